Background: an optimization exercise with open tools, aiming at small area, a short achievable clock period and few clock cycles per item. Do not read the settings as production practice. RTL that was checked went through simulation tests only; none was proved equivalent to the original. Order is by start time. A run may have started before the one above it ended, and the first run may already hold edits. The series may have gaps, and a smaller design here may also do less where the tests do not look. The RTL of run 4 was laid out without a check of its function. Power figures rest on the tool's default switching activity, not on a simulated workload.

**flow/config.mk**
```make
export PLATFORM = sky130hd
export DESIGN_NAME = moving_average_filter_unit
export DESIGN_NICKNAME = moving_average_filter_unit
export VERILOG_FILES = /design/flow/design.v
export SDC_FILE = /design/flow/constraint.sdc
export NUM_CORES = 4
export LEC_CHECK = 0
export CAP_MARGIN = 20
export CORE_MARGIN = 2
export CORE_UTILIZATION = 40
export SLEW_MARGIN = 20
```
**flow/design.v**
```verilog
package maf_pkg;
  localparam int SampleW = 16;
  localparam int CountW = 7;
  localparam int CfgIdxW = 1;
  localparam int CfgDataW = 7;
  typedef enum logic [0:0] {
    OP_SAMPLE = 1'b0,
    OP_CLEAR  = 1'b1
  } op_t;
  typedef enum logic [0:0] {
    REG_WINDOW = 1'b0,
    REG_RECENT = 1'b1
  } reg_idx_t;
  typedef struct packed {
    logic                       clear;
    logic signed [SampleW-1:0]  sample;
  } cmd_t;
  typedef enum logic [2:0] {
    ST_IDLE,
    ST_SUM,
    ST_DIV_AVG,
    ST_DIV_REC,
    ST_OUT
  } back_state_t;
endpackage
module maf_front (
  input  logic        clk,
  input  logic        rst,
  input  logic        in_valid,
  input  logic        in_ready,
  input  logic [0:0]  in_op,
  input  logic [15:0] in_sample,
  input  logic        adv,
  output logic        cmd_clear,
  output logic [15:0] cmd_sample,
  output logic        cmd_valid
);
  always_ff @(posedge clk) begin
    if (adv) begin
      cmd_clear <= (in_op == maf_pkg::OP_CLEAR);
      cmd_sample <= in_sample;
    end
    if (rst) cmd_valid <= 1'b0;
    else if (adv) cmd_valid <= in_valid && in_ready;
  end
endmodule
module maf_back #(
  parameter logic [15:0] CUT = 16'b0010_0100_1001_0010
) (
  input  logic               clk,
  input  logic               rst,
  input  logic               cmd_clear,
  input  logic [15:0]        cmd_sample,
  input  logic               cmd_valid,
  output logic               adv,
  output logic               in_ready,
  input  logic               cfg_valid,
  output logic               cfg_ready,
  input  logic [0:0]         cfg_index,
  input  logic [6:0]         cfg_data,
  output logic               out_valid,
  input  logic               out_ready,
  output logic [15:0]        out_average,
  output logic [15:0]        out_recent_average,
  output logic [6:0]         out_held_count
);
  logic [6:0]  win;         
  logic [5:0]  wm;          
  logic [6:0]  rlen;        
  logic [6:0]  fill;        
  logic [15:0] sh [64];     
  logic [5:0]  raddr;       
  assign cfg_ready = 1'b1;
  function automatic logic [5:0] amap(input logic [5:0] a, input logic [5:0] m);
    logic [6:0] base;
    logic [6:0] k;
    logic       found;
    amap = '0;
    base = '0;
    found = 1'b0;
    k = {1'b0, a} - 7'd1;
    if (a != '0) begin
      for (int j = 0; j < 6; j++) begin
        if (m[j] && !found && (k < base + 7'(1 << j))) begin
          amap = 6'((1 << j) + (k - base));
          found = 1'b1;
        end
        if (m[j]) base = base + 7'(1 << j);
      end
    end
  endfunction
  logic [15:0] seg_in [7];
  always_comb begin
    for (int j = 0; j < 7; j++) begin
      seg_in[j] = sh[0];
      for (int k = 0; k < j; k++)
        if (wm[k]) seg_in[j] = sh[(2 << k) - 1];
    end
  end
  logic        v1, c1;
  logic [15:0] u1;
  logic        full1, dropw1, dropr1, rok1;
  logic [6:0]  fa1;
  logic        rok_base;
  logic [15:0] rmux;
  assign v1 = cmd_valid;
  assign c1 = cmd_clear;
  assign u1 = {~cmd_sample[15], cmd_sample[14:0]};
  assign full1 = (fill == win);
  assign fa1 = c1 ? 7'd0 : full1 ? win : fill + 7'd1;
  assign rok_base = (rlen != '0) && (rlen <= win);
  assign dropw1 = full1;
  assign dropr1 = rok_base && (fill >= rlen);
  assign rok1 = !c1 && rok_base && (rlen <= fa1);
  assign rmux = sh[raddr];
  logic       rc_busy, rc_v1, rc_v2;
  logic [5:0] rc_age, rc_last;
  logic       cfg_w, cfg_r;
  logic [6:0] rc_n;
  assign cfg_w = cfg_valid && (cfg_index == maf_pkg::REG_WINDOW);
  assign cfg_r = cfg_valid && (cfg_index == maf_pkg::REG_RECENT);
  assign rc_n = (cfg_data < fill) ? cfg_data : fill;
  logic        v2, c2, rok2;
  logic [15:0] u2, owm2, orm2;
  logic [6:0]  fa2;
  logic [21:0] tsum, rsum;
  logic        v3, rok3;
  logic [6:0]  fa3;
  function automatic logic [21:0] dstep(input logic [21:0] w, input logic [6:0] d);
    logic [7:0] t;
    t = {1'b0, w[21:15]} - {1'b0, d};
    if (!t[7]) dstep = {t[5:0], w[14:0], 1'b1};
    else dstep = {w[20:0], 1'b0};
  endfunction
  logic [21:0] wa [17];
  logic [21:0] wr [17];
  logic [6:0]  fd [17];
  logic        rk [17];
  logic        vv [17];
  assign wa[0] = tsum;
  assign wr[0] = rsum;
  assign fd[0] = fa3;
  assign rk[0] = rok3;
  assign vv[0] = v3;
  for (genvar i = 0; i < 16; i++) begin : g_div
    logic [21:0] na, nr;
    assign na = dstep(wa[i], fd[i]);
    assign nr = dstep(wr[i], rlen);
    if (CUT[i]) begin : g_reg
      logic [21:0] qa, qr;
      logic [6:0]  qf;
      logic        qk, qv;
      always_ff @(posedge clk) begin
        if (adv) begin
          qa <= na;
          qr <= nr;
          qf <= fd[i];
          qk <= rk[i];
        end
        if (rst) qv <= 1'b0;
        else if (adv) qv <= vv[i];
      end
      assign wa[i+1] = qa;
      assign wr[i+1] = qr;
      assign fd[i+1] = qf;
      assign rk[i+1] = qk;
      assign vv[i+1] = qv;
    end else begin : g_comb
      assign wa[i+1] = na;
      assign wr[i+1] = nr;
      assign fd[i+1] = fd[i];
      assign rk[i+1] = rk[i];
      assign vv[i+1] = vv[i];
    end
  end
  logic [15:0] qa_f, qr_f, avg_n, rec_n;
  logic [38:0] res_n;
  assign qa_f = wa[16][15:0];
  assign qr_f = wr[16][15:0];
  assign avg_n = (fd[16] == '0) ? 16'd0
               : {~qa_f[15], qa_f[14:0]} + 16'(~qa_f[15] && (wa[16][21:16] != '0));
  assign rec_n = !rk[16] ? 16'd0
               : {~qr_f[15], qr_f[14:0]} + 16'(~qr_f[15] && (wr[16][21:16] != '0));
  assign res_n = {avg_n, rec_n, fd[16]};
  logic        hv, sv, push, pop;
  logic [38:0] head, skid;
  logic        hv_n, sv_n;
  assign push = adv && vv[16];
  assign pop = hv && out_ready;
  assign out_valid = hv;
  assign {out_average, out_recent_average, out_held_count} = head;
  always_comb begin
    hv_n = hv;
    sv_n = sv;
    if (!hv) begin
      hv_n = push;
    end else if (!sv) begin
      if (pop && !push) hv_n = 1'b0;
      if (!pop && push) sv_n = 1'b1;
    end else if (pop) begin
      sv_n = 1'b0;
    end
  end
  always_ff @(posedge clk) begin
    if ((!hv && push) || (hv && !sv && pop && push)) head <= res_n;
    else if (hv && sv && pop) head <= skid;
    if (hv && !sv && !pop && push) skid <= res_n;
  end
  always_ff @(posedge clk) begin
    if (adv) begin
      u2 <= u1;
      c2 <= c1;
      fa2 <= fa1;
      rok2 <= rok1;
      owm2 <= (v1 && dropw1) ? seg_in[6] : 16'd0;
      orm2 <= ((v1 && dropr1) || rc_v1) ? rmux : 16'd0;
      fa3 <= fa2;
      rok3 <= rok2;
    end
    if (adv && v1) begin
      sh[0] <= u1;
      for (int j = 0; j < 6; j++) begin
        sh[1 << j] <= seg_in[j];
        for (int p = (1 << j) + 1; p < (2 << j); p++) sh[p] <= sh[p-1];
      end
    end
    raddr <= amap(rc_busy ? rc_age : 6'(rlen - 7'd1), wm);
    if (rst) begin
      win <= 7'd64;
      wm <= 6'd63;
      rlen <= 7'd1;
      fill <= '0;
      tsum <= '0;
      rsum <= '0;
      v2 <= 1'b0;
      v3 <= 1'b0;
      hv <= 1'b0;
      sv <= 1'b0;
      adv <= 1'b1;
      in_ready <= 1'b1;
      rc_busy <= 1'b0;
      rc_v1 <= 1'b0;
      rc_v2 <= 1'b0;
      rc_age <= '0;
      rc_last <= '0;
    end else begin
      hv <= hv_n;
      sv <= sv_n;
      adv <= !sv_n;
      if (adv) begin
        v2 <= v1;
        v3 <= v2;
        if (v1) fill <= fa1;
        if (v2) begin
          if (c2) begin
            tsum <= '0;
            rsum <= '0;
          end else begin
            tsum <= tsum + 22'(u2) - 22'(owm2);
            rsum <= rsum + 22'(u2) - 22'(orm2);
          end
        end else if (rc_v2) begin
          rsum <= rsum + 22'(orm2);
        end
      end
      rc_v1 <= rc_busy;
      rc_v2 <= rc_v1;
      if (rc_busy) begin
        rc_age <= rc_age + 6'd1;
        if (rc_age == rc_last) rc_busy <= 1'b0;
      end
      if (cfg_w) begin
        win <= (cfg_data == '0) ? 7'd1 : (cfg_data > 7'd64) ? 7'd64 : cfg_data;
        wm <= (cfg_data == '0) ? 6'd0 : (cfg_data > 7'd64) ? 6'd63 : 6'(cfg_data - 7'd1);
        fill <= '0;
        tsum <= '0;
        rsum <= '0;
        rc_busy <= 1'b0;
        rc_v1 <= 1'b0;
        rc_v2 <= 1'b0;
      end
      if (cfg_r) begin
        rlen <= cfg_data;
        rsum <= '0;
        rc_busy <= (cfg_data != '0) && (cfg_data <= win) && (fill != '0);
        rc_age <= '0;
        rc_last <= 6'(rc_n - 7'd1);
        rc_v1 <= 1'b0;
        rc_v2 <= 1'b0;
      end
      in_ready <= !sv_n && !(cfg_r && (cfg_data != '0) && (cfg_data <= win) && (fill != '0))
                  && !(rc_busy && !(cfg_w || cfg_r)) && !(rc_v1 && !(cfg_w || cfg_r));
    end
  end
endmodule
module moving_average_filter_unit #(
  parameter int MaxWindow = 64
) (
  input  logic        clk,
  input  logic        rst,
  input  logic        in_valid,
  output logic        in_ready,
  input  logic [0:0]  in_op,
  input  logic [15:0] in_sample,
  input  logic        cfg_valid,
  output logic        cfg_ready,
  input  logic [0:0]  cfg_index,
  input  logic [6:0]  cfg_data,
  output logic        out_valid,
  input  logic        out_ready,
  output logic [15:0] out_average,
  output logic [15:0] out_recent_average,
  output logic [6:0]  out_held_count
);
  logic        cmd_clear;
  logic [15:0] cmd_sample;
  logic        cmd_valid;
  logic        adv;
  maf_front u_front (
    .clk(clk), .rst(rst), .in_valid(in_valid), .in_ready(in_ready),
    .in_op(in_op), .in_sample(in_sample), .adv(adv),
    .cmd_clear(cmd_clear), .cmd_sample(cmd_sample), .cmd_valid(cmd_valid)
  );
  maf_back u_back (
    .clk(clk), .rst(rst), .cmd_clear(cmd_clear), .cmd_sample(cmd_sample),
    .cmd_valid(cmd_valid), .adv(adv), .in_ready(in_ready),
    .cfg_valid(cfg_valid), .cfg_ready(cfg_ready), .cfg_index(cfg_index),
    .cfg_data(cfg_data),
    .out_valid(out_valid), .out_ready(out_ready), .out_average(out_average),
    .out_recent_average(out_recent_average), .out_held_count(out_held_count)
  );
endmodule
```
**flow/constraint.sdc**
```tcl
create_clock -name core_clock -period 7.0 [get_ports {clk}]
set_input_delay 1.4000 -clock core_clock [delete_from_list [all_inputs] [get_ports {clk}]]
set_output_delay 1.4000 -clock core_clock [all_outputs]
set_load 0.01 [all_outputs]
```
**flow/run.sh**
```bash
#!/bin/bash
# synth_recipe.tcl (not shown) runs the flow's synth.tcl, then flattens the netlist and writes it again
# the make line also repeats each setting of config.mk as NAME=value (left out here)
make -C /OpenROAD-flow-scripts/flow DESIGN_CONFIG=/design/flow/config.mk WORK_HOME=/design/flow/orfs CLKGATE_MAP_FILE= SYNTH_SCRIPT=/design/flow/synth_recipe.tcl finish
```
==> run summary, run 1 <==
Critical Path End Type=register; Pre-antenna DRT Iters=9; Post-Route Skew=69.1 ps; row count=about 160; drt wl/cell=roughly 27 microns; FF/Latch Area=0.0454 sq mm; Synth top area share=0.606; Routed Antenna Nets=0; Final GP Congestion=slightly above 0.9; fillers=between 15000 and 20000; Hold Path Class=reg2reg; CP peak stage delay=450 ps; clock latency on the worst-skew pair=830 ps; vias post-DR=47300; PnR Total Power=33.5 mW; register bit count reported by yosys=1548; routed length on met2=99.9 mm; clk buf depth=3; total grt overflow=0; Setup TNS=0 ps; top cells by area, synth=edfxtp_1, ha_1, a22oi_1; fin crit share=0.919; Synthesis Warnings=9; CP Class=reg2reg; drt total wl=about 220 mm; maxcap violations=0; WL met3=23.1 mm; Layout area overhead=13.8%; Post-synth EDFFs=1444; CTS root buffer=clkbuf_16; Die Area=0.182 sq mm; Chip Height=between 400 and 500 microns; average cell area after synthesis=13.5 sq um; core box area=about 0.18 sq mm; clock tree sinks=1548; Iter 0 DRT Violations=6856; vias in the first global route=45500; # IOs=72; Crit Path Max Fanout=10; DRC Markers=0; Distinct cells, synth=78; FMAX=roughly 0.16 GHz; P per Cell Area=411 mW/mm^2; CTS Hold Bufs=0; wire length on met1=82.6 mm; max_slew headroom=0.176; CTS tree=built; VDD IR max=351 uV; top_reg_cell synth=edfxtp_1; GR Util All Layers=0.235; Worst-path clk slew=60 ps; crit path DAT=approximately 7000 ps; H-Tree Depth=4; Leakage=29.5 nW; status=finished clean; most used cell, CP=o21ai_0; Initial Util=0.402; pins over their slew limit=0; CP required=7600 ps; total CTS buffers=159; final hold viol count=0; leading area contributor after synthesis=edfxtp_1; Core Util, Final=0.457; Antenna diodes=0; share of layout cells above drive strength 1=0.113; Syn Nets=5766; Synth async-reset ratio=0; CP max-delay cell=edfxtp_1; nets=5958; Tmin final=between 6000 and 7000 ps; HPWL Detailed=143 mm; count leader, synth=edfxtp_1; setup violators final=0; Seq/Total Area, Yosys=0.635; port bufs=70; Slew @ Worst Pin=1230 ps; via/cell ratio=5.93; Syn Std Cell Area=0.0715 sq mm; first-pass GRT wire length=311 mm; Mapped Cells=5302; Worst Setup Start Kind=register; top post-synthesis cells by count=edfxtp_1, a22oi_1, inv_1, ha_1, nand2_1; Multi-input gate area=0.0242 sq mm; initial antenna violation count=8; pin count of the biggest net entering global routing=188; Max Used Layer=met5; Die Wd=427 microns
-- power by group --
group,switching (mW),total (mW),internal (mW)
registers,0.554,12.1,11.5
logic,7.34,12.8,5.46
clock network,3.81,8.61,4.79
total,11.7,33.5,21.8
-- registers in the layout (all words and copies together) (netlist names), 16 cells and up --
signal                 flops
u_back.head               39
u_back.g_div.g_reg.qa    110
u_back.g_div.g_reg.qf     35
u_back.tsum               22
u_back.skid               39
u_back.sh               1024
u_back.g_div.g_reg.qr    110
u_front.cmd_sample        16
u_back.orm2               16
u_back.u2                 16
u_back.owm2               16
u_back.rsum               22
-- per-layer routing --
layer | vias up | global-route usage
met5 | - | 0
li1 | 20600 | -
met3 | 611 | 0.0542
met2 | 2704 | 0.371
met1 | 23400 | 0.301
met4 | 6 | 0.121
-- logic make-up after synthesis --
group,Yosys count,share of synthesized area
buf+inv,607,0.0321
flops,1548,0.635
other cells,1,0.0000524
xor+xnor,200,0.0246
fa+ha+maj,437,0.0836
mux,208,0.0314
compound gates,1247,0.121
simple gates,1054,0.0724
-- per-stage QoR --
step | area (sq um) | worst slack, ps | cells | hold slack, ps
after floorplan | 71600 | -4.89 | 5302 | 400
after global placement | 75800 | 238 | 7677 | 400
after detailed placement | 75900 | 129 | 7680 | 405
after CTS | 81200 | 94.2 | 7973 | 404
after global routing | 81400 | -76.8 | 7981 | 412
final | 81400 | 565 | 7981 | 398
-- worst paths after layout --
check | cells past startpoint | startpoint | endpoint | slack [ps]
setup / recovery | 30 | u_back.g_div[4].g_reg.qr[16] | u_back.g_div[7].g_reg.qr[20] | 570
hold / removal | 0 | u_back.g_div[10].g_reg.qr[2] | u_back.g_div[13].g_reg.qr[5] | 400
setup reg to reg | 30 | u_back.g_div[4].g_reg.qr[16] | u_back.g_div[7].g_reg.qr[20] | 570
hold reg to reg | 0 | u_back.g_div[10].g_reg.qr[2] | u_back.g_div[13].g_reg.qr[5] | 400
-- critical path, delay by kind of cell (launching register included) --
family	cells	cell delay, ps
DFF	1	450
AOI/OAI and AO/OA	16	2940
and+or+nand+nor	7	1270
buffers and inverters	2	170
muxes	2	680
adders and majority gates	3	740
-- cell type report --
type                            instances  area share
Sequential cell                      1548       0.558
Multi-Input combinational cell       3147       0.297
Inverter                              442      0.0208
Clock inverter                         96      0.0135
Tap cell                             2355      0.0362
Timing Repair Buffer                  196      0.0226
Clock buffer                          197      0.0514
-- layout by cell type, fill, tap and decap left out, types with 52 or more instances in the layout --
cell type | synthesis | layout
a21oi_1 | 213 | 213
a22oi_1 | 464 | 464
buf_4 | 1 | 113
clkbuf_16 | 0 | 161
clkdlybuf4s50_1 | 0 | 69
dfxtp_1 | 104 | 102
edfxtp_1 | 1444 | 1444
fa_1 | 69 | 69
ha_1 | 365 | 365
inv_1 | 435 | 429
mux2_2 | 134 | 134
mux2i_1 | 74 | 71
nand2_1 | 290 | 284
nand2b_1 | 74 | 63
nand3_1 | 87 | 86
nand4_1 | 123 | 123
nor2_1 | 255 | 191
o21ai_0 | 165 | 151
xnor2_1 | 147 | 147
xor2_1 | 52 | 52
-- repair_timing --
item | CTS | global route
resized for setup | 0 | 47
setup buffers | 0 | 4
setup endpoints to repair | 0 | 76
Testbench counts, summed over its fixed seeds: cycles 6,976, items 6,400.
==> run 2, diff against run 1 <==
==> flow/design.v (replaced) <==
package maf_pkg;
  localparam int SampleW = 16;
  localparam int CountW = 7;
  localparam int CfgIdxW = 1;
  localparam int CfgDataW = 7;
  typedef enum logic [0:0] {
    OP_SAMPLE = 1'b0,
    OP_CLEAR  = 1'b1
  } op_t;
  typedef enum logic [0:0] {
    REG_WINDOW = 1'b0,
    REG_RECENT = 1'b1
  } reg_idx_t;
  typedef struct packed {
    logic                       clear;
    logic signed [SampleW-1:0]  sample;
  } cmd_t;
  typedef enum logic [2:0] {
    ST_IDLE,
    ST_SUM,
    ST_DIV_AVG,
    ST_DIV_REC,
    ST_OUT
  } back_state_t;
endpackage
module maf_front (
  input  logic        clk,
  input  logic        shift,
  input  logic [15:0] sample_in,
  input  logic [5:0]  wm,
  input  logic [6:0]  osel,
  input  logic        full,
  input  logic [5:0]  raddr,
  output logic [15:0] oldest,
  output logic [15:0] rsel
);
  logic [15:0] sh [64];
  logic [15:0] seg_in [6];
  always_comb begin
    for (int j = 0; j < 6; j++) begin
      seg_in[j] = sh[0];
      for (int k = 5; k > j; k--)
        if (wm[k]) seg_in[j] = sh[(2 << k) - 1];
    end
    oldest = (osel[6] && full) ? sh[0] : 16'd0;
    for (int k = 0; k < 6; k++)
      oldest = oldest | ((osel[k] && full) ? sh[(2 << k) - 1] : 16'd0);
  end
  always_ff @(posedge clk) begin
    if (shift) begin
      sh[0] <= sample_in;
      for (int j = 0; j < 6; j++) begin
        sh[1 << j] <= seg_in[j];
        for (int p = (1 << j) + 1; p < (2 << j); p++) sh[p] <= sh[p-1];
      end
    end
  end
  assign rsel = sh[raddr];
endmodule
module maf_back (
  input  logic               clk,
  input  logic               rst,
  input  logic               in_valid,
  output logic               in_ready,
  input  logic [0:0]         in_op,
  input  logic [15:0]        in_sample,
  input  logic               cfg_valid,
  output logic               cfg_ready,
  input  logic [0:0]         cfg_index,
  input  logic [6:0]         cfg_data,
  output logic               out_valid,
  input  logic               out_ready,
  output logic [15:0]        out_average,
  output logic [15:0]        out_recent_average,
  output logic [6:0]         out_held_count
);
  function automatic logic [8:0] ks_sub8(input logic [7:0] x, input logic [7:0] y);
    logic [7:0] p, g, gg, pp, gn, pn;
    logic [8:0] c;
    p = x ^ ~y;
    g = x & ~y;
    gg = g;
    pp = p;
    for (int s = 1; s < 8; s = s * 2) begin
      gn = gg;
      pn = pp;
      for (int i = s; i < 8; i++) begin
        gn[i] = gg[i] | (pp[i] & gg[i-s]);
        pn[i] = pp[i] & pp[i-s];
      end
      gg = gn;
      pp = pn;
    end
    c[0] = 1'b1;
    for (int i = 0; i < 8; i++) c[i+1] = gg[i] | pp[i];
    ks_sub8 = {c[8], p ^ c[7:0]};
  endfunction
  function automatic logic [21:0] ks_add22(input logic [21:0] a, input logic [21:0] b);
    logic [21:0] p, g, gg, pp, gn, pn;
    logic [22:0] c;
    p = a ^ b;
    g = a & b;
    gg = g;
    pp = p;
    for (int s = 1; s < 22; s = s * 2) begin
      gn = gg;
      pn = pp;
      for (int i = s; i < 22; i++) begin
        gn[i] = gg[i] | (pp[i] & gg[i-s]);
        pn[i] = pp[i] & pp[i-s];
      end
      gg = gn;
      pp = pn;
    end
    c[0] = 1'b0;
    for (int i = 0; i < 22; i++) c[i+1] = gg[i];
    ks_add22 = p ^ c[21:0];
  endfunction
  function automatic logic [16:0] ks_sub16(input logic [15:0] x, input logic [15:0] y);
    logic [15:0] p, g, gg, pp, gn, pn;
    logic [16:0] c;
    p = x ^ ~y;
    g = x & ~y;
    gg = g;
    pp = p;
    for (int s = 1; s < 16; s = s * 2) begin
      gn = gg;
      pn = pp;
      for (int i = s; i < 16; i++) begin
        gn[i] = gg[i] | (pp[i] & gg[i-s]);
        pn[i] = pp[i] & pp[i-s];
      end
      gg = gn;
      pp = pn;
    end
    c[0] = 1'b1;
    for (int i = 0; i < 16; i++) c[i+1] = gg[i] | pp[i];
    ks_sub16 = {~c[16], p ^ c[15:0]};
  endfunction
  function automatic logic [13:0] inc14(input logic [13:0] x);
    logic [14:0] c;
    c[0] = 1'b1;
    for (int i = 0; i < 14; i++) c[i+1] = c[i] & x[i];
    inc14 = x ^ c[13:0];
  endfunction
  function automatic logic [22:0] r4step(input logic [21:0] w, input logic [6:0] d,
                                         input logic [7:0] d3);
    logic [8:0] x1, x2, x3;
    logic       ge1, ge2, ge3, rz;
    logic [5:0] rem;
    logic [7:0] x;
    x = w[21:14];
    x1 = ks_sub8(x, {1'b0, d});
    x2 = ks_sub8(x, {d, 1'b0});
    x3 = ks_sub8(x, d3);
    ge1 = x1[8];
    ge2 = x2[8];
    ge3 = x3[8];
    rz = (x == 8'd0) || (x == {1'b0, d}) || (x == {d, 1'b0}) || (x == d3);
    rem = ge3 ? x3[5:0] : ge2 ? x2[5:0] : ge1 ? x1[5:0] : x[5:0];
    r4step = {rz, rem, w[13:0], ge2, ge3 || (ge1 && !ge2)};
  endfunction
  function automatic logic [15:0] r4last(input logic [21:0] w, input logic [6:0] d,
                                         input logic [7:0] d3);
    logic [22:0] st;
    logic [13:0] hi, hi1;
    logic [1:0]  lo;
    logic        inc;
    st = r4step(w, d, d3);
    hi = w[13:0];
    hi1 = inc14(hi);
    lo = st[1:0];
    inc = !w[13] && !st[22];
    r4last = {(inc && lo == 2'b11) ? hi1 : hi, lo + {1'b0, inc}};
    r4last[15] = ~r4last[15];
  endfunction
  logic [6:0]  win;         
  logic [5:0]  wm;          
  logic [6:0]  osel;        
  logic [6:0]  rlen;        
  logic [7:0]  r3;          
  logic        rone;        
  logic        rok_base;    
  logic [6:0]  fill;        
  logic        full;        
  logic        fge_r;       
  logic        fge_r1;      
  logic [5:0]  age;         
  logic [5:0]  raddr;       
  logic [15:0] oldest, rsel;
  logic [15:0] pr;          
  logic [15:0] u0;
  logic        take;
  logic        adv;
  assign cfg_ready = 1'b1;
  assign take = in_valid && in_ready;
  assign u0 = {~in_sample[15], in_sample[14:0]};
  maf_front u_hist (
    .clk(clk), .shift(take), .sample_in(u0),
    .wm(wm), .osel(osel), .full(full), .raddr(raddr), .oldest(oldest), .rsel(rsel)
  );
  function automatic logic [5:0] amap(input logic [5:0] a, input logic [5:0] m);
    logic [5:0] k, x;
    k = a - 6'd1;
    x = k ^ m;
    amap = '0;
    if (a != '0) begin
      for (int j = 0; j < 6; j++)
        if (x[j]) amap = 6'(1 << j) | (k & 6'((1 << j) - 1));
    end
  endfunction
  function automatic logic [6:0] endsel(input logic [5:0] m);
    endsel = 7'b100_0000;
    for (int k = 5; k >= 0; k--)
      if (m[k]) endsel = 7'(1 << k);
  endfunction
  logic        c0, rok0;
  logic [6:0]  fa0;
  logic [16:0] dw0, dr0;
  assign c0 = (in_op == maf_pkg::OP_CLEAR);
  assign fa0 = c0 ? 7'd0 : full ? win : fill + 7'd1;
  assign rok0 = !c0 && rok_base && (full || fge_r1);
  assign dw0 = ks_sub16(u0, oldest);
  assign dr0 = ks_sub16(u0, (rok_base && fge_r) ? pr : 16'd0);
  logic       rc_busy, rc_v1, rc_v2;
  logic [5:0] rc_last;
  logic       cfg_w, cfg_r, rc_need;
  logic [6:0] rc_n, win_n, fill_n;
  assign cfg_w = cfg_valid && (cfg_index == maf_pkg::REG_WINDOW);
  assign cfg_r = cfg_valid && (cfg_index == maf_pkg::REG_RECENT);
  assign rc_n = (cfg_data < fill) ? cfg_data : fill;
  assign rc_need = (cfg_data != '0) && (cfg_data <= win) && (fill != '0);
  logic       f1_eq_w, f2_ge_r;
  assign f1_eq_w = ({1'b0, fill} + 8'd1 == {1'b0, win});
  assign f2_ge_r = ({1'b0, fill} + 8'd2 >= {1'b0, rlen});
  logic        v1, c1, rok1;
  logic [16:0] dw1, dr1;
  logic [6:0]  fa1;
  logic [21:0] tsum, rsum;
  logic        v2, rok2;
  logic [6:0]  fa2;
  logic [7:0]  fa2x3;
  logic [21:0] wa [8];
  logic [21:0] wr [8];
  logic [6:0]  fd [8];
  logic [7:0]  f3 [8];
  logic        rk [8];
  logic        vv [8];
  assign wa[0] = tsum;
  assign wr[0] = rsum;
  assign fd[0] = fa2;
  assign f3[0] = fa2x3;
  assign rk[0] = rok2;
  assign vv[0] = v2;
  for (genvar i = 0; i < 7; i++) begin : g_div
    logic [22:0] na, nr;
    logic [21:0] qa, qr;
    logic [6:0]  qf;
    logic [7:0]  q3;
    logic        qk, qv;
    assign na = r4step(wa[i], fd[i], f3[i]);
    assign nr = r4step(wr[i], rlen, r3);
    always_ff @(posedge clk) begin
      if (adv) begin
        qa <= na[21:0];
        qr <= nr[21:0];
        qf <= fd[i];
        q3 <= f3[i];
        qk <= rk[i];
      end
      if (rst) qv <= 1'b0;
      else if (adv) qv <= vv[i];
    end
    assign wa[i+1] = qa;
    assign wr[i+1] = qr;
    assign fd[i+1] = qf;
    assign f3[i+1] = q3;
    assign rk[i+1] = qk;
    assign vv[i+1] = qv;
  end
  logic [15:0] avg_n, rec_n;
  logic [38:0] res_n;
  assign avg_n = (fd[7] == '0) ? 16'd0 : r4last(wa[7], fd[7], f3[7]);
  assign rec_n = !rk[7] ? 16'd0 : r4last(wr[7], rlen, r3);
  assign res_n = {avg_n, rec_n, fd[7]};
  logic        hv, sv, push, pop;
  logic [38:0] head, skid;
  logic        hv_n, sv_n;
  assign push = adv && vv[7];
  assign pop = hv && out_ready;
  assign out_valid = hv;
  assign {out_average, out_recent_average, out_held_count} = head;
  always_comb begin
    hv_n = hv;
    sv_n = sv;
    if (!hv) begin
      hv_n = push;
    end else if (!sv) begin
      if (pop && !push) hv_n = 1'b0;
      if (!pop && push) sv_n = 1'b1;
    end else if (pop) begin
      sv_n = 1'b0;
    end
  end
  always_ff @(posedge clk) begin
    if ((!hv && push) || (hv && !sv && pop && push)) head <= res_n;
    else if (hv && sv && pop) head <= skid;
    if (hv && !sv && !pop && push) skid <= res_n;
  end
  always_comb begin
    win_n = win;
    fill_n = fill;
    if (take) fill_n = fa0;
    if (cfg_w) begin
      win_n = (cfg_data == '0) ? 7'd1 : (cfg_data > 7'd64) ? 7'd64 : cfg_data;
      fill_n = '0;
    end
  end
  always_ff @(posedge clk) begin
    if (adv) begin
      c1 <= c0;
      fa1 <= fa0;
      rok1 <= rok0;
      dw1 <= dw0;
      dr1 <= dr0;
      fa2 <= fa1;
      fa2x3 <= {1'b0, fa1} + {fa1, 1'b0};
      rok2 <= rok1;
    end
    raddr <= amap(age, wm);
    if (take) pr <= rone ? u0 : rsel;
    else if (rc_v1) pr <= rsel;
    if (rst) begin
      win <= 7'd64;
      wm <= 6'd63;
      osel <= 7'b000_0001;
      rlen <= 7'd1;
      r3 <= 8'd3;
      rone <= 1'b1;
      rok_base <= 1'b1;
      age <= 6'd63;
      fill <= '0;
      full <= 1'b0;
      fge_r <= 1'b0;
      fge_r1 <= 1'b1;
      tsum <= '0;
      rsum <= '0;
      v1 <= 1'b0;
      v2 <= 1'b0;
      hv <= 1'b0;
      sv <= 1'b0;
      adv <= 1'b1;
      in_ready <= 1'b1;
      rc_busy <= 1'b0;
      rc_v1 <= 1'b0;
      rc_v2 <= 1'b0;
      rc_last <= '0;
    end else begin
      hv <= hv_n;
      sv <= sv_n;
      adv <= !sv_n;
      fill <= fill_n;
      if (take) begin
        if (c0) begin
          full <= 1'b0;
          fge_r <= (rlen == '0);
          fge_r1 <= (rlen <= 7'd1);
        end else if (!full) begin
          full <= f1_eq_w;
          fge_r <= fge_r1;
          fge_r1 <= f2_ge_r;
        end
      end
      if (adv) begin
        v1 <= take;
        v2 <= v1;
        if (v1) begin
          if (c1) begin
            tsum <= '0;
            rsum <= '0;
          end else begin
            tsum <= ks_add22(tsum, {{5{dw1[16]}}, dw1});
            rsum <= ks_add22(rsum, {{5{dr1[16]}}, dr1});
          end
        end else if (rc_v2) begin
          rsum <= ks_add22(rsum, {6'd0, pr});
        end
      end
      rc_v1 <= rc_busy;
      rc_v2 <= rc_v1;
      if (rc_busy) begin
        if (age == rc_last) begin
          rc_busy <= 1'b0;
          age <= 6'(rlen - 7'd2);
        end else begin
          age <= age + 6'd1;
        end
      end
      if (cfg_w) begin
        win <= win_n;
        wm <= 6'(win_n - 7'd1);
        osel <= endsel(6'(win_n - 7'd1));
        full <= 1'b0;
        fge_r <= (rlen == '0);
        fge_r1 <= (rlen <= 7'd1);
        rok_base <= (rlen != '0) && (rlen <= win_n);
        tsum <= '0;
        rsum <= '0;
        rc_busy <= 1'b0;
        rc_v1 <= 1'b0;
        rc_v2 <= 1'b0;
        age <= 6'(rlen - 7'd2);
      end
      if (cfg_r) begin
        rlen <= cfg_data;
        r3 <= {1'b0, cfg_data} + {cfg_data, 1'b0};
        rone <= (cfg_data == 7'd1);
        rok_base <= (cfg_data != '0) && (cfg_data <= win);
        fge_r <= (fill >= cfg_data);
        fge_r1 <= ({1'b0, fill} + 8'd1 >= {1'b0, cfg_data});
        rsum <= '0;
        rc_busy <= rc_need;
        age <= rc_need ? 6'd0 : 6'(cfg_data - 7'd2);
        rc_last <= 6'(rc_n - 7'd1);
        rc_v1 <= 1'b0;
        rc_v2 <= 1'b0;
      end
      in_ready <= !sv_n && !(cfg_r && rc_need)
                  && !(rc_busy && !(cfg_w || cfg_r)) && !(rc_v1 && !(cfg_w || cfg_r));
    end
  end
endmodule
module moving_average_filter_unit (
  input  logic        clk,
  input  logic        rst,
  input  logic        in_valid,
  output logic        in_ready,
  input  logic [0:0]  in_op,
  input  logic [15:0] in_sample,
  input  logic        cfg_valid,
  output logic        cfg_ready,
  input  logic [0:0]  cfg_index,
  input  logic [6:0]  cfg_data,
  output logic        out_valid,
  input  logic        out_ready,
  output logic [15:0] out_average,
  output logic [15:0] out_recent_average,
  output logic [6:0]  out_held_count
);
  maf_back u_back (
    .clk(clk), .rst(rst), .in_valid(in_valid), .in_ready(in_ready),
    .in_op(in_op), .in_sample(in_sample),
    .cfg_valid(cfg_valid), .cfg_ready(cfg_ready), .cfg_index(cfg_index),
    .cfg_data(cfg_data),
    .out_valid(out_valid), .out_ready(out_ready), .out_average(out_average),
    .out_recent_average(out_recent_average), .out_held_count(out_held_count)
  );
endmodule
--- a/flow/config.mk
+++ b/flow/config.mk
@@ -7,5 +7,7 @@
 export LEC_CHECK = 0
 export CAP_MARGIN = 20
 export CORE_MARGIN = 2
-export CORE_UTILIZATION = 40
+export CORE_UTILIZATION = 55
+export PLACE_DENSITY = 0.72
+export SETUP_SLACK_MARGIN = 4.0
 export SLEW_MARGIN = 20
==> run 2 against run 1 <==
Non-clock buffer count grew 159. Power fell by 5.9%. Maximum frequency is 110% higher. Via count up 17%. Register-to-register slack improved by 3300 ps. Sequential power grew 12%. Core utilization is 18 points higher. Critical path depth shrank 17. Synthesized cell count is 13% higher. Global-route usage rose by 7.7 points.
==> run summary, run 2 <==
GR Util All Layers=0.311; drt wl/cell=28.3 microns; VDD IR max=roughly 260 uV; Syn Std Cell Area=0.0802 sq mm; max_slew headroom=0.244; clk buf depth=3; routed length on met2=107 mm; share of layout cells above drive strength 1=0.159; pin count of the biggest net entering global routing=between 150 and 200; Worst Hold Margin=403 ps; Final GP Congestion=0.966; Mapped Cells=5976; row count=140; Layout Cells excl Fill=8391; Crit Path Max Fanout=8; r2r setup slk=between 3000 and 4000 ps; Worst Setup Start Kind=register; Pre-antenna DRT Iters=7; count leader, synth=edfxtp_1; top cells by area, synth=edfxtp_1, ha_1, a22oi_1; Setup TNS=0 ps; fin crit share=0.443; Gate power share=0.276; hold path endpoint=u_back.g_div[5].qr[7]; Leakage=34.4 nW; WL met3=around 28 mm; cell total after placement=7900; vias post-DR=55200; nets=6904; RSZ-0062 raised after global routing=true; Max Used Layer=met5; average cell area after synthesis=between 10 and 15 sq um; H-Tree Depth=4; Top reg by flops=u_back.u_hist.sh; max reg flops=1024; CP required=roughly 7600 ps; Die Area=0.149 sq mm; Routed Antenna Nets=0; initial antenna violation count=9; CTS root buffer=clkbuf_16; Critical Path End Type=register; Sequential Power Share=0.433; Core Util, Final=0.637; vias in the first global route=52100; Worst-path clk slew=60 ps; Initial Util=0.553; DRC Markers=0; FMAX=roughly 0.32 GHz; Syn Nets=between 6000 and 7000; final instance area=a little over 0.09 sq mm; Slew @ Worst Pin=1130 ps; Hold Path Class=reg2reg; Synth top area share=0.595; Tmin final=3100 ps; status=finished clean; clock tree sinks=1712; Iter 0 DRT Violations=7745; drt total wl=around 240 mm; register bit count reported by yosys=1712; Seq/Total Area, Yosys=0.625; commonest non-fill, non-tap cell in the layout=edfxtp_1; reg-to-reg endpoint=u_back.g_div[3].qr[21]; CTS Hold Bufs=0; top_reg_cell synth=edfxtp_1; most frequent cells in the layout=edfxtp_1, a22oi_1, ha_1, nand2_1, nor2_1; crit path DAT=about 3700 ps; Distinct cells, synth=98; maxcap violations=0; leading area contributor after synthesis=edfxtp_1; P per Cell Area=341 mW/mm^2; final hold viol count=0; Hold Path Depth=0; wire length on met1=86.1 mm; pins over their slew limit=0; cell-internal power=21.6 mW; PnR Total Power=roughly 32 mW; core box area=0.145 sq mm; dpl ws=1770 ps; Sw Share=0.314; Chip Height=386 microns; Post-synth EDFFs=1589; FF-to-FF path depth=13; final setup margin=roughly 4000 ps; Layout area overhead=15.2%; total grt overflow=0; clock latency on the worst-skew pair=roughly 830 ps; top post-synthesis cells by count=edfxtp_1, a22oi_1, ha_1, nand2_1, nor2_1; via/cell ratio=6.58; Psw=9.90 mW; port bufs=70; Post-Route Skew=36.6 ps; Die Wd=386 microns; Placed Area=0.0838 sq mm; CP Class=reg2reg; Clk pwr share=0.291; # IOs=72; HPWL Detailed=150 mm; RR Startpoint=u_back.r3[0]; total CTS buffers=174; CTS tree=built; setup violators final=0; Largest regs=u_back.u_hist.sh x1024, u_back.g_div.qa x154, u_back.g_div.qr x154; first-pass GRT wire length=about 340 mm; Hold Crit Start=u_back.g_div[4].qr[5]; Synth async-reset ratio=0; fillers=10500; Synthesis Warnings=10
run 2: worst max-delay path by stage:
| stage | start | to | slack (ps) | depth (start not counted) |
|---|---|---|---|---|
| floorplan | u_back.adv | u_back.skid[0] | 1750 | 3 |
| global placement | cfg_data[1] | u_back.rc_last[4] | 1760 | 15 |
| detailed placement | cfg_valid | u_back.rok_base | 1770 | 12 |
| CTS | cfg_data[3] | u_back.rok_base | 3820 | 15 |
| global route | u_back.r3[0] | u_back.head[7] | 3750 | 14 |
| finish | u_back.r3[0] | u_back.g_div[3].qr[21] | 3900 | 13 |
run 2: cell families after synthesis:
kind of cell | after synthesis | share of synthesized area
compound gates | 1520 | 0.134
other cells | 1 | 0.0000467
xor+xnor | 183 | 0.0200
flops | 1712 | 0.625
mux | 209 | 0.0283
fa+ha+maj | 550 | 0.0862
simple gates | 1381 | 0.0851
buf+inv | 420 | 0.0210
run 2: power groups by stage:
stage / clock, mW / combinational, mW / sequential (mW)
after floorplan: 0 / 5.52 / 13.4
after CTS: 9.26 / 7.91 / 13.6
final: 9.18 / 8.69 / 13.6
after detailed placement: 0 / 7.42 / 13.8
after global placement: 0 / 7.22 / 13.7
after global routing: 9.65 / 9.48 / 13.7
run 2: worst max-delay path, cell delays in order (launching register included):
cell and delay (ps):
dfxtp_4 380, buf_12 120, clkinvlp_4 130, buf_12 160
clkbuf_16 160, ha_1 190, o21a_1 210, o21a_1 210
o21a_1 210, o21a_1 190, o211ai_1 190, nand2_2 160
a221o_1 290, a32o_1 230
run 2: what timing repair did:
action | in CTS | in global routing
endpoints found under the setup margin | 806 | 858
resized for setup | 292 | 207
setup buffers | 82 | 79
pin swaps | 46 | 93
gates cloned | 4 | 1
run 2: layer usage:
layer | global-route usage | vias up
li1 | - | 24100
met1 | 0.396 | 26600
met2 | 0.483 | 3590
met3 | 0.0767 | 955
met4 | 0.186 | 6
met5 | 0 | -
run 2: layout make-up:
cell class	instances	area (sq um)	share of cell area
Tap cell	1917	2400	0.0259
Timing Repair Buffer	355	3290	0.0356
Multi-Input combinational cell	3844	30000	0.325
Inverter	237	948	0.0103
Timing Repair inverter	1	7.51	0.0000812
Sequential cell	1712	50200	0.543
Antenna cell	7	17.5	0.000189
Clock buffer	223	4700	0.0508
Clock inverter	95	837	0.00905
Testbench counts for the RTL of run 2, summed over its fixed seeds: cycles 7,040, items 6,400.
==> run 3, diff against run 2 <==
--- a/flow/config.mk
+++ b/flow/config.mk
@@ -7,7 +7,6 @@
 export LEC_CHECK = 0
 export CAP_MARGIN = 20
 export CORE_MARGIN = 2
-export CORE_UTILIZATION = 55
-export PLACE_DENSITY = 0.72
+export CORE_UTILIZATION = 40
 export SETUP_SLACK_MARGIN = 4.0
 export SLEW_MARGIN = 20
==> run 3 against run 2 <==
Global-route usage shrank 7.8 points. Synthesized cell count unchanged. First-iteration DRC count shrank 9.4%. Clock power increased by 8.3%. Clock skew rose by 23 ps. Register-to-register slack worse by 50 ps. Via count down 1.5%. Sequential power hardly changed. Routed wire length is 3.3% higher. Hold slack lost 0.60 ps. Combinational power barely moved. Sequential cell count stayed put. Largest cell class unchanged.
==> run summary, run 3 <==
vias in the first global route=about 52000; initial antenna violation count=7; pin count of the biggest net entering global routing=between 150 and 200; P per Cell Area=344 mW/mm^2; clock latency on the worst-skew pair=840 ps; Iter 0 DRT Violations=7018; Leakage=34.5 nW; Synth async-reset ratio=0; HPWL Detailed=160 mm; most used cell, CP=o2111ai_4; # IOs=72; Hold Path Class=reg2reg; register bit count reported by yosys=approximately 1700; average cell area after synthesis=approximately 13 sq um; Seq/Total Area, Yosys=0.625; first-pass GRT wire length=around 350 mm; row count=164; Synth top area share=0.595; RSZ-0062 raised after global routing=true; top post-synthesis cells by count=edfxtp_1, a22oi_1, ha_1, nand2_1, nor2_1; leading area contributor after synthesis=edfxtp_1; Pre-antenna DRT Iters=8; count leader, synth=edfxtp_1; Post-synth EDFFs=about 1600; Post-Route Skew=60.0 ps; Worst Setup Start Kind=register; Largest regs=u_back.u_hist.sh x1024, u_back.g_div.qa x154, u_back.g_div.qr x154; status=finished clean; CTS root buffer=clkbuf_16; Routed Antenna Nets=0; Syn Std Cell Area=0.0802 sq mm; total grt overflow=0; clock tree sinks=1712; fin crit share=0.450; Top reg by flops=u_back.u_hist.sh; pins over their slew limit=0; Worst-path clk slew=60 ps; Final GP Congestion=0.942; Initial Util=0.402; CTS tree=built; maxcap violations=0; Setup TNS=0 ps; CP max-delay cell=dfxtp_4; most frequent cells in the layout=edfxtp_1, a22oi_1, ha_1, nand2_1, nor2_1; Mapped Cells=5976; worst path bufs/invs=1; clk buf depth=3; Synthesis Warnings=10; top cells by area, synth=edfxtp_1, ha_1, a22oi_1; CP required=7560 ps; final hold viol count=0; Die Wd=452 microns; vias post-DR=54400; via/cell ratio=5.96; share of layout cells above drive strength 1=0.161; GR Util All Layers=0.233; Slew @ Worst Pin=1070 ps; Syn Nets=6555; nets=6897; Worst Hold Margin=slightly above 400 ps; core box area=about 0.2 sq mm; fillers=around 17000; Die Area=0.204 sq mm; total CTS buffers=roughly 180; crit-path cells=and2_4, a22oi_2, nand4_1, ha_1, o21a_1, o21a_4, o2111ai_4, a21oi_4, o2111ai_4, buf_6, a31oi_2, xor2_1; FMAX=between 0.3 and 0.4 GHz; DRC Markers=0; drt total wl=245 mm; Distinct cells, synth=98; H-Tree Depth=4; VDD IR max=238 uV; drt wl/cell=26.8 microns; Chip Height=452 microns; Tmin final=3150 ps; Layout area overhead=17.0%; crit path DAT=3710 ps; critical path's top delay family=compound AO/OA/AOI/OAI gates; top_reg_cell synth=edfxtp_1; CP peak stage delay=about 380 ps; commonest non-fill, non-tap cell in the layout=edfxtp_1; Crit Path Max Fanout=8; setup violators final=0; Critical Path End Type=register; port bufs=70; CP Class=reg2reg; max reg flops=~1000; max_slew headroom=0.284
run 3: cell counts after synthesis:
No cell type changed its count.
run 3: kinds of logic after synthesis:
logic type | share of synthesized area
DFF | 0.625
AOI/OAI and AO/OA | 0.134
and+or+nand+nor | 0.0851
adders and majority gates | 0.0862
buffers and inverters | 0.0210
muxes | 0.0283
xor gates and xnor gates | 0.0200
other | 0.0000467
run 3: what timing repair did:
item	in CTS	in global routing
pin swaps	48	89
gates cloned	1	2
setup endpoints to repair	447	849
resized for setup	322	195
setup buffers	84	69
hold buffers	0	0
run 3: cell type report:
type	count	area (sq um)	area share
clock inverters	108	1320	0.0141
repair inverters	1	7.51	0.0000800
clock buffers	229	4830	0.0515
multi-input cells	3845	30100	0.320
flip-flops and latches	1712	50200	0.535
inverters	237	951	0.0101
repair buffers	342	3130	0.0333
well taps	2656	3320	0.0354
diodes	5	12.5	0.000133
run 3: path summary, 6_finish.rpt:
check / start / to / slack [ps] / cells after the start
worst max-delay path: u_back.full / u_back.dw1[15] / 3850 / 12
worst min-delay path: u_back.g_div[3].qa[3] / u_back.g_div[4].qa[5] / 400 / 0
worst max register to register: u_back.full / u_back.dw1[15] / 3850 / 12
worst min register to register: u_back.g_div[3].qa[3] / u_back.g_div[4].qa[5] / 400 / 0
run 3: power by group:
part	internal, mW	total, mW	switching [mW]
clock network	5.74	9.94	4.20
registers	12.7	13.6	0.943
logic	3.82	8.70	4.88
total	22.3	32.3	10.0
run 3: stage by stage:
step	power [mW]	setup WS, ps	std cells	instance area, sq um	utilization
2_1_floorplan	18.9	1750	5976	80300	-
3_3_place_gp	21.1	1930	8637	84700	0.424
3_5_place_dp	21.2	1950	8637	84700	0.424
4_1_cts	31.7	3940	9059	92500	0.464
5_1_grt	33.8	3750	9132	93900	0.470
6_report	32.3	3850	9135	93900	0.470
run 3: routing by layer:
layer | wire length (microns) | vias up | share of wire | track usage
li1 | - | 24000 | - | -
met1 | 95600 | 26800 | 0.39 | 0.299
met2 | 114000 | 2883 | 0.46 | 0.374
met3 | 23900 | 675 | 0.097 | 0.0549
met4 | 12100 | 0 | 0.049 | 0.103
met5 | 0 | - | 0 | 0
==> run 4, diff against run 3 <==
--- a/flow/design.v
+++ b/flow/design.v
@@ -28,9 +28,9 @@
   input  logic        shift,
   input  logic [15:0] sample_in,
   input  logic [5:0]  wm,
-  input  logic [6:0]  osel,
-  input  logic        full,
-  input  logic [5:0]  raddr,
+  input  logic [6:0]  osf,
+  input  logic [7:0]  rhi,
+  input  logic [7:0]  rlo,
   output logic [15:0] oldest,
   output logic [15:0] rsel
 );
@@ -42,9 +42,12 @@
       for (int k = 5; k > j; k--)
         if (wm[k]) seg_in[j] = sh[(2 << k) - 1];
     end
-    oldest = (osel[6] && full) ? sh[0] : 16'd0;
+    oldest = {16{osf[6]}} & sh[0];
     for (int k = 0; k < 6; k++)
-      oldest = oldest | ((osel[k] && full) ? sh[(2 << k) - 1] : 16'd0);
+      oldest = oldest | ({16{osf[k]}} & sh[(2 << k) - 1]);
+    rsel = '0;
+    for (int i = 0; i < 64; i++)
+      rsel = rsel | ({16{rhi[i >> 3] & rlo[i & 7]}} & sh[i]);
   end
   always_ff @(posedge clk) begin
     if (shift) begin
@@ -55,7 +58,6 @@
       end
     end
   end
-  assign rsel = sh[raddr];
 endmodule
 module maf_back (
   input  logic               clk,
@@ -74,11 +76,11 @@
   output logic [15:0]        out_recent_average,
   output logic [6:0]         out_held_count
 );
-  function automatic logic [8:0] ks_sub8(input logic [7:0] x, input logic [7:0] y);
+  function automatic logic [8:0] ks_sub8(input logic [7:0] x, input logic [7:0] ny);
     logic [7:0] p, g, gg, pp, gn, pn;
     logic [8:0] c;
-    p = x ^ ~y;
-    g = x & ~y;
+    p = x ^ ny;
+    g = x & ny;
     gg = g;
     pp = p;
     for (int s = 1; s < 8; s = s * 2) begin
@@ -143,30 +145,30 @@
     for (int i = 0; i < 14; i++) c[i+1] = c[i] & x[i];
     inc14 = x ^ c[13:0];
   endfunction
-  function automatic logic [22:0] r4step(input logic [21:0] w, input logic [6:0] d,
-                                         input logic [7:0] d3);
+  function automatic logic [22:0] r4step(input logic [21:0] w, input logic [7:0] n1,
+                                         input logic [7:0] n2, input logic [7:0] n3);
     logic [8:0] x1, x2, x3;
     logic       ge1, ge2, ge3, rz;
     logic [5:0] rem;
     logic [7:0] x;
     x = w[21:14];
-    x1 = ks_sub8(x, {1'b0, d});
-    x2 = ks_sub8(x, {d, 1'b0});
-    x3 = ks_sub8(x, d3);
+    x1 = ks_sub8(x, n1);
+    x2 = ks_sub8(x, n2);
+    x3 = ks_sub8(x, n3);
     ge1 = x1[8];
     ge2 = x2[8];
     ge3 = x3[8];
-    rz = (x == 8'd0) || (x == {1'b0, d}) || (x == {d, 1'b0}) || (x == d3);
+    rz = (x == 8'd0) || (x == ~n1) || (x == ~n2) || (x == ~n3);
     rem = ge3 ? x3[5:0] : ge2 ? x2[5:0] : ge1 ? x1[5:0] : x[5:0];
     r4step = {rz, rem, w[13:0], ge2, ge3 || (ge1 && !ge2)};
   endfunction
-  function automatic logic [15:0] r4last(input logic [21:0] w, input logic [6:0] d,
-                                         input logic [7:0] d3);
+  function automatic logic [15:0] r4last(input logic [21:0] w, input logic [7:0] n1,
+                                         input logic [7:0] n2, input logic [7:0] n3);
     logic [22:0] st;
     logic [13:0] hi, hi1;
     logic [1:0]  lo;
     logic        inc;
-    st = r4step(w, d, d3);
+    st = r4step(w, n1, n2, n3);
     hi = w[13:0];
     hi1 = inc14(hi);
     lo = st[1:0];
@@ -177,8 +179,11 @@
   logic [6:0]  win;         
   logic [5:0]  wm;          
   logic [6:0]  osel;        
+  logic [6:0]  osf;         
+  logic [6:0]  osel_n;
+  logic        full_n;
   logic [6:0]  rlen;        
-  logic [7:0]  r3;          
+  logic [7:0]  nr1, nr2, nr3;   
   logic        rone;        
   logic        rok_base;    
   logic [6:0]  fill;        
@@ -186,7 +191,9 @@
   logic        fge_r;       
   logic        fge_r1;      
   logic [5:0]  age;         
-  logic [5:0]  raddr;       
+  logic [7:0]  rhi, rlo;    
+  logic [5:0]  raddr;
+  assign raddr = amap(age, wm);
   logic [15:0] oldest, rsel;
   logic [15:0] pr;          
   logic [15:0] u0;
@@ -197,7 +204,7 @@
   assign u0 = {~in_sample[15], in_sample[14:0]};
   maf_front u_hist (
     .clk(clk), .shift(take), .sample_in(u0),
-    .wm(wm), .osel(osel), .full(full), .raddr(raddr), .oldest(oldest), .rsel(rsel)
+    .wm(wm), .osf(osf), .rhi(rhi), .rlo(rlo), .oldest(oldest), .rsel(rsel)
   );
   function automatic logic [5:0] amap(input logic [5:0] a, input logic [5:0] m);
     logic [5:0] k, x;
@@ -258,8 +265,8 @@
     logic [6:0]  qf;
     logic [7:0]  q3;
     logic        qk, qv;
-    assign na = r4step(wa[i], fd[i], f3[i]);
-    assign nr = r4step(wr[i], rlen, r3);
+    assign na = r4step(wa[i], ~{1'b0, fd[i]}, ~{fd[i], 1'b0}, ~f3[i]);
+    assign nr = r4step(wr[i], nr1, nr2, nr3);
     always_ff @(posedge clk) begin
       if (adv) begin
         qa <= na[21:0];
@@ -280,8 +287,8 @@
   end
   logic [15:0] avg_n, rec_n;
   logic [38:0] res_n;
-  assign avg_n = (fd[7] == '0) ? 16'd0 : r4last(wa[7], fd[7], f3[7]);
-  assign rec_n = !rk[7] ? 16'd0 : r4last(wr[7], rlen, r3);
+  assign avg_n = (fd[7] == '0) ? 16'd0 : r4last(wa[7], ~{1'b0, fd[7]}, ~{fd[7], 1'b0}, ~f3[7]);
+  assign rec_n = !rk[7] ? 16'd0 : r4last(wr[7], nr1, nr2, nr3);
   assign res_n = {avg_n, rec_n, fd[7]};
   logic        hv, sv, push, pop;
   logic [38:0] head, skid;
@@ -308,6 +315,27 @@
     if (hv && !sv && !pop && push) skid <= res_n;
   end
   always_comb begin
+    full_n = full;
+    osel_n = osel;
+    if (take) begin
+      if (c0) full_n = 1'b0;
+      else if (!full) full_n = f1_eq_w;
+    end
+    if (cfg_w) begin
+      full_n = 1'b0;
+      osel_n = endsel(6'(win_n - 7'd1));
+    end
+    if (rst) begin
+      full_n = 1'b0;
+      osel_n = 7'b000_0001;
+    end
+  end
+  always_ff @(posedge clk) begin
+    full <= full_n;
+    osel <= osel_n;
+    osf <= osel_n & {7{full_n}};
+  end
+  always_comb begin
     win_n = win;
     fill_n = fill;
     if (take) fill_n = fa0;
@@ -327,20 +355,21 @@
       fa2x3 <= {1'b0, fa1} + {fa1, 1'b0};
       rok2 <= rok1;
     end
-    raddr <= amap(age, wm);
+    rhi <= 8'(1 << raddr[5:3]);
+    rlo <= 8'(1 << raddr[2:0]);
     if (take) pr <= rone ? u0 : rsel;
     else if (rc_v1) pr <= rsel;
     if (rst) begin
       win <= 7'd64;
       wm <= 6'd63;
-      osel <= 7'b000_0001;
       rlen <= 7'd1;
-      r3 <= 8'd3;
+      nr1 <= ~8'd1;
+      nr2 <= ~8'd2;
+      nr3 <= ~8'd3;
       rone <= 1'b1;
       rok_base <= 1'b1;
       age <= 6'd63;
       fill <= '0;
-      full <= 1'b0;
       fge_r <= 1'b0;
       fge_r1 <= 1'b1;
       tsum <= '0;
@@ -362,11 +391,9 @@
       fill <= fill_n;
       if (take) begin
         if (c0) begin
-          full <= 1'b0;
           fge_r <= (rlen == '0);
           fge_r1 <= (rlen <= 7'd1);
         end else if (!full) begin
-          full <= f1_eq_w;
           fge_r <= fge_r1;
           fge_r1 <= f2_ge_r;
         end
@@ -399,8 +426,6 @@
       if (cfg_w) begin
         win <= win_n;
         wm <= 6'(win_n - 7'd1);
-        osel <= endsel(6'(win_n - 7'd1));
-        full <= 1'b0;
         fge_r <= (rlen == '0);
         fge_r1 <= (rlen <= 7'd1);
         rok_base <= (rlen != '0) && (rlen <= win_n);
@@ -413,7 +438,9 @@
       end
       if (cfg_r) begin
         rlen <= cfg_data;
-        r3 <= {1'b0, cfg_data} + {cfg_data, 1'b0};
+        nr1 <= ~{1'b0, cfg_data};
+        nr2 <= ~{cfg_data, 1'b0};
+        nr3 <= ~({1'b0, cfg_data} + {cfg_data, 1'b0});
         rone <= (cfg_data == 7'd1);
         rok_base <= (cfg_data != '0) && (cfg_data <= win);
         fge_r <= (fill >= cfg_data);
--- a/flow/config.mk
+++ b/flow/config.mk
@@ -7,6 +7,9 @@
 export LEC_CHECK = 0
 export CAP_MARGIN = 20
 export CORE_MARGIN = 2
-export CORE_UTILIZATION = 40
+export CORE_UTILIZATION = 55
+export CTS_CLUSTER_DIAMETER = 90
+export CTS_CLUSTER_SIZE = 22
+export PLACE_DENSITY = 0.72
 export SETUP_SLACK_MARGIN = 4.0
 export SLEW_MARGIN = 20
==> run 4 against run 3 <==
Power down 15%. Register-to-register slack worse by 40 ps. Clock power down about 40%. Clock skew down 7.0 ps. Critical endpoint is now u_back.rok_base. Clock-buffer cell count down 100. Sequential cell count up 25. First-iteration DRC count up 23%. Largest cell class unchanged. Synthesized cell count down 1.3%. Critical path depth up 6. Die area down 27%. Global-route usage up 7.6 points.
==> run summary, run 4 <==
H-Tree Depth=3; CP Class=in2reg; setup violators final=0; final instance area=0.0890 sq mm; first-pass GRT wire length=between 300 and 400 mm; Largest regs=u_back.u_hist.sh x1024, u_back.g_div.qa x154, u_back.g_div.qr x154; pins over their slew limit=0; Die Wd=385 microns; core box area=between 0.1 and 0.15 sq mm; Worst Hold Margin=slightly above 400 ps; initial antenna violation count=8; commonest non-fill, non-tap cell in the layout=edfxtp_1; total grt overflow=0; CP max-delay cell=maj3_2; Initial Util=0.556; Leakage=roughly 33 nW; drt wl/cell=29.5 microns; P per Cell Area=308 mW/mm^2; clock tree sinks=1737; most frequent cells in the layout=edfxtp_1, ha_1, nor2_1, a22oi_1, nor3_1; top cells by area, synth=edfxtp_1, ha_1, dfxtp_1; Pre-antenna DRT Iters=8; total CTS buffers=between 90 and 100; Worst-path clk slew=roughly 90 ps; pin count of the biggest net entering global routing=around 190; Top reg by flops=u_back.u_hist.sh; Syn Std Cell Area=approximately 0.08 sq mm; count leader, synth=edfxtp_1; Final GP Congestion=~0.95; most used cell, CP=o21a_1; Crit Path Max Fanout=8; final hold viol count=0; max_slew headroom=0.177; HPWL Detailed=146 mm; port bufs=70; Chip Height=385 microns; via/cell ratio=6.74; FMAX=just over 0.3 GHz; VDD IR max=287 uV; Mapped Cells=5898; # IOs=72; top_reg_cell synth=edfxtp_1; crit-path cells=buf_6, inv_4, ha_4, nand3_4, maj3_2, nor2_4, a21oi_4, inv_2, ha_1, nor2b_1, o21a_1, o21a_1, o21a_1, o21a_1, o21a_1, o22ai_2, a221oi_2, o21ai_1; CTS tree=built; maxcap violations=0; CTS root buffer=clkbuf_16; Hold Path Class=reg2reg; clk buf depth=3; Setup TNS=0 ps; fin crit share=0.461; Routed Antenna Nets=0; RSZ-0062 raised after global routing=true; share of layout cells above drive strength 1=0.133; Tmin final=about 3200 ps; Placed Area=0.0829 sq mm; crit path DAT=3900 ps; fillers=between 10000 and 15000; register bit count reported by yosys=1737; CP required=7670 ps; max reg flops=1024; vias in the first global route=50700; CP peak stage delay=370 ps; top post-synthesis cells by count=edfxtp_1, ha_1, nor2_1, a22oi_1, nor3_1; final setup margin=3770 ps; GR Util All Layers=0.308; Syn Nets=6478; clock latency on the worst-skew pair=790 ps; Worst Setup Start Kind=input pin; Die Area=around 0.15 sq mm; Post-synth EDFFs=1589; DRC Markers=0; Synth top area share=0.596; Seq/Total Area, Yosys=0.633; Core Util, Final=0.618; status=finished clean; row count=139; Layout area overhead=11.3%; drt total wl=236 mm; vias post-DR=54000; leading area contributor after synthesis=edfxtp_1; Critical Path End Type=register; Post-Route Skew=between 50 and 60 ps; Synthesis Warnings=10; Distinct cells, synth=85; Slew @ Worst Pin=between 1000 and 1500 ps; average cell area after synthesis=13.6 sq um; Synth async-reset ratio=0; nets=6638; dpl ws=1800 ps; Iter 0 DRT Violations=between 8000 and 9000
## run 4: critical path: cells and delay by family
kind / cells / cell delay [ps]
adders and majority gates: 3 / 650
AOI/OAI and AO/OA: 9 / 1270
buffers and inverters: 3 / 290
and+or+nand+nor: 3 / 290
## run 4: layout make-up
type / count / area (sq um) / area share
flip-flops and latches: 1737 / 50800 / 0.570
repair inverters: 1 / 8.76 / 0.0000984
clock inverters: 18 / 243 / 0.00273
diodes: 4 / 10.0 / 0.000112
repair buffers: 292 / 2690 / 0.0302
multi-input cells: 3703 / 29500 / 0.331
inverters: 230 / 917 / 0.0103
clock buffers: 129 / 2510 / 0.0282
well taps: 1903 / 2380 / 0.0267
## run 4: timing repair
action                     4_1_cts  5_1_grt
pin swaps                       55      115
setup buffers                   64       86
hold buffers                     0        0
cloned                           4        1
resized for setup              342      238
setup endpoints to repair     1241      355
## run 4: cell families (layout without fill, tap and decap cells)
group                      count (synthesis)  in the layout  synth area share
AOI/OAI and AO/OA                       1425           1425             0.128
xor gates and xnor gates                 206            206            0.0225
adders and majority gates                551            551            0.0866
buffers and inverters                    459            670            0.0218
DFF                                     1737           1737             0.633
muxes                                    217            217            0.0289
other                                      1              5         0.0000469
and+or+nand+nor                         1302           1303            0.0793
## run 4: final timing paths
kind	from	end	slack (ps)	cells after the start
hold / removal	u_back.g_div[1].qr[13]	u_back.g_div[2].qr[15]	410	0
hold reg to reg	u_back.g_div[1].qr[13]	u_back.g_div[2].qr[15]	410	0
setup reg to reg	u_back.g_div[6].qr[1]	u_back.head[21]	3810	15
setup / recovery	cfg_data[5]	u_back.rok_base	3770	18
## run 4: metrics by stage
step,std cells,power [mW]
6_report,8017,27.4
5_1_grt,8013,28.7
4_1_cts,7926,26.7
3_5_place_dp,7711,20.5
3_3_place_gp,7711,20.2
2_1_floorplan,5898,18.6
## run 4: report_power, final
group / total [mW] / switching, mW / internal [mW] / leakage (nW)
Clock: 5.98 / 3.39 / 2.59 / 1.34
Sequential: 13.7 / 0.963 / 12.8 / 17.4
Combinational: 7.73 / 4.26 / 3.47 / 13.9
## run 4: layer usage
metal  track usage  wire length [microns]  vias to the layer above
li1              -                      -                    23200
met1         0.407                  86800                    26200
met2         0.467                 104000                     3734
met3        0.0969                  32100                      870
met4         0.143                  13900                       14
met5             0                    122                        -
==> run 5, diff against run 4 <==
--- a/flow/design.v
+++ b/flow/design.v
@@ -139,12 +139,6 @@
     for (int i = 0; i < 16; i++) c[i+1] = gg[i] | pp[i];
     ks_sub16 = {~c[16], p ^ c[15:0]};
   endfunction
-  function automatic logic [13:0] inc14(input logic [13:0] x);
-    logic [14:0] c;
-    c[0] = 1'b1;
-    for (int i = 0; i < 14; i++) c[i+1] = c[i] & x[i];
-    inc14 = x ^ c[13:0];
-  endfunction
   function automatic logic [22:0] r4step(input logic [21:0] w, input logic [7:0] n1,
                                          input logic [7:0] n2, input logic [7:0] n3);
     logic [8:0] x1, x2, x3;
@@ -162,15 +156,15 @@
     rem = ge3 ? x3[5:0] : ge2 ? x2[5:0] : ge1 ? x1[5:0] : x[5:0];
     r4step = {rz, rem, w[13:0], ge2, ge3 || (ge1 && !ge2)};
   endfunction
-  function automatic logic [15:0] r4last(input logic [21:0] w, input logic [7:0] n1,
+  function automatic logic [15:0] r4last(input logic [21:0] w, input logic [13:0] hi1,
+                                         input logic [7:0] n1,
                                          input logic [7:0] n2, input logic [7:0] n3);
     logic [22:0] st;
-    logic [13:0] hi, hi1;
+    logic [13:0] hi;
     logic [1:0]  lo;
     logic        inc;
     st = r4step(w, n1, n2, n3);
     hi = w[13:0];
-    hi1 = inc14(hi);
     lo = st[1:0];
     inc = !w[13] && !st[22];
     r4last = {(inc && lo == 2'b11) ? hi1 : hi, lo + {1'b0, inc}};
@@ -189,6 +183,8 @@
   logic [6:0]  fill;        
   logic        full;        
   logic        fge_r;       
+  logic        dmr;         
+  logic        rok_base_n, fge_r_n;
   logic        fge_r1;      
   logic [5:0]  age;         
   logic [7:0]  rhi, rlo;    
@@ -228,15 +224,18 @@
   assign fa0 = c0 ? 7'd0 : full ? win : fill + 7'd1;
   assign rok0 = !c0 && rok_base && (full || fge_r1);
   assign dw0 = ks_sub16(u0, oldest);
-  assign dr0 = ks_sub16(u0, (rok_base && fge_r) ? pr : 16'd0);
+  assign dr0 = ks_sub16(u0, dmr ? pr : 16'd0);
   logic       rc_busy, rc_v1, rc_v2;
   logic [5:0] rc_last;
-  logic       cfg_w, cfg_r, rc_need;
-  logic [6:0] rc_n, win_n, fill_n;
+  logic       rc_start;    
+  logic       cfg_w, cfg_r;
+  logic [6:0] win_n, fill_n;
+  logic       rnz, rle1, rle64;    
+  logic       rok_w;               
   assign cfg_w = cfg_valid && (cfg_index == maf_pkg::REG_WINDOW);
   assign cfg_r = cfg_valid && (cfg_index == maf_pkg::REG_RECENT);
-  assign rc_n = (cfg_data < fill) ? cfg_data : fill;
-  assign rc_need = (cfg_data != '0) && (cfg_data <= win) && (fill != '0);
+  assign rok_w = rnz && ((cfg_data == '0) ? rle1
+                        : (cfg_data > 7'd64) ? rle64 : (rlen <= cfg_data));
   logic       f1_eq_w, f2_ge_r;
   assign f1_eq_w = ({1'b0, fill} + 8'd1 == {1'b0, win});
   assign f2_ge_r = ({1'b0, fill} + 8'd2 >= {1'b0, rlen});
@@ -287,8 +286,16 @@
   end
   logic [15:0] avg_n, rec_n;
   logic [38:0] res_n;
-  assign avg_n = (fd[7] == '0) ? 16'd0 : r4last(wa[7], ~{1'b0, fd[7]}, ~{fd[7], 1'b0}, ~f3[7]);
-  assign rec_n = !rk[7] ? 16'd0 : r4last(wr[7], nr1, nr2, nr3);
+  logic [13:0] hia1, hir1;
+  assign hia1[0] = ~wa[7][0];
+  assign hir1[0] = ~wr[7][0];
+  for (genvar i = 1; i < 14; i++) begin : g_inc
+    assign hia1[i] = wa[7][i] ^ (&wa[7][i-1:0]);
+    assign hir1[i] = wr[7][i] ^ (&wr[7][i-1:0]);
+  end
+  assign avg_n = (fd[7] == '0) ? 16'd0
+               : r4last(wa[7], hia1, ~{1'b0, fd[7]}, ~{fd[7], 1'b0}, ~f3[7]);
+  assign rec_n = !rk[7] ? 16'd0 : r4last(wr[7], hir1, nr1, nr2, nr3);
   assign res_n = {avg_n, rec_n, fd[7]};
   logic        hv, sv, push, pop;
   logic [38:0] head, skid;
@@ -336,6 +343,27 @@
     osf <= osel_n & {7{full_n}};
   end
   always_comb begin
+    rok_base_n = rok_base;
+    fge_r_n = fge_r;
+    if (take) begin
+      if (c0) fge_r_n = (rlen == '0);
+      else if (!full) fge_r_n = fge_r1;
+    end
+    if (cfg_w) begin
+      rok_base_n = rok_w;
+      fge_r_n = (rlen == '0);
+    end
+    if (cfg_r) begin
+      rok_base_n = (cfg_data != '0) && (cfg_data <= win);
+      fge_r_n = (fill >= cfg_data);
+    end
+    if (rst) begin
+      rok_base_n = 1'b1;
+      fge_r_n = 1'b0;
+    end
+  end
+  always_ff @(posedge clk) dmr <= rok_base_n && fge_r_n;
+  always_comb begin
     win_n = win;
     fill_n = fill;
     if (take) fill_n = fa0;
@@ -368,6 +396,10 @@
       nr3 <= ~8'd3;
       rone <= 1'b1;
       rok_base <= 1'b1;
+      rnz <= 1'b1;
+      rle1 <= 1'b1;
+      rle64 <= 1'b1;
+      rc_start <= 1'b0;
       age <= 6'd63;
       fill <= '0;
       fge_r <= 1'b0;
@@ -415,6 +447,12 @@
       end
       rc_v1 <= rc_busy;
       rc_v2 <= rc_v1;
+      rc_start <= 1'b0;
+      if (rc_start) begin
+        rc_busy <= rok_base;
+        if (rok_base) age <= '0;
+        rc_last <= 6'(((rlen < fill) ? rlen : fill) - 7'd1);
+      end
       if (rc_busy) begin
         if (age == rc_last) begin
           rc_busy <= 1'b0;
@@ -428,9 +466,10 @@
         wm <= 6'(win_n - 7'd1);
         fge_r <= (rlen == '0);
         fge_r1 <= (rlen <= 7'd1);
-        rok_base <= (rlen != '0) && (rlen <= win_n);
+        rok_base <= rok_w;
         tsum <= '0;
         rsum <= '0;
+        rc_start <= 1'b0;
         rc_busy <= 1'b0;
         rc_v1 <= 1'b0;
         rc_v2 <= 1'b0;
@@ -442,18 +481,21 @@
         nr2 <= ~{cfg_data, 1'b0};
         nr3 <= ~({1'b0, cfg_data} + {cfg_data, 1'b0});
         rone <= (cfg_data == 7'd1);
+        rnz <= (cfg_data != '0);
+        rle1 <= (cfg_data <= 7'd1);
+        rle64 <= (cfg_data <= 7'd64);
         rok_base <= (cfg_data != '0) && (cfg_data <= win);
         fge_r <= (fill >= cfg_data);
         fge_r1 <= ({1'b0, fill} + 8'd1 >= {1'b0, cfg_data});
         rsum <= '0;
-        rc_busy <= rc_need;
-        age <= rc_need ? 6'd0 : 6'(cfg_data - 7'd2);
-        rc_last <= 6'(rc_n - 7'd1);
+        rc_start <= (fill != '0);
+        rc_busy <= 1'b0;
+        age <= 6'(cfg_data - 7'd2);
         rc_v1 <= 1'b0;
         rc_v2 <= 1'b0;
       end
-      in_ready <= !sv_n && !(cfg_r && rc_need)
-                  && !(rc_busy && !(cfg_w || cfg_r)) && !(rc_v1 && !(cfg_w || cfg_r));
+      in_ready <= !sv_n && !(cfg_r && (fill != '0)) && !(rc_start && rok_base)
+                  && !rc_busy && !rc_v1;
     end
   end
 endmodule
--- a/flow/config.mk
+++ b/flow/config.mk
@@ -7,9 +7,9 @@
 export LEC_CHECK = 0
 export CAP_MARGIN = 20
 export CORE_MARGIN = 2
-export CORE_UTILIZATION = 55
+export CORE_UTILIZATION = 65
 export CTS_CLUSTER_DIAMETER = 90
 export CTS_CLUSTER_SIZE = 22
-export PLACE_DENSITY = 0.72
+export PLACE_DENSITY = 0.8
 export SETUP_SLACK_MARGIN = 4.0
 export SLEW_MARGIN = 20
==> run 5 against run 4 <==
Hold slack lost 14 ps. Synthesized cell count is essentially flat. Synthesized area grew 0.68%. Critical path depth shrank 5. Clock skew grew 22 ps. Core utilization grew 9.8 points. Clock-buffer cell count grew 14. Global-route usage grew 5.1 points. Cell area shrank 0.85%. Register-to-register slack lost 80 ps. Sequential share of layout area grew 0.59 points. Sequential power is essentially flat.
==> run summary, run 5 <==
status=finished clean; max reg flops=1024; reg-to-reg endpoint=u_back.dw1[15]; CTS root buffer=clkbuf_16; Layout area overhead=9.56%; GR Util All Layers=0.359; HPWL Detailed=143 mm; Syn Std Cell Area=0.0806 sq mm; Distinct cells, synth=86; FF-to-FF path depth=13; Top reg by flops=u_back.u_hist.sh; maxcap violations=0; Iter 0 DRT Violations=8761; average cell area after synthesis=13.7 sq um; drt wl/cell=30.2 microns; Worst Hold Margin=391 ps; register bit count reported by yosys=1742; Syn Nets=6468; setup violators final=0; Largest regs=u_back.u_hist.sh x1024, u_back.g_div.qa x154, u_back.g_div.qr x154; Die Area=0.127 sq mm; PnR Total Power=26.6 mW; # IOs=72; via/cell ratio=7.12; max_slew headroom=0.174; CP Launch Point=u_back.osf[2]; r2r setup slk=3730 ps; total grt overflow=0; Post-Route Skew=roughly 75 ps; Initial Util=0.653; Mapped Cells=5894; Final GP Congestion=0.968; row count=approximately 130; core box area=approximately 0.12 sq mm; clk buf depth=3; Chip Height=approximately 360 microns; Synth top area share=0.592; Crit Path Max Fanout=9; Worst-path clk slew=roughly 90 ps; clock latency on the worst-skew pair=790 ps; Seq/Total Area, Yosys=0.630; RR Startpoint=u_back.osf[2]; clock tree sinks=1742; count leader, synth=edfxtp_1; CP peak stage delay=560 ps; Synth async-reset ratio=0; Setup TNS=0 ps; CP max-delay cell=dfxtp_4; fin crit share=0.467; most frequent cells in the layout=edfxtp_1, ha_1, a22oi_1, nor2_1, nand2_1; nets=~6600; final hold viol count=0; fillers=7916; commonest non-fill, non-tap cell in the layout=edfxtp_1; initial antenna violation count=8; FMAX=0.306 GHz; first-pass GRT wire length=333 mm; Synthesis Warnings=10; leading area contributor after synthesis=edfxtp_1; CP required=7520 ps; crit path DAT=3790 ps; P per Cell Area=301 mW/mm^2; total CTS buffers=91; pin count of the biggest net entering global routing=96; Hold Path Class=reg2reg; Slew @ Worst Pin=1240 ps; Worst Setup Start Kind=register; CP Class=reg2reg; Leakage=32.5 nW; share of layout cells above drive strength 1=0.126; CTS tree=built; top_reg_cell synth=edfxtp_1; vias post-DR=55200; top cells by area, synth=edfxtp_1, ha_1, dfxtp_1; worst setup path end=u_back.dw1[15]; Post-synth EDFFs=1589; Tmin final=3270 ps; Routed Antenna Nets=0; pins over their slew limit=0; DRC Markers=0; drt total wl=234 mm; Critical Path End Type=register; top post-synthesis cells by count=edfxtp_1, ha_1, a22oi_1, nor2_1, nand2_1; H-Tree Depth=3; RSZ-0062 raised after global routing=true; Die Wd=356 microns; Pre-antenna DRT Iters=11; port bufs=70; vias in the first global route=51400; crit-path cells=buf_6, a22oi_1, and3_1, ha_1, nand2_2, o21ai_2, o41ai_2, buf_4, a21oi_4, o31a_1, a21o_1, a21oi_2, xnor2_1; VDD IR max=283 uV
[run 5: changes by cell type in the layout (fill, tap and decap cells not counted), moves of 31 or more]
cell and delta:
nor2_1 -87, o21ai_0 +47, ha_4 -32, nor3_1 -95, mux2i_1 +31, mux2_2 +56
or3_1 +44
[run 5: stage by stage]
stage / setup WS (ps) / cells / area [sq um] / utilization
3_5_place_dp: 1960 / 7443 / 83100 / 0.674
2_1_floorplan: 1190 / 5894 / 80700 / -
6_report: 3730 / 7757 / 88300 / 0.716
3_3_place_gp: 2010 / 7443 / 83100 / 0.674
4_1_cts: 3870 / 7664 / 87000 / 0.705
5_1_grt: 3670 / 7743 / 88200 / 0.716
[run 5: cells by family after synthesis]
group                      Yosys count  share of synthesized area
DFF                               1742                      0.630
buffers and inverters              455                     0.0215
and+or+nand+nor                   1240                     0.0771
AOI/OAI and AO/OA                 1411                      0.125
adders and majority gates          545                     0.0851
muxes                              284                     0.0378
xor gates and xnor gates           216                     0.0235
other                                1                  0.0000465
[run 5: per-layer routing]
layer / share of wire / vias up / track usage / wire length (microns)
met3: 0.15 / 1099 / 0.138 / 34900
met2: 0.44 / 4337 / 0.537 / 102000
met5: 0.0010 / - / 0 / 243
met1: 0.35 / 26500 / 0.453 / 81000
met4: 0.068 / 16 / 0.195 / 15900
li1: - / 23300 / - / -
[run 5: final cells by class]
type                       instances  area (sq um)  share of cell area
tap                             1637          2050              0.0232
timing repair buffer             266          2430              0.0275
clock inverter                    15           228             0.00258
inverter                         238           958              0.0109
timing repair inverter             2          27.5            0.000312
multi-input combinational       3700         29200               0.331
antenna                           14          35.0            0.000397
sequential                      1742         50900               0.576
clock buffer                     143          2470              0.0280
[run 5: what timing repair did]
action / in CTS / in global routing
hold buffers: 0 / 0
pin swaps: 50 / 72
resized for setup: 275 / 184
setup buffers: 58 / 76
gates cloned: 5 / 2
setup endpoints to repair: 1257 / 423
[run 5: power by group]
group	switching (mW)	total (mW)	internal (mW)
Sequential	0.941	13.7	12.8
Combinational	3.74	6.96	3.22
Clock	3.37	5.86	2.50
[run 5: how the worst min path moves through the flow]
stage | startpoint | end | slack [ps] | depth (start not counted)
2_1_floorplan | u_back.rok2 | u_back.g_div[0].qk | 400 | 0
3_3_place_gp | u_back.g_div[3].qr[13] | u_back.g_div[4].qr[15] | 400 | 0
3_5_place_dp | u_back.g_div[0].qa[1] | u_back.g_div[1].qa[3] | 400 | 0
4_1_cts | u_back.g_div[4].qr[4] | u_back.g_div[5].qr[6] | 380 | 0
5_1_grt | u_back.g_div[3].qr[3] | u_back.g_div[4].qr[5] | 400 | 0
6_report | u_back.g_div[4].qr[4] | u_back.g_div[5].qr[6] | 390 | 0
[run 5: worst max-delay path, delay by kind of cell, from the launching register on]
family                     cells  cell delay (ps)
and+or+nand+nor                2              280
adders and majority gates      1              320
DFF                            1              560
xor gates and xnor gates       1               70
buffers and inverters          2              480
AOI/OAI and AO/OA              7             1300
Testbench counts for the RTL of run 5, summed over its fixed seeds: cycles 7,040, items 6,400.
==> run 6, diff against run 5 <==
--- a/flow/design.v
+++ b/flow/design.v
@@ -183,8 +183,6 @@
   logic [6:0]  fill;        
   logic        full;        
   logic        fge_r;       
-  logic        dmr;         
-  logic        rok_base_n, fge_r_n;
   logic        fge_r1;      
   logic [5:0]  age;         
   logic [7:0]  rhi, rlo;    
@@ -224,7 +222,7 @@
   assign fa0 = c0 ? 7'd0 : full ? win : fill + 7'd1;
   assign rok0 = !c0 && rok_base && (full || fge_r1);
   assign dw0 = ks_sub16(u0, oldest);
-  assign dr0 = ks_sub16(u0, dmr ? pr : 16'd0);
+  assign dr0 = ks_sub16(u0, (rok_base && fge_r) ? pr : 16'd0);
   logic       rc_busy, rc_v1, rc_v2;
   logic [5:0] rc_last;
   logic       rc_start;    
@@ -343,27 +341,6 @@
     osf <= osel_n & {7{full_n}};
   end
   always_comb begin
-    rok_base_n = rok_base;
-    fge_r_n = fge_r;
-    if (take) begin
-      if (c0) fge_r_n = (rlen == '0);
-      else if (!full) fge_r_n = fge_r1;
-    end
-    if (cfg_w) begin
-      rok_base_n = rok_w;
-      fge_r_n = (rlen == '0);
-    end
-    if (cfg_r) begin
-      rok_base_n = (cfg_data != '0) && (cfg_data <= win);
-      fge_r_n = (fill >= cfg_data);
-    end
-    if (rst) begin
-      rok_base_n = 1'b1;
-      fge_r_n = 1'b0;
-    end
-  end
-  always_ff @(posedge clk) dmr <= rok_base_n && fge_r_n;
-  always_comb begin
     win_n = win;
     fill_n = fill;
     if (take) fill_n = fa0;
--- a/flow/config.mk
+++ b/flow/config.mk
@@ -7,9 +7,9 @@
 export LEC_CHECK = 0
 export CAP_MARGIN = 20
 export CORE_MARGIN = 2
-export CORE_UTILIZATION = 65
+export CORE_UTILIZATION = 55
 export CTS_CLUSTER_DIAMETER = 90
 export CTS_CLUSTER_SIZE = 22
-export PLACE_DENSITY = 0.8
+export PLACE_DENSITY = 0.72
 export SETUP_SLACK_MARGIN = 4.0
 export SLEW_MARGIN = 20
==> run 6 against run 5 <==
Still clean. Routed wire length is 0.18% lower. Register-to-register slack worse by 280 ps. Final cell count is 2.3% higher. Clock-buffer cell count is 16 lower. Global-route usage is 5.4 points lower. Clock skew is 12 ps higher. Hold slack better by 9.4 ps. Critical path depth is 1 lower. Cell area is 0.61% lower. Sequential share of layout area is 0.31 points higher. Maximum frequency is 7.9% lower. Worst setup slack worse by 280 ps. Critical endpoint unchanged. Highest routed layer unchanged.
==> run summary, run 6 <==
HPWL Detailed=142 mm; Chip Height=386 microns; vias post-DR=between 50000 and 60000; Leakage=32.1 nW; Final GP Congestion=0.912; initial antenna violation count=10; status=finished clean; Slew @ Worst Pin=1250 ps; Gate power share=0.261; Worst-path clk slew=100 ps; Pre-antenna DRT Iters=7; port bufs=70; Worst Setup Start Kind=register; DRC Markers=0; core box area=0.145 sq mm; Psw=roughly 8.1 mW; FMAX=0.282 GHz; setup violators final=0; max reg flops=1024; Clk pwr share=0.222; CP max-delay cell=edfxtp_1; crit path DAT=4040 ps; Seq/Total Area, Yosys=0.634; top cells by area, synth=edfxtp_1, ha_1, dfxtp_1; Crit Path Max Fanout=3; P per Cell Area=~300 mW/mm^2; CP peak stage delay=510 ps; Setup TNS=0 ps; Hold Path Depth=0; crit-path cells=a222oi_1, nand3_2, ha_4, o21a_1, o21a_1, o2111ai_2, a21oi_2, o41a_1, o21a_1, o21ai_2, a21oi_2, xor2_1; Synth top area share=0.596; Synth async-reset ratio=0; Critical Path End Type=register; Sequential Power Share=0.517; Mapped Cells=between 5000 and 6000; Hold Path Class=reg2reg; Post-Route Skew=86.9 ps; Largest regs=u_back.u_hist.sh x1024, u_back.g_div.qa x154, u_back.g_div.qr x154; RR Startpoint=u_back.u_hist.sh[0][0]; register bit count reported by yosys=1741; WL met3=around 32 mm; routed length on met2=104 mm; Tmin final=3550 ps; first-pass GRT wire length=~330 mm; Worst Hold Margin=400 ps; share of layout cells above drive strength 1=0.117; most frequent cells in the layout=edfxtp_1, ha_1, a22oi_1, nor2_1, nand2_1; CP required=7490 ps; RSZ-0062 raised after global routing=true; average cell area after synthesis=about 14 sq um; max_slew headroom=0.168; row count=140; drt wl/cell=29.5 microns; top post-synthesis cells by count=edfxtp_1, ha_1, a22oi_1, nand2_1, nor2_1; fillers=11000; final hold viol count=0; GR Util All Layers=0.305; Post-synth EDFFs=about 1600; r2r setup slk=approximately 3400 ps; pins over their slew limit=0; clk buf depth=3; Layout area overhead=9.55%; top_reg_cell synth=edfxtp_1; Layout Cells excl Fill=7939; H-Tree Depth=3; Distinct cells, synth=93; Die Area=0.149 sq mm; fin crit share=0.507; Iter 0 DRT Violations=roughly 7900; cell total after placement=7650; nets=6537; clock tree sinks=approximately 1700; total grt overflow=0; count leader, synth=edfxtp_1; Syn Nets=6415; Top reg by flops=u_back.u_hist.sh; reg-to-reg endpoint=u_back.dw1[15]; FF-to-FF path depth=12; clock latency on the worst-skew pair=820 ps; hold path endpoint=u_back.u_hist.sh[39][11]; most used cell, CP=o21a_1; critical path's top delay family=compound AO/OA/AOI/OAI gates; final setup margin=3450 ps; maxcap violations=0; vias in the first global route=50300; cell-internal power=approximately 18 mW; CTS tree=built; drt total wl=234 mm; commonest non-fill, non-tap cell in the layout=edfxtp_1; Routed Antenna Nets=0; Sw Share=0.307; Max Used Layer=met5; total CTS buffers=90; Synthesis Warnings=10; # IOs=a little over 70; wire length on met1=between 80 and 90 mm; CTS root buffer=clkbuf_16; leading area contributor after synthesis=edfxtp_1; Syn Std Cell Area=0.0801 sq mm; worst path bufs/invs=0; Die Wd=386 microns; Hold Crit Start=u_back.u_hist.sh[38][11]; pin count of the biggest net entering global routing=205; Initial Util=0.552; dpl ws=roughly 2200 ps; via/cell ratio=6.75; CP Class=reg2reg; VDD IR max=about 230 uV
[run 6: cell families after synthesis]
logic type                 after synthesis  synth area share
and+or+nand+nor                       1198            0.0726
other                                    1         0.0000468
xor gates and xnor gates               201            0.0221
AOI/OAI and AO/OA                     1494             0.137
muxes                                  201            0.0270
adders and majority gates              544            0.0854
DFF                                   1741             0.634
buffers and inverters                  462            0.0223
[run 6: cell type report]
type / count / area [sq um] / share of cell area
clock buffer: 127 / 2420 / 0.0276
timing repair buffer: 257 / 2310 / 0.0264
inverter: 231 / 925 / 0.0105
tap: 1917 / 2400 / 0.0273
multi-input combinational: 3641 / 28600 / 0.325
antenna: 12 / 30.0 / 0.000342
sequential: 1741 / 50800 / 0.579
clock inverter: 11 / 268 / 0.00305
timing repair inverter: 2 / 22.5 / 0.000257
[run 6: repair_timing]
item | CTS | global route
pin swaps | 29 | 68
endpoints found under the setup margin | 1168 | 940
gates resized for setup | 238 | 159
hold buffers | 0 | 0
setup buffers | 40 | 93
cloned | 3 | 3
[run 6: worst max-delay path by stage]
| stage | from | to | slack, ps | cells past startpoint |
|---|---|---|---|---|
| 2_1_floorplan | u_back.adv | u_back.skid[0] | 1200 | 4 |
| 3_3_place_gp | cfg_data[1] | u_back.osf[6] | 2200 | 13 |
| 3_5_place_dp | cfg_valid | u_back.osf[6] | 2170 | 9 |
| 4_1_cts | u_back.u_hist.sh[0][0] | u_back.dw1[15] | 3560 | 12 |
| 5_1_grt | u_back.u_hist.sh[0][0] | u_back.dw1[15] | 3340 | 12 |
| 6_report | u_back.u_hist.sh[0][0] | u_back.dw1[15] | 3450 | 12 |
[run 6: metal layers]
layer | GRT usage | up-vias
met1 | 0.391 | 26100
met2 | 0.467 | 3644
met4 | 0.141 | 22
li1 | - | 23000
met5 | 0.00520 | -
met3 | 0.106 | 832
[run 6: worst reg2reg max path: cells and delay by family (launching register included)]
kind                       cells  cell delay [ps]
and+or+nand+nor                1              260
adders and majority gates      1              290
AOI/OAI and AO/OA              9             2060
DFF                            1              510
xor gates and xnor gates       1              150
[run 6: power by group through the flow]
stage          clock network, mW  logic (mW)  registers, mW
2_1_floorplan                  0        4.72           13.4
3_3_place_gp                   0        5.85           13.8
3_5_place_dp                   0        6.06           13.9
4_1_cts                     5.91        6.28           13.6
5_1_grt                     6.26        7.59           13.7
6_report                    5.87        6.88           13.7
[run 6: metrics by stage]
step	power, mW	util	cell area [sq um]
finish	26.4	0.605	87700
global route	27.6	0.605	87700
CTS	25.8	0.596	86400
detailed placement	19.9	0.572	82900
global placement	19.7	0.572	82900
floorplan	18.2	-	80200
Testbench counts for the RTL of run 6, summed over its fixed seeds: cycles 7,040, items 6,400.
==> run 7, diff against run 6 <==
--- a/flow/design.v
+++ b/flow/design.v
@@ -28,10 +28,10 @@
   input  logic        shift,
   input  logic [15:0] sample_in,
   input  logic [5:0]  wm,
-  input  logic [6:0]  osf,
+  input  logic [6:0]  osel,
   input  logic [7:0]  rhi,
   input  logic [7:0]  rlo,
-  output logic [15:0] oldest,
+  output logic [15:0] next_oldest,
   output logic [15:0] rsel
 );
   logic [15:0] sh [64];
@@ -42,9 +42,9 @@
       for (int k = 5; k > j; k--)
         if (wm[k]) seg_in[j] = sh[(2 << k) - 1];
     end
-    oldest = {16{osf[6]}} & sh[0];
-    for (int k = 0; k < 6; k++)
-      oldest = oldest | ({16{osf[k]}} & sh[(2 << k) - 1]);
+    next_oldest = ({16{osel[6]}} & sample_in) | ({16{osel[0]}} & seg_in[0]);
+    for (int k = 1; k < 6; k++)
+      next_oldest = next_oldest | ({16{osel[k]}} & sh[(2 << k) - 2]);
     rsel = '0;
     for (int i = 0; i < 64; i++)
       rsel = rsel | ({16{rhi[i >> 3] & rlo[i & 7]}} & sh[i]);
@@ -173,7 +173,7 @@
   logic [6:0]  win;         
   logic [5:0]  wm;          
   logic [6:0]  osel;        
-  logic [6:0]  osf;         
+  logic [15:0] po;          
   logic [6:0]  osel_n;
   logic        full_n;
   logic [6:0]  rlen;        
@@ -183,12 +183,14 @@
   logic [6:0]  fill;        
   logic        full;        
   logic        fge_r;       
+  logic        dmr;         
+  logic        rok_base_n, fge_r_n;
   logic        fge_r1;      
   logic [5:0]  age;         
   logic [7:0]  rhi, rlo;    
   logic [5:0]  raddr;
   assign raddr = amap(age, wm);
-  logic [15:0] oldest, rsel;
+  logic [15:0] onext, rsel;   
   logic [15:0] pr;          
   logic [15:0] u0;
   logic        take;
@@ -198,7 +200,7 @@
   assign u0 = {~in_sample[15], in_sample[14:0]};
   maf_front u_hist (
     .clk(clk), .shift(take), .sample_in(u0),
-    .wm(wm), .osf(osf), .rhi(rhi), .rlo(rlo), .oldest(oldest), .rsel(rsel)
+    .wm(wm), .osel(osel), .rhi(rhi), .rlo(rlo), .next_oldest(onext), .rsel(rsel)
   );
   function automatic logic [5:0] amap(input logic [5:0] a, input logic [5:0] m);
     logic [5:0] k, x;
@@ -221,8 +223,8 @@
   assign c0 = (in_op == maf_pkg::OP_CLEAR);
   assign fa0 = c0 ? 7'd0 : full ? win : fill + 7'd1;
   assign rok0 = !c0 && rok_base && (full || fge_r1);
-  assign dw0 = ks_sub16(u0, oldest);
-  assign dr0 = ks_sub16(u0, (rok_base && fge_r) ? pr : 16'd0);
+  assign dw0 = ks_sub16(u0, full ? po : 16'd0);
+  assign dr0 = ks_sub16(u0, dmr ? pr : 16'd0);
   logic       rc_busy, rc_v1, rc_v2;
   logic [5:0] rc_last;
   logic       rc_start;    
@@ -338,9 +340,30 @@
   always_ff @(posedge clk) begin
     full <= full_n;
     osel <= osel_n;
-    osf <= osel_n & {7{full_n}};
+    if (take) po <= onext;
   end
   always_comb begin
+    rok_base_n = rok_base;
+    fge_r_n = fge_r;
+    if (take) begin
+      if (c0) fge_r_n = (rlen == '0);
+      else if (!full) fge_r_n = fge_r1;
+    end
+    if (cfg_w) begin
+      rok_base_n = rok_w;
+      fge_r_n = (rlen == '0);
+    end
+    if (cfg_r) begin
+      rok_base_n = (cfg_data != '0) && (cfg_data <= win);
+      fge_r_n = (fill >= cfg_data);
+    end
+    if (rst) begin
+      rok_base_n = 1'b1;
+      fge_r_n = 1'b0;
+    end
+  end
+  always_ff @(posedge clk) dmr <= rok_base_n && fge_r_n;
+  always_comb begin
     win_n = win;
     fill_n = fill;
     if (take) fill_n = fa0;
--- a/flow/config.mk
+++ b/flow/config.mk
@@ -7,9 +7,9 @@
 export LEC_CHECK = 0
 export CAP_MARGIN = 20
 export CORE_MARGIN = 2
-export CORE_UTILIZATION = 55
+export CORE_UTILIZATION = 65
 export CTS_CLUSTER_DIAMETER = 90
 export CTS_CLUSTER_SIZE = 22
-export PLACE_DENSITY = 0.72
+export PLACE_DENSITY = 0.8
 export SETUP_SLACK_MARGIN = 4.0
 export SLEW_MARGIN = 20
==> run 7 against run 6 <==
First-iteration DRC count increased by 9.6%. Critical endpoint is now u_back.dr1[15]. Core utilization up 10 points. Sequential share of layout area is 0.52 points higher. Synthesized cell count grew 0.89%. Register-to-register slack improved by 480 ps.
==> run summary, run 7 <==
Syn Std Cell Area=0.0806 sq mm; Die Area=0.127 sq mm; Critical Path End Type=register; FMAX=approximately 0.32 GHz; row count=129; CP required=approximately 7600 ps; clk buf depth=3; FF-to-FF path depth=7; drt total wl=231 mm; Hold Crit Start=u_back.g_div[4].qa[0]; CP max-delay cell=o31ai_2; DRC Markers=0; Seq/Total Area, Yosys=0.634; CTS tree=built; Iter 0 DRT Violations=between 8000 and 9000; PnR Total Power=26.1 mW; hold path endpoint=u_back.g_div[5].qa[2]; CP Launch Point=in_sample[0]; maxcap violations=0; Post-synth EDFFs=1605; Routed Antenna Nets=0; Leakage=32.3 nW; first-pass GRT wire length=333 mm; CTS Hold Bufs=0; Placed Area=0.0831 sq mm; Syn Nets=6469; post-synthesis xor/xnor area fraction=0.0211; Tmin final=around 3100 ps; Core Util, Final=0.710; status=finished clean; Final GP Congestion=0.946; pin count of the biggest net entering global routing=190; final hold viol count=0; share of layout cells above drive strength 1=0.107; commonest non-fill, non-tap cell in the layout=edfxtp_1; core box area=0.123 sq mm; Setup TNS=0 ps; clock tree sinks=1750; vias in the first global route=51700; worst path bufs/invs=3; Largest regs=u_back.u_hist.sh x1024, u_back.g_div.qa x154, u_back.g_div.qr x154; max reg flops=1024; total grt overflow=0; Initial Util=0.653; Mapped Cells=5894; GR Util All Layers=0.358; vias post-DR=54500; crit path DAT=between 3000 and 4000 ps; mux cell area share after synthesis=0.0294; top_reg_cell synth=edfxtp_1; top post-synthesis cells by count=edfxtp_1, ha_1, a22oi_1, nand2_1, nor2_1; count leader, synth=edfxtp_1; r2r setup slk=around 4000 ps; # IOs=72; cell-internal power=18.2 mW; post-synthesis compound-gate area fraction=0.133; total CTS buffers=90; H-Tree Depth=3; via/cell ratio=7.10; Synthesis Warnings=10; HPWL Detailed=143 mm; Synth top area share=0.598; clock latency on the worst-skew pair=740 ps; RSZ-0062 raised after global routing=true; FF/Latch Area=0.0511 sq mm; Pre-antenna DRT Iters=10; Crit Path Max Fanout=3; most frequent cells in the layout=edfxtp_1, ha_1, a22oi_1, nand2_1, nor2_1; Layout area overhead=8.61%; Simple-Gate Fraction of Synth Area=0.0741; reg-to-reg endpoint=u_back.po[6]; fin crit share=0.442; Worst Setup Start Kind=input pin; setup violators final=0; drt wl/cell=30.1 microns; nets=6556; CTS root buffer=clkbuf_16; Distinct cells, synth=78; pins over their slew limit=0; final instance area=0.0875 sq mm; most used cell, CP=o21a_1; Psw=7.94 mW; RR Startpoint=u_back.wm[4]; Hold Path Depth=0; Multi-input gate area=0.0287 sq mm; CP Class=in2reg; Adder-Cell Fraction of Synth Area=0.0852; max_slew headroom=0.193; leading area contributor after synthesis=edfxtp_1; Post-Route Skew=approximately 33 ps; crit-path cells=buf_6, buf_12, buf_12, ha_4, o21a_1, o21a_1, o2111ai_2, a311oi_2, o31ai_2, a21oi_2, and2_4, o21a_1, nor2_1; Chip Height=356 microns; Sequential Power Share=0.525; Worst-path clk slew=around 90 ps; Synth async-reset ratio=0; port bufs=70; Slew @ Worst Pin=about 1200 ps; Sw Share=0.304; VDD IR max=245 uV; average cell area after synthesis=13.7 sq um; Gate power share=0.255; initial antenna violation count=11; fillers=8170; P per Cell Area=around 300 mW/mm^2; Top reg by flops=u_back.u_hist.sh; register bit count reported by yosys=about 1800; combinational family with the most area after synthesis=compound AO/OA/AOI/OAI gates; Die Wd=356 microns; Hold Path Class=reg2reg; CP peak stage delay=approximately 360 ps; Clk pwr share=0.220; critical path's top delay family=compound AO/OA/AOI/OAI gates; top cells by area, synth=edfxtp_1, ha_1, dfxtp_1
-- run 7: repair_timing --
action,in CTS,in global routing
setup buffers,40,57
cloned,5,0
setup endpoints to repair,1104,254
pin swaps,35,66
gates resized for setup,203,164
-- run 7: routing by layer --
metal  routed length (microns)  track usage  vias to the layer above  share of wire
li1                          -            -                    23100              -
met1                     78600        0.443                    26000           0.34
met2                    102000        0.546                     4151           0.44
met3                     31300        0.121                     1188           0.14
met4                     18800        0.219                       14          0.081
met5                       113      0.00111                        -        0.00049
-- run 7: worst register-to-register path, stage by stage (launching register included) --
cell     delay [ps]
dfxtp_2         580
buf_6           380
mux2_2          420
mux2_2          280
mux2_2          300
mux2_2          300
nand2_1          80
nand4_1         360
-- run 7: logic make-up after synthesis --
family | after synthesis
AOI/OAI and AO/OA | 1485
and+or+nand+nor | 1241
adders and majority gates | 546
DFF | 1750
other | 1
buffers and inverters | 470
muxes | 207
xor gates and xnor gates | 194
-- run 7: cell type report --
class,count,area share
timing repair inverter,2,0.000372
sequential,1750,0.584
antenna,13,0.000372
multi-input combinational,3675,0.327
clock buffer,123,0.0276
timing repair buffer,236,0.0246
inverter,226,0.0101
tap,1637,0.0234
clock inverter,11,0.00173
-- run 7: worst max-delay path by stage --
stage	endpoint	cells after the start	slack, ps
after detailed placement	u_back.u_hist.sh[44][1]	5	2070
final	u_back.dr1[15]	13	3900
after global routing	u_back.dr1[15]	13	3820
after floorplan	u_back.skid[0]	4	1200
after global placement	u_back.osel[6]	11	2100
after CTS	u_back.g_div[0].qr[16]	12	4000
-- run 7: power groups by stage --
stage | logic (mW) | registers (mW) | clock network, mW
floorplan | 4.66 | 13.5 | 0
CTS | 6.13 | 13.7 | 5.75
finish | 6.65 | 13.7 | 5.75
global route | 7.36 | 13.8 | 6.10
global placement | 5.73 | 13.9 | 0
detailed placement | 5.94 | 13.9 | 0
-- run 7: through the flow --
| stage | hold slack [ps] | cells | setup slack (ps) |
|---|---|---|---|
| after floorplan | 400 | 5894 | 1200 |
| after global placement | 400 | 7423 | 2100 |
| after detailed placement | 405 | 7423 | 2070 |
| after CTS | 413 | 7602 | 4000 |
| after global routing | 425 | 7661 | 3820 |
| final | 415 | 7673 | 3900 |
Testbench counts for the RTL of run 7, summed over its fixed seeds: cycles 7,040, items 6,400.
==> run 8, diff against run 7 <==
--- a/flow/config.mk
+++ b/flow/config.mk
@@ -7,9 +7,9 @@
 export LEC_CHECK = 0
 export CAP_MARGIN = 20
 export CORE_MARGIN = 2
-export CORE_UTILIZATION = 65
+export CORE_UTILIZATION = 55
 export CTS_CLUSTER_DIAMETER = 90
 export CTS_CLUSTER_SIZE = 22
-export PLACE_DENSITY = 0.8
+export PLACE_DENSITY = 0.72
 export SETUP_SLACK_MARGIN = 4.0
 export SLEW_MARGIN = 20
==> run 8 against run 7 <==
Still clean on timing, DRC and antenna. Non-clock buffer count down 6. Critical path depth down 1. Register-to-register slack better by 50 ps. Hold slack worse by 2.5 ps. First-iteration DRC count down 7.1%. Clock-buffer cell count up 5. Largest power group unchanged.
==> run summary, run 8 <==
Chip Height=387 microns; worst setup path end=u_back.rsum[18]; Placed Area=0.0835 sq mm; top_reg_cell synth=edfxtp_1; crit path DAT=3700 ps; initial antenna violation count=5; Die Area=0.150 sq mm; clock latency on the worst-skew pair=780 ps; via/cell ratio=6.73; average cell area after synthesis=approximately 14 sq um; top post-synthesis cells by count=edfxtp_1, ha_1, a22oi_1, nand2_1, nor2_1; most frequent cells in the layout=edfxtp_1, ha_1, a22oi_1, nand2_1, nor2_1; drt total wl=232 mm; dpl ws=1820 ps; Post-Route Skew=50.4 ps; Multi-input gate area=0.0286 sq mm; core box area=0.146 sq mm; drt wl/cell=29.2 microns; # IOs=72; Iter 0 DRT Violations=8013; r2r setup slk=3980 ps; Tmin final=3020 ps; top cells by area, synth=edfxtp_1, ha_1, dfxtp_1; status=finished clean; total grt overflow=0; Worst-path clk slew=100 ps; PnR Total Power=26.2 mW; Routed Antenna Nets=0; Distinct cells, synth=78; pins over their slew limit=0; CTS Hold Bufs=0; CTS tree=built; Crit Path Max Fanout=3; Setup TNS=0 ps; CP Class=reg2reg; P per Cell Area=299 mW/mm^2; Synthesis Warnings=10; commonest non-fill, non-tap cell in the layout=edfxtp_1; CTS root buffer=clkbuf_16; max reg flops=between 1000 and 1500; pin count of the biggest net entering global routing=185; max_slew headroom=0.184; Pre-antenna DRT Iters=6; fillers=11000; vias post-DR=approximately 53000; Post-synth EDFFs=between 1500 and 2000; VDD IR max=254 uV; Layout Cells excl Fill=7944; Top reg by flops=u_back.u_hist.sh; H-Tree Depth=3; vias in the first global route=between 50000 and 60000; critical path's top delay family=compound AO/OA/AOI/OAI gates; Hold Path Class=reg2reg; clk buf depth=3; row count=140; Die Wd=387 microns; worst path bufs/invs=1; clock tree sinks=1750; port bufs=70; total CTS buffers=92; Syn Nets=6469; GR Util All Layers=0.300; CP max-delay cell=edfxtp_1; WP depth=12; FF-to-FF path depth=12; CP Launch Point=u_back.pr[0]; Critical Path End Type=register; fin crit share=0.431; Leakage=32.3 nW; HPWL Detailed=145 mm; CP peak stage delay=590 ps; Slew @ Worst Pin=1220 ps; setup violators final=0; maxcap violations=0; Synth async-reset ratio=0; Initial Util=0.554; register bit count reported by yosys=1750; Mapped Cells=~5900; Worst Hold Margin=just over 400 ps; RR Startpoint=u_back.pr[0]; FF/Latch Area=0.0511 sq mm; crit-path cells=ha_2, inv_1, fa_2, nor2b_1, o21ai_1, a21boi_2, o311a_1, o21ai_2, o21a_2, or4_4, a21oi_2, o21a_1; share of layout cells above drive strength 1=0.105; reg-to-reg endpoint=u_back.rsum[18]; Final GP Congestion=0.949; FMAX=0.332 GHz; final hold viol count=0; DRC Markers=0; Core Util, Final=0.604; Layout area overhead=9.04%; Synth top area share=0.598; count leader, synth=edfxtp_1; final instance area=0.0879 sq mm; Largest regs=u_back.u_hist.sh x1024, u_back.g_div.qa x154, u_back.g_div.qr x154; Worst Setup Start Kind=register; leading area contributor after synthesis=edfxtp_1; RSZ-0062 raised after global routing=true; final setup margin=3980 ps; cell total after placement=7711; Seq/Total Area, Yosys=0.634; CP required=7690 ps; first-pass GRT wire length=333 mm; Syn Std Cell Area=0.0806 sq mm; nets=approximately 6600
run 8: cell types whose count changed in the layout (fill, tap and decap cells not counted), moves of 5 or more:
| cell | delta |
|---|---|
| and2_1 | +10 |
| and2_2 | -10 |
| dlygate4sd2_1 | +10 |
| diode_2 | -9 |
| buf_4 | -8 |
| dlymetal6s2s_1 | -8 |
| ha_4 | -5 |
| o21ai_1 | -5 |
run 8: how the worst min path moves through the flow:
stage	startpoint	endpoint	slack, ps	cells after the start
floorplan	u_back.rok2	u_back.g_div[0].qk	400	0
global placement	u_back.g_div[4].qr[11]	u_back.g_div[5].qr[13]	400	0
detailed placement	u_back.g_div[0].qa[0]	u_back.g_div[1].qa[2]	400	0
CTS	u_back.g_div[4].qa[7]	u_back.g_div[5].qa[9]	400	0
global route	u_back.g_div[0].qa[3]	u_back.g_div[1].qa[5]	420	0
finish	u_back.g_div[5].qa[13]	u_back.g_div[6].qa[15]	410	0
run 8: final cells by class:
type,instances,area share
antenna,4,0.000114
timing repair inverter,2,0.000370
timing repair buffer,230,0.0242
sequential,1750,0.582
clock buffer,128,0.0282
tap,1917,0.0273
inverter,226,0.0100
clock inverter,13,0.00232
multi-input combinational,3674,0.325
run 8: cell families (layout without fill, tap and decap cells):
logic type,after synthesis,count (layout),share of synthesized area
adders and majority gates,546,546,0.0852
and+or+nand+nor,1241,1241,0.0741
muxes,207,207,0.0294
xor gates and xnor gates,194,194,0.0211
DFF,1750,1750,0.634
AOI/OAI and AO/OA,1485,1485,0.133
other,1,5,0.0000465
buffers and inverters,470,599,0.0226
run 8: metal layers:
metal,GRT usage,up-vias,wire (microns)
met3,0.0846,826,29000
met4,0.146,4,14200
met1,0.384,26000,84300
li1,-,23100,-
met5,0,-,27
met2,0.472,3562,105000
run 8: repair_timing:
item / 4_1_cts / 5_1_grt
endpoints found under the setup margin: 1120 / 144
pin swaps: 20 / 62
gates cloned: 5 / 1
resized for setup: 222 / 144
setup buffers: 23 / 58
run 8: power by group:
group          leakage [nW]  switching [mW]  total, mW  internal [mW]
sequential             17.5           0.901       13.7           12.8
combinational          13.5            3.70       6.64           2.94
clock                  1.28            3.35       5.88           2.52
total                  32.3            7.95       26.2           18.3
run 8: worst register-to-register path, delay by kind of cell (launching register included):
family                     cells  cell delay [ps]
adders and majority gates      2              600
DFF                            1              590
and+or+nand+nor                2              630
buffers and inverters          1               50
AOI/OAI and AO/OA              7             1090

==> port drivers added, routing unchanged <==
In the flow no input, the clock included, has a driving cell. The finished layouts below were timed again as built, in two steps. Step 1 sets driving cells, clkbuf_16 on the clock port and buf_2 on the other inputs (assumed; they add their load-dependent delay and slew). Step 2 also shifts input and output timing later by t, the mid clock arrival at the registers, as if the neighbouring blocks saw the same clock. Three values: ideal ports, drivers, drivers and shift; two values: the first two.
run | shift t [ns] | slack for setup (ns) | hold WS [ns]
run 1 | 0.888 | 0.565 / 0.565 / 0.565 | 0.398 / 0.398 / 0.398
run 2 | 0.893 | 3.899 / 3.899 / 3.080 | 0.403 / 0.403 / 0.403
run 3 | 0.898 | 3.852 / 3.852 / 3.010 | 0.403 / 0.403 / 0.403
run 4 | 0.838 | 3.775 / 3.812 / 2.984 | 0.405 / 0.405 / 0.405
run 5 | 0.830 | 3.730 / 3.730 / 3.127 | 0.391 / 0.391 / 0.391
run 6 | 0.849 | 3.449 / 3.449 / 3.039 | 0.400 / 0.400 / 0.400
run 7 | 0.795 | 3.903 / 3.926 / 3.155 | 0.415 / 0.415 / 0.415
run 8 | 0.831 | 3.984 / 3.984 / 3.180 | 0.412 / 0.412 / 0.412
After both steps every run listed still meets setup and hold. The setup slack of run 3, which loses most, moves by 0.000 ns with the drivers and by -0.842 ns with both steps.
